This design comes from an exercise in tuning for small area on the open sky130 flow, not from production work. At most, simulation tests tie the RTL to the original design; equivalence was not proved. The runs stand in the order in which they began. Some may have run side by side, so a run need not build on the results above it, and the first need not be the original design. Some runs may be left out. An edit can pass the tests and still lose a function that they never use. Only the layout flow was run in run 2; the RTL was not checked for function there. No activity file was given, so power comes from the tool's default toggle rates.

<file path="flow/config.mk">
export PLATFORM = sky130hd
export DESIGN_NAME = regfile_scoreboard
export DESIGN_NICKNAME = regfile_scoreboard
export VERILOG_FILES = /design/flow/design.v
export SDC_FILE = /design/flow/constraint.sdc
export NUM_CORES = 4
export LEC_CHECK = 0
export CAP_MARGIN = 20
export CORE_MARGIN = 2
export CORE_UTILIZATION = 25
export SLEW_MARGIN = 20
</file>
<file path="flow/constraint.sdc">
create_clock -name core_clock -period 8.0 [get_ports {clock}]
set_input_delay 1.6000 -clock core_clock [delete_from_list [all_inputs] [get_ports {clock}]]
set_output_delay 1.6000 -clock core_clock [all_outputs]
set_load 0.01 [all_outputs]
</file>
<file path="flow/design.v">
module regfile_pending #(
    parameter int ADDR_W   = 5,
    parameter int ZERO_REG = 1
) (
    input  logic                   clock,
    input  logic                   reset_n,
    input  logic [ADDR_W-1:0]      addr_s1,
    input  logic [ADDR_W-1:0]      addr_s2,
    input  logic                   wr_en,
    input  logic [ADDR_W-1:0]      wr_addr,
    input  logic                   issue_en,
    input  logic [ADDR_W-1:0]      issue_addr,
    output logic                   stall,
    output logic [(1<<ADDR_W)-1:0] pending
);
    localparam int DEPTH = 1 << ADDR_W;
    localparam bit ZR    = (ZERO_REG != 0);
    logic [DEPTH-1:0] pending_q;
    logic [DEPTH-1:0] pending_d;
    logic             hit_s1;
    logic             hit_s2;
    always_comb begin
        pending_d = pending_q;
        if (wr_en) begin
            pending_d[wr_addr] = 1'b0;
        end
        if (issue_en && !(ZR && issue_addr == '0)) begin
            pending_d[issue_addr] = 1'b1;
        end
    end
    always_ff @(posedge clock or negedge reset_n) begin
        if (!reset_n) begin
            pending_q <= '0;
        end else begin
            pending_q <= pending_d;
        end
    end
    always_comb begin
        hit_s1 = pending_q[addr_s1]
               && !(wr_en && wr_addr == addr_s1)
               && !(ZR && addr_s1 == '0);
        hit_s2 = pending_q[addr_s2]
               && !(wr_en && wr_addr == addr_s2)
               && !(ZR && addr_s2 == '0);
        stall = reset_n && (hit_s1 || hit_s2);
    end
    assign pending = pending_q;
endmodule
module regfile_scoreboard #(
    parameter int DATA_W   = 32,
    parameter int ADDR_W   = 5,
    parameter int ZERO_REG = 1
) (
    input  logic                   clock,
    input  logic                   reset_n,
    input  logic [ADDR_W-1:0]      w_address_s1,
    input  logic [ADDR_W-1:0]      w_address_s2,
    output logic [DATA_W-1:0]      w_data_s1val,
    output logic [DATA_W-1:0]      w_data_s2val,
    input  logic                   w_wr_en,
    input  logic [ADDR_W-1:0]      w_address_d,
    input  logic [DATA_W-1:0]      w_data_dval,
    input  logic                   w_issue_en,
    input  logic [ADDR_W-1:0]      w_issue_addr,
    output logic                   w_stall,
    output logic [(1<<ADDR_W)-1:0] w_pending
);
    localparam int DEPTH = 1 << ADDR_W;
    localparam bit ZR    = (ZERO_REG != 0);
    logic [DATA_W-1:0] regs_q [DEPTH];
    logic              wr_accept;
    regfile_pending #(
        .ADDR_W   (ADDR_W),
        .ZERO_REG (ZERO_REG)
    ) u_pending (
        .clock      (clock),
        .reset_n    (reset_n),
        .addr_s1    (w_address_s1),
        .addr_s2    (w_address_s2),
        .wr_en      (w_wr_en),
        .wr_addr    (w_address_d),
        .issue_en   (w_issue_en),
        .issue_addr (w_issue_addr),
        .stall      (w_stall),
        .pending    (w_pending)
    );
    assign wr_accept = w_wr_en && !(ZR && w_address_d == '0);
    always_ff @(posedge clock or negedge reset_n) begin
        if (!reset_n) begin
            for (int i = 0; i < DEPTH; i++) begin
                regs_q[i] <= '0;
            end
        end else if (wr_accept) begin
            regs_q[w_address_d] <= w_data_dval;
        end
    end
    always_comb begin
        w_data_s1val = '0;
        w_data_s2val = '0;
        if (reset_n) begin
            if (ZR && w_address_s1 == '0) begin
                w_data_s1val = '0;
            end else if (w_wr_en && w_address_d == w_address_s1) begin
                w_data_s1val = w_data_dval;
            end else begin
                w_data_s1val = regs_q[w_address_s1];
            end
            if (ZR && w_address_s2 == '0) begin
                w_data_s2val = '0;
            end else if (w_wr_en && w_address_d == w_address_s2) begin
                w_data_s2val = w_data_dval;
            end else begin
                w_data_s2val = regs_q[w_address_s2];
            end
        end
    end
endmodule
</file>
<file path="flow/run.sh">
#!/bin/bash
# synth_recipe.tcl (not shown) runs the flow's synth.tcl, then flattens the netlist and writes it again
# the make line also repeats each setting of config.mk as NAME=value (left out here)
make -C /OpenROAD-flow-scripts/flow DESIGN_CONFIG=/design/flow/config.mk WORK_HOME=/design/flow/orfs CLKGATE_MAP_FILE= SYNTH_SCRIPT=/design/flow/synth_recipe.tcl finish
</file>
==> qor.log, run 1 <==
INFO  power_and_ir_drop power.static_leakage=27.6nW
INFO  routing        avgViaCountPerCell=6.45
INFO  logic_synthesis most_common_flop_cell_mapped_by_yosys=dfrtp_1
INFO  power_and_ir_drop vdd_drop_max=0.178mV
INFO  routing        detail_route.iter0.violations=9883
INFO  critical_path  worst-path-buf-inv=4
INFO  place          portbufs=152
INFO  clock_tree     worst_skew_pair.late_latency=0.78ns
INFO  die            fp.dieH=467um
INFO  logic_synthesis synth_area_per_cell=11.4squm
INFO  critical_path  slowest_stage=nor4_1
INFO  place          hpwl=190000um
INFO  timing         worstMarginPinSlew=1.34ns
INFO  timing         slew_viol_final=0
INFO  layout         layout.filler_cells=21900
INFO  logic_synthesis synth.area.top_cells=dfrtp_1 48%, mux2_2 21%, a22oi_1 8.1%, and3_1 4.7%, clkbuf_1 1.8%
INFO  die            io_pins=153
INFO  logic_synthesis synth-edff-count=0
INFO  critical_path  path_max_fanout=20
INFO  grt            grt_pass1_vias=47100
INFO  clock_tree     h_tree_lvl_count=3
INFO  timing         final_min_period_over_clock_period=0.935
INFO  logic_synthesis synth.net_count=4789
INFO  layout         drive_gt1_frac=0.339
INFO  routing        detail_route.drc_violations=0
INFO  routing        ant_nets=0
INFO  layout         design.final.nets=4842
INFO  logic_synthesis async_reset_ff_frac=1.00
INFO  logic_synthesis synth_area=0.0536sqmm
INFO  power_and_ir_drop power_report.internal_total=10.7mW
INFO  logic_synthesis synth_cells=4723
INFO  timing         finish_stage_setup_viols=0
INFO  power_and_ir_drop power.density=244mW/mm^2
INFO  status         run_status=complete, no violations
INFO  logic_synthesis synth_seq_area_share=0.478
INFO  critical_path  timing.critical_path.max_delay_family=simple AND/OR/NAND/NOR gates
INFO  die            die-width=467um
INFO  clock_tree     cts.sink_count=1024
INFO  critical_path  slowest_stage_delay_cp=0.84ns
INFO  power_and_ir_drop swShare=0.311
INFO  routing        first_pass_iters=10
INFO  power_and_ir_drop seq_power_share=0.475
INFO  grt            grt_first_pass_wirelength=404000um
INFO  timing         finalHoldViolCount=0
INFO  clock_tree     cts-buffers-inserted=113
INFO  critical_path  worst_ep_arrival_time=5.88ns
INFO  hold_path      hp-class=reg -> reg
INFO  routing        postRouteWirelength=301000um
INFO  critical_path  crit_path_frequent_cell=buf_4
INFO  layout         seq_area=0.0256sqmm
INFO  clock_tree     ctsResizeCount=0
INFO  run            cap_violations=0
INFO  place          placedCellCount=7499
INFO  critical_path  critical_path_required=6.40ns
INFO  logic_synthesis post-synth-top-area-fraction=0.478
INFO  logic_synthesis synth.yosys.warnings=3
INFO  power_and_ir_drop comb_power_share=0.162
INFO  timing         setup_repair_after_global_routing_missed_its_margin=no
INFO  power_and_ir_drop p_sw=4.82mW
INFO  clock_tree     cts_hold_repair.buffers=0
INFO  critical_path  crit_path_cell_trace=buf_2, or2_1, nor2_4, buf_4, a2111oi_1, nand3_1, nor4_1, buf_4, o21ai_1, clkdlybuf4s50_1
INFO  timing         fin_skew=0ns
INFO  grt            grt_max_degree=171
INFO  routing        dr_wl_cell=39.0um
INFO  timing         setup_tns=0ns
INFO  clock_tree     cts_post_setup_buffers_inserted=0
INFO  die            floorplan.initialDensity=0.251
INFO  timing         fmax=134MHz
INFO  critical_path  timing_worst_setup_path_type=in -> out
INFO  die            die-area=0.218sqmm
INFO  place          gp_congestion=1.01
INFO  critical_path  cp-end-kind=output port
INFO  critical_path  worst_setup_path_start_kind=input pin
INFO  logic_synthesis synth_largest_area_cell=dfrtp_1
INFO  grt            initial_antenna_violation_count=38
INFO  timing         worst_max_slew_margin_expressed_relative_to_the_limit=0.101
INFO  grt            grt.total_usage=0.265
INFO  routing        dr_total_vias=49800
INFO  die            core_area=0.214sqmm
INFO  clock_tree     cts.reportedPaths.clkPinSlew=0.06ns
INFO  clock_tree     max-clock-path-buffers=3
INFO  layout         area_growth_syn_to_layout=18.4%
INFO  layout         multi_input_comb_area=0.0265sqmm
INFO  grt            grt_remaining_overflow=0
INFO  power_and_ir_drop clock_share_of_power=0.364
INFO  logic_synthesis synth_cell_types=80
INFO  timing         min_period=7.48ns
INFO  layout         layout.cells.non_filler=7734
INFO  clock_tree     tritoncts=done
INFO  logic_synthesis ys_ff_latch=1024
INFO  clock_tree     clockRootBuffer=clkbuf_16
INFO  die            row_count=170
## flip-flops by register name (all words and copies together), names as in the netlist
register	flops
regs_q	992
u_pending.pending_q	32
## power groups by stage
| stage | Clock, mW | Sequential [mW] | Combinational, mW |
|---|---|---|---|
| CTS | 5.64 | 7.27 | 2.46 |
| global route | 5.84 | 7.40 | 2.63 |
| finish | 5.63 | 7.35 | 2.51 |
| floorplan | 0 | 6.87 | 1.45 |
| global placement | 0 | 7.33 | 2.39 |
| detailed placement | 0 | 7.35 | 2.45 |
## layout by cell type, fill, tap and decap left out, types with 11 or more instances in the layout
master,Yosys,final
dfrtp_1,1024,1024
mux2_2,993,993
a22oi_1,582,582
and3_1,403,398
buf_4,14,226
nand2_1,169,157
o21ai_0,153,153
nand3_1,138,138
clkdlybuf4s50_1,0,125
clkbuf_16,0,115
nand4_1,113,113
a2111oi_0,105,104
nor4_1,66,63
nor2_4,0,63
o21ai_1,57,57
a21oi_1,36,36
a221oi_1,31,31
clkbuf_8,0,30
buf_12,0,28
buf_2,168,26
diode_2,0,23
nand2b_1,23,23
clkinv_2,0,21
nor3_1,28,20
nor2_1,70,18
clkbuf_1,261,18
mux4_2,16,16
inv_1,13,13
nand2_2,1,12
a31o_2,12,12
mux2i_1,11,11
clkinvlp_4,0,11
## cell families (layout without fill, tap and decap cells)
| logic type | count (synthesis) | after routing | synth area share |
|---|---|---|---|
| simple gates | 1112 | 1112 | 0.118 |
| compound gates | 1050 | 1050 | 0.142 |
| flops | 1024 | 1024 | 0.478 |
| mux | 1020 | 1020 | 0.217 |
| buf+inv | 489 | 639 | 0.0407 |
| xor+xnor | 18 | 18 | 0.00294 |
| fa+ha+maj | 10 | 10 | 0.00233 |
| other cells | 0 | 23 | 0 |
## Yosys cell counts, types with 7 or more instances
library cell,count
and3b_1,7
nand2_1,169
o21ai_0,153
mux2i_1,11
ha_1,10
or3_1,7
nand3b_1,8
nand4_1,113
xnor2_1,10
and3_1,403
buf_4,14
a2111oi_1,7
nor4_1,66
xor2_1,8
dfrtp_1,1024
a221oi_1,31
a2111oi_2,9
o22ai_1,8
a32oi_1,10
buf_1,18
a31o_2,12
nor3_1,28
inv_1,13
a22oi_1,582
a21oi_1,36
mux4_2,16
o21ai_1,57
nand2b_1,23
nor2b_1,11
mux2_2,993
nand3_1,138
a31oi_1,7
nor3b_1,10
clkbuf_1,261
buf_2,168
nor2_1,70
nor2_2,21
a2111oi_0,105
buf_6,9
## path summary, 6_finish.rpt
path                                       from               to  slack (ns)  cells past startpoint
max in group asynchronous               reset_n    regs_q[7][27]        4.38                      4
worst min register to register   regs_q[16][18]   regs_q[16][18]        0.51                      1
worst max-delay path            w_address_s1[0]  w_data_s1val[8]        0.52                     10
min in group asynchronous               reset_n    regs_q[6][12]        0.73                      1
worst min-delay path             regs_q[16][18]   regs_q[16][18]        0.51                      1
worst max register to register   regs_q[20][12]   regs_q[20][12]        7.04                      1
## area by class of cell
cell class	count	share of cell area
Multi-Input combinational cell	3210	0.417
Sequential cell	1024	0.404
Timing Repair Buffer	414	0.0598
Tap cell	2838	0.0559
Clock buffer	163	0.0529
Clock inverter	49	0.00907
Antenna cell	23	0.000907
Inverter	13	0.000769
## stage by stage
stage / power, mW / cell area (sq um) / hold WS (ns) / utilization / setup WS, ns
4_1_cts: 15.4 / 63500 / 0.507 / 0.297 / 0.658
3_3_place_gp: 9.72 / 59400 / 0.491 / 0.278 / 0.743
5_1_grt: 15.9 / 63400 / 0.531 / 0.296 / 0.396
3_5_place_dp: 9.79 / 59600 / 0.494 / 0.278 / 0.692
2_1_floorplan: 8.32 / 53600 / 0.479 / - / 3.20
6_report: 15.5 / 63500 / 0.509 / 0.297 / 0.522
## per-layer routing
metal	GRT usage	wire, um	vias to the layer above
li1	-	-	18300
met1	0.330	110000	25200
met2	0.375	122000	4816
met3	0.107	42700	1589
met4	0.179	26300	20
met5	0.00242	165	-
==> run 2, diff against run 1 <==
==> flow/design.v (replaced) <==
module regfile_pending #(
    parameter int ADDR_W   = 5,
    parameter int ZERO_REG = 1
) (
    input  logic                   clock,
    input  logic                   reset_n,
    input  logic [(1<<ADDR_W)-1:0] dec_s1,    
    input  logic [(1<<ADDR_W)-1:0] dec_s2,    
    input  logic [(1<<ADDR_W)-1:0] wr_dec,    
    input  logic                   issue_en,
    input  logic [ADDR_W-1:0]      issue_addr,
    output logic                   stall,
    output logic [(1<<ADDR_W)-1:0] pending
);
    localparam int DEPTH = 1 << ADDR_W;
    logic [DEPTH-1:1] pending_q;
    logic [DEPTH-1:1] hit;
    always_ff @(posedge clock or negedge reset_n) begin
        if (!reset_n) begin
            pending_q <= '0;
        end else begin
            for (int i = 1; i < DEPTH; i++) begin
                if (issue_en && issue_addr == ADDR_W'(i)) begin
                    pending_q[i] <= 1'b1;
                end else if (wr_dec[i]) begin
                    pending_q[i] <= 1'b0;
                end
            end
        end
    end
    always_comb begin
        for (int i = 1; i < DEPTH; i++) begin
            hit[i] = pending_q[i] && !wr_dec[i] && (dec_s1[i] || dec_s2[i]);
        end
        stall = |hit;
    end
    assign pending = {pending_q, 1'b0};
endmodule
module regfile_scoreboard #(
    parameter int DATA_W   = 32,
    parameter int ADDR_W   = 5,
    parameter int ZERO_REG = 1
) (
    input  logic                   clock,
    input  logic                   reset_n,
    input  logic [ADDR_W-1:0]      w_address_s1,
    input  logic [ADDR_W-1:0]      w_address_s2,
    output logic [DATA_W-1:0]      w_data_s1val,
    output logic [DATA_W-1:0]      w_data_s2val,
    input  logic                   w_wr_en,
    input  logic [ADDR_W-1:0]      w_address_d,
    input  logic [DATA_W-1:0]      w_data_dval,
    input  logic                   w_issue_en,
    input  logic [ADDR_W-1:0]      w_issue_addr,
    output logic                   w_stall,
    output logic [(1<<ADDR_W)-1:0] w_pending
);
    localparam int DEPTH = 1 << ADDR_W;
    logic [DATA_W-1:0] regs_q [1:DEPTH-1];
    logic [DEPTH-1:1]  valid_q;
    logic [DEPTH-1:0]  dec_s1, dec_s2, wr_dec;
    logic [DEPTH-1:1]  sel_s1, sel_s2;
    logic              byp_s1, byp_s2;
    always_comb begin
        for (int i = 0; i < DEPTH; i++) begin
            dec_s1[i] = (i != 0) && (w_address_s1 == ADDR_W'(i));
            dec_s2[i] = (i != 0) && (w_address_s2 == ADDR_W'(i));
            wr_dec[i] = (i != 0) && w_wr_en && (w_address_d == ADDR_W'(i));
        end
    end
    regfile_pending #(
        .ADDR_W   (ADDR_W),
        .ZERO_REG (ZERO_REG)
    ) u_pending (
        .clock      (clock),
        .reset_n    (reset_n),
        .dec_s1     (dec_s1),
        .dec_s2     (dec_s2),
        .wr_dec     (wr_dec),
        .issue_en   (w_issue_en),
        .issue_addr (w_issue_addr),
        .stall      (w_stall),
        .pending    (w_pending)
    );
    always_ff @(posedge clock or negedge reset_n) begin
        if (!reset_n) begin
            valid_q <= '0;
        end else begin
            valid_q <= valid_q | wr_dec[DEPTH-1:1];
        end
    end
    always_ff @(posedge clock) begin
        for (int i = 1; i < DEPTH; i++) begin
            if (wr_dec[i]) begin
                regs_q[i] <= w_data_dval;
            end
        end
    end
    always_comb begin
        sel_s1 = dec_s1[DEPTH-1:1] & valid_q & ~wr_dec[DEPTH-1:1];
        sel_s2 = dec_s2[DEPTH-1:1] & valid_q & ~wr_dec[DEPTH-1:1];
        byp_s1 = reset_n && |(dec_s1 & wr_dec);
        byp_s2 = reset_n && |(dec_s2 & wr_dec);
    end
    for (genvar b = 0; b < DATA_W; b++) begin : g_rd
        logic [DEPTH-1:1] col;
        for (genvar i = 1; i < DEPTH; i++) begin : g_col
            assign col[i] = regs_q[i][b];
        end
        regfile_rdbit #(.N(DEPTH)) u_rd1 (
            .sel  ({sel_s1, byp_s1}),
            .data ({col, w_data_dval[b]}),
            .q    (w_data_s1val[b])
        );
        regfile_rdbit #(.N(DEPTH)) u_rd2 (
            .sel  ({sel_s2, byp_s2}),
            .data ({col, w_data_dval[b]}),
            .q    (w_data_s2val[b])
        );
    end
endmodule
module regfile_rdbit #(
    parameter int N = 32
) (
    input  logic [N-1:0] sel,
    input  logic [N-1:0] data,
    output logic         q
);
    localparam int G3 = N / 3;             
    localparam int R  = N - 3 * G3;        
    localparam int G  = G3 + (R != 0);
    logic [G-1:0] grp_n;
    for (genvar g = 0; g < G3; g++) begin : g_grp
        regfile_aoi3 u_aoi (
            .s  (sel[3*g +: 3]),
            .d  (data[3*g +: 3]),
            .qn (grp_n[g])
        );
    end
    if (R != 0) begin : g_rest
        assign grp_n[G-1] = ~|(sel[N-1:3*G3] & data[N-1:3*G3]);
    end
    assign q = ~&grp_n;
endmodule
module regfile_aoi3 (
    input  logic [2:0] s,
    input  logic [2:0] d,
    output logic       qn
);
    assign qn = ~|(s & d);
endmodule
--- a/flow/config.mk
+++ b/flow/config.mk
@@ -11 +11,2 @@
 export SLEW_MARGIN = 20
+export SYNTH_HIERARCHICAL = 1
==> run 2 against run 1 <==
Maximum frequency decreased by 3.6%. Die area decreased by 19%. Critical path depth decreased by 2. Largest cell class is now registers. Cell area decreased by 18%. Sequential share of layout area increased by 20 points. Combinational power decreased by 56%. Sequential power decreased by 15%. Area after synthesis decreased by 19%. Critical path type unchanged. Cell count decreased by 31%. Setup slack got worse by 0.28 ns.
==> qor.log, run 2 <==
INFO  status         run_status=complete, no violations
INFO  power_and_ir_drop power.density=233mW/mm^2
INFO  layout         area_growth_syn_to_layout=20.7%
INFO  die            die-width=420um
INFO  routing        detail_route.drc_violations=0
INFO  power_and_ir_drop vdd_drop_max=0.171mV
INFO  layout         multi_input_comb_area=0.0119sqmm
INFO  logic_synthesis synth_cells=2560
INFO  layout         finish.instance_area=0.0521sqmm
INFO  timing         finalHoldViolCount=0
INFO  layout         largest_reg_flops=992
INFO  power_and_ir_drop totalPowerFinal=12.2mW
INFO  timing         min_period=7.76ns
INFO  routing        dr_wl_cell=33.9um
INFO  critical_path  worst_ep_arrival_time=6.16ns
INFO  clock_tree     max-clock-path-buffers=3
INFO  routing        detail_route.iter0.violations=8057
INFO  clock_tree     tritoncts=done
INFO  critical_path  critical_path_required=6.40ns
INFO  die            row_count=152
INFO  clock_tree     cts-buffers-inserted=107
INFO  clock_tree     cts.reportedPaths.clkPinSlew=0.06ns
INFO  timing         worstMarginPinSlew=1.34ns
INFO  power_and_ir_drop power.static_leakage=16.2nW
INFO  layout         seq_area=0.0313sqmm
INFO  timing         fin_skew=0ns
INFO  grt            grt_first_pass_wirelength=246000um
INFO  power_and_ir_drop swShare=0.232
INFO  logic_synthesis synth_area_per_cell=16.9squm
INFO  place          portbufs=151
INFO  timing         worst_max_slew_margin_expressed_relative_to_the_limit=0.107
INFO  place          pre_cts_slack=0.366ns
INFO  critical_path  timing_worst_setup_path_type=in -> out
INFO  die            floorplan.initialDensity=0.252
INFO  timing         setup_ws=0.241ns
INFO  power_and_ir_drop power_report.internal_total=9.34mW
INFO  grt            grt_remaining_overflow=0
INFO  logic_synthesis synth.net_count=2616
INFO  die            core_area=0.172sqmm
INFO  layout         reg_top3=regs_q (992), u_pending.pending_q (31), valid_q (31)
INFO  routing        avgViaCountPerCell=6.21
INFO  grt            grt.met3_usage=0.0591
INFO  power_and_ir_drop clock_share_of_power=0.394
INFO  place          postPlaceCellArea=0.0489sqmm
INFO  timing         setup_repair_after_global_routing_missed_its_margin=no
INFO  hold_path      hp-class=reg -> reg
INFO  run            cap_violations=0
INFO  logic_synthesis synth_area=0.0432sqmm
INFO  hold_path      hold_path_depth=1
INFO  timing         finish_stage_setup_viols=0
INFO  layout         layout.filler_cells=17000
INFO  clock_tree     worst_skew_pair.late_latency=0.68ns
INFO  layout         largest_register=regs_q
INFO  clock_tree     cts_post_setup_buffers_inserted=0
INFO  die            fp.dieH=420um
INFO  routing        dr_total_vias=33000
INFO  clock_tree     cts.sink_count=1054
INFO  timing         slew_viol_final=0
INFO  power_and_ir_drop p_sw=2.82mW
INFO  layout         drive_gt1_frac=0.163
INFO  critical_path  path_max_fanout=32
INFO  grt            grt_pass1_vias=32200
INFO  layout         post-route-util=0.304
INFO  grt            initial_antenna_violation_count=10
INFO  grt            grt_max_degree=37
INFO  critical_path  crit_path_cell_trace=clkdlybuf4s50_1, nand4b_1, or2_1, and3_2, a222oi_1, nand4_1, or4_4, clkdlybuf4s50_1
INFO  routing        postRouteWirelength=180000um
INFO  die            io_pins=153
INFO  clock_tree     clockRootBuffer=clkbuf_16
INFO  grt            grt.total_usage=0.197
INFO  clock_tree     h_tree_lvl_count=3
INFO  critical_path  cp-end-kind=output port
INFO  critical_path  worst_setup_path_start_kind=input pin
INFO  power_and_ir_drop comb_power_share=0.092
INFO  critical_path  slowest_stage=clkdlybuf4s50_1
INFO  place          hpwl=105000um
INFO  logic_synthesis synth.yosys.warnings=9
INFO  grt            grt.busiest_layer=met2
INFO  critical_path  crit_path_frequent_cell=clkdlybuf4s50_1
INFO  layout         design.final.nets=2978
INFO  critical_path  slowest_stage_delay_cp=0.81ns
INFO  power_and_ir_drop seq_power_share=0.514
INFO  clock_tree     cts_hold_repair.buffers=0
INFO  grt            groute.layer.met2.usage=0.301
INFO  timing         final_min_period_over_clock_period=0.970
INFO  die            die-area=0.176sqmm
INFO  routing        ant_nets=0
INFO  place          gp_congestion=0.942
INFO  critical_path  timing.reg2reg.setup_slack=7.04ns
INFO  grt            grt_use_met1=0.256
INFO  routing        first_pass_iters=14
INFO  layout         mostFrequentLayoutCell=edfxtp_1
INFO  timing         fmax=129MHz
INFO  layout         most-common-layout-cells=992 x edfxtp_1, 641 x a222oi_1, 141 x clkdlybuf4s50_1, 140 x buf_4, 139 x nand4_1
INFO  critical_path  worstRegToRegCells=2
INFO  clock_tree     ctsResizeCount=0
INFO  timing         setup_tns=0ns
run 2: critical path, delay by kind of cell:
family / cells / cell delay, ns
AND/OR/NAND/NOR: 5 / 2.62
buffers and inverters: 2 / 1.31
AO/OA/AOI/OAI: 1 / 0.58
run 2: layout make-up:
type                            count  area share
Clock inverter                     51     0.00746
Antenna cell                        2   0.0000960
Sequential cell                  1054       0.601
Timing Repair Buffer              295      0.0497
Clock buffer                      142      0.0555
Tap cell                         2310      0.0554
Multi-Input combinational cell   1436       0.229
Inverter                           28     0.00202
run 2: layer usage:
metal  up-vias  wire length [um]
met1     16700             65400
li1      12900                 -
met3       508             26300
met4         0              9440
met5         -                 0
met2      2908             79000
run 2: path summary, 6_finish.rpt:
check / startpoint / end
setup / recovery: w_wr_en / w_data_s1val[7]
hold / removal: valid_q[25] / valid_q[25]
setup reg to reg: u_pending.pending_q[12] / u_pending.pending_q[12]
hold reg to reg: valid_q[25] / valid_q[25]
max in group asynchronous: reset_n / valid_q[13]
min in group asynchronous: reset_n / u_pending.pending_q[1]
run 2: power groups by stage:
stage	clock [mW]	combinational, mW	sequential, mW
after floorplan	0	0.448	6.35
after global placement	0	1.11	6.36
after detailed placement	0	1.11	6.37
after CTS	4.82	1.12	6.26
after global routing	5.04	1.17	6.27
final	4.79	1.11	6.26
run 2: metrics by stage:
stage | hold WS, ns | std cells
CTS | 0.461 | 5316
global route | 0.478 | 5318
finish | 0.461 | 5318
global placement | 0.448 | 5123
detailed placement | 0.446 | 5123
floorplan | 0.432 | 2560
==> run 3, diff against run 2 <==
--- a/flow/design.v
+++ b/flow/design.v
@@ -109,3 +109,3 @@
         end
-        regfile_rdbit #(.N(DEPTH)) u_rd1 (
+        regfile_rdbit u_rd1 (
             .sel  ({sel_s1, byp_s1}),
@@ -114,3 +114,3 @@
         );
-        regfile_rdbit #(.N(DEPTH)) u_rd2 (
+        regfile_rdbit u_rd2 (
             .sel  ({sel_s2, byp_s2}),
@@ -121,14 +121,10 @@
 endmodule
-module regfile_rdbit #(
-    parameter int N = 32
-) (
-    input  logic [N-1:0] sel,
-    input  logic [N-1:0] data,
-    output logic         q
+module regfile_rdbit (
+    input  logic [31:0] sel,
+    input  logic [31:0] data,
+    output logic        q
 );
-    localparam int G3 = N / 3;             
-    localparam int R  = N - 3 * G3;        
-    localparam int G  = G3 + (R != 0);
-    logic [G-1:0] grp_n;
-    for (genvar g = 0; g < G3; g++) begin : g_grp
+    logic [10:0] grp_n;
+    logic [2:0]  part;
+    for (genvar g = 0; g < 10; g++) begin : g_grp
         regfile_aoi3 u_aoi (
@@ -139,6 +135,11 @@
     end
-    if (R != 0) begin : g_rest
-        assign grp_n[G-1] = ~|(sel[N-1:3*G3] & data[N-1:3*G3]);
-    end
-    assign q = ~&grp_n;
+    regfile_aoi2 u_aoi_last (
+        .s  (sel[31:30]),
+        .d  (data[31:30]),
+        .qn (grp_n[10])
+    );
+    regfile_nand4 u_nand_0 (.a (grp_n[3:0]),  .y (part[0]));
+    regfile_nand4 u_nand_1 (.a (grp_n[7:4]),  .y (part[1]));
+    regfile_nand3 u_nand_2 (.a (grp_n[10:8]), .y (part[2]));
+    regfile_or3   u_or     (.a (part),        .y (q));
 endmodule
@@ -151 +152,26 @@
 endmodule
+module regfile_aoi2 (
+    input  logic [1:0] s,
+    input  logic [1:0] d,
+    output logic       qn
+);
+    assign qn = ~|(s & d);
+endmodule
+module regfile_nand4 (
+    input  logic [3:0] a,
+    output logic       y
+);
+    assign y = ~&a;
+endmodule
+module regfile_nand3 (
+    input  logic [2:0] a,
+    output logic       y
+);
+    assign y = ~&a;
+endmodule
+module regfile_or3 (
+    input  logic [2:0] a,
+    output logic       y
+);
+    assign y = |a;
+endmodule
==> flow/flow/run.sh (new file) <==
#!/bin/bash
# Own flow: the standard ORFS layout (standard.sh, unchanged synthesis)
# with these changes:
#  - port buffers are buf_1 instead of the default delay buffer;
#  - before repair_design, combinational cells are set to the smallest size
#    of their family (flow/downsize.tcl), so repair sizes up only where needed;
#  - CTS uses clkbuf_8 with smaller clusters and no dummy loads;
#  - power recovery (downsizing of non-critical gates) after global routing.
# Each ORFS step writes its full log under orfs/logs/; standard.sh's own
# output goes to standard.log here.
set -euo pipefail
here=$(pwd)
export BUFFER_PORTS_ARGS="-buffer_cell sky130_fd_sc_hd__buf_1"
export PRE_RESIZE_TCL="$here/flow/downsize.tcl"
export CTS_ARGS="-sink_clustering_enable -repair_clock_nets -dont_use_dummy_load -buf_list sky130_fd_sc_hd__clkbuf_8 -sink_clustering_size 16 -sink_clustering_max_diameter 50"
export RECOVER_POWER=100
bash standard.sh > "$here/standard.log" 2>&1
==> flow/flow/downsize.tcl (new file) <==
# Hooked in before repair_design (PRE_RESIZE_TCL): set every combinational
# cell to the smallest-area cell of its family (same function, e.g.
# a22oi_2 -> a22oi_1). repair_design and repair_timing then size up only
# the cells that slew, capacitance or timing need. Flip-flops, clock cells
# and tap cells are left alone.
set family_min [dict create]
set masters {}
foreach db_lib [[ord::get_db] getLibs] { lappend masters {*}[$db_lib getMasters] }
foreach m $masters {
  set n [$m getName]
  if {![regexp {^(sky130_fd_sc_hd__[a-z0-9]+)_([0-9]+)$} $n -> fam drv]} { continue }
  set lc [get_lib_cells -quiet */$n]
  if {$lc == ""} { continue }
  if {[get_property $lc dont_use]} { continue }
  set a [expr {[$m getWidth] * [$m getHeight]}]
  if {![dict exists $family_min $fam] || $a < [lindex [dict get $family_min $fam] 1]} {
    dict set family_min $fam [list $n $a]
  }
}
set skip {^sky130_fd_sc_hd__(df|edf|sdf|dl|clk|tap|fill|decap|conb|diode|buf_|bufbuf|bufinv|lpflow|probe)}
set n_resized 0
foreach inst [[ord::get_db_block] getInsts] {
  set m [$inst getMaster]
  set n [$m getName]
  if {[regexp $skip $n]} { continue }
  if {![regexp {^(sky130_fd_sc_hd__[a-z0-9]+)_([0-9]+)$} $n -> fam drv]} { continue }
  if {![dict exists $family_min $fam]} { continue }
  set target [lindex [dict get $family_min $fam] 0]
  if {$target ne $n} {
    replace_cell [$inst getName] $target
    incr n_resized
  }
}
puts "downsize.tcl: resized $n_resized instances to the smallest cell of their family"
==> flow/standard.sh (new file) <==
#!/bin/bash
# synth_recipe.tcl (not shown) runs the flow's synth.tcl, then flattens the netlist and writes it again
# the make line also repeats each setting of config.mk as NAME=value (left out here)
make -C /OpenROAD-flow-scripts/flow DESIGN_CONFIG=/design/flow/config.mk WORK_HOME=/design/flow/orfs CLKGATE_MAP_FILE= SYNTH_SCRIPT=/design/flow/synth_recipe.tcl "${@:-finish}"
removed: flow/run.sh
==> run 3 against run 2 <==
Sequential power about the same. Non-clock buffer count up 32. Wire length up 4.0%. Highest routed layer is now met5. Setup slack better by 0.16 ns. Core utilization down 2.0 points. Now fails the layout checks on max-capacitance violations, max-slew violations. Critical path type unchanged. Area after synthesis unchanged. Combinational power down 19%. Register-to-register slack worse by 0.03 ns.
==> qor.log, run 3 <==
INFO  routing        first_pass_iters=11
INFO  power_and_ir_drop vdd_drop_max=0.0999mV
INFO  hold_path      timing.hold.worst.start=valid_q[8]
INFO  clock_tree     cts.reportedPaths.clkPinSlew=0.06ns
INFO  grt            grt.total_usage=0.205
INFO  power_and_ir_drop power.density=202mW/mm^2
INFO  routing        dr_wl_cell=35.7um
INFO  timing         finish_stage_setup_viols=0
INFO  logic_synthesis synth_area=0.0432sqmm
INFO  timing         setup_ws=0.405ns
INFO  die            die-area=0.176sqmm
INFO  die            core_area=0.172sqmm
INFO  logic_synthesis synth.net_count=2616
INFO  logic_synthesis synth_area_per_cell=16.9squm
INFO  layout         most-common-layout-cells=992 x edfxtp_1, 641 x a222oi_1, 139 x nand4_1, 138 x buf_1, 96 x buf_4
INFO  die            fp.dieH=420um
INFO  die            io_pins=153
INFO  timing         setup_tns=0ns
INFO  routing        dr_total_vias=33300
INFO  hold_path      hold_path_depth=1
INFO  critical_path  reg2reg_capture_point=u_pending.pending_q[23]
INFO  clock_tree     cts_hold_repair.buffers=0
INFO  critical_path  timing.reg2reg.setup_slack=7.01ns
INFO  clock_tree     cts-buffers-inserted=85
INFO  logic_synthesis synth_cells=2560
INFO  logic_synthesis synth.yosys.warnings=9
INFO  timing         finalHoldViolCount=0
INFO  grt            initial_antenna_violation_count=15
INFO  critical_path  cp-end-kind=output port
INFO  critical_path  worst_ep_arrival_time=5.99ns
INFO  routing        detail_route.iter0.violations=7786
INFO  timing         slew_viol_final=1384
INFO  hold_path      hp-class=reg -> reg
INFO  clock_tree     clockRootBuffer=clkbuf_8
INFO  critical_path  critical_path_required=6.40ns
INFO  routing        ant_nets=0
INFO  clock_tree     cts.sink_count=1054
INFO  status         run_status=finished with violations
INFO  clock_tree     ctsResizeCount=0
INFO  critical_path  startpoint_of_the_most_critical_setup_path=w_address_d[4]
INFO  layout         reg_top3=regs_q (992), u_pending.pending_q (31), valid_q (31)
INFO  power_and_ir_drop totalPowerFinal=9.82mW
INFO  timing         worstMarginPinSlew=4.22ns
INFO  layout         mostFrequentLayoutCell=edfxtp_1
INFO  grt            grt_remaining_overflow=0
INFO  clock_tree     tritoncts=done
INFO  grt            grt_pass1_vias=32800
INFO  die            die-width=420um
INFO  die            row_count=152
INFO  routing        postRouteWirelength=187000um
INFO  timing         worst_max_slew_margin_expressed_relative_to_the_limit=-1.81
INFO  place          hpwl=109000um
INFO  timing         final_min_period_over_clock_period=0.949
INFO  hold_path      min_delay_worst_endpoint=valid_q[8]
INFO  layout         design.final.nets=2988
INFO  critical_path  timing_worst_setup_path_type=in -> out
INFO  layout         layout.cells.non_filler=5246
INFO  timing         fmax=132MHz
INFO  timing         setup_repair_after_global_routing_missed_its_margin=no
INFO  grt            grt_max_degree=41
INFO  grt            grt_first_pass_wirelength=253000um
INFO  critical_path  worstReg2RegStart=u_pending.pending_q[23]
INFO  layout         area_growth_syn_to_layout=12.6%
INFO  clock_tree     worst_skew_pair.late_latency=0.75ns
INFO  status         violations=max-capacitance violations, max-slew violations
INFO  die            floorplan.initialDensity=0.252
INFO  routing        detail_route.drc_violations=0
INFO  power_and_ir_drop power.static_leakage=14.6nW
INFO  layout         layout.filler_cells=17300
INFO  clock_tree     max-clock-path-buffers=3
INFO  clock_tree     h_tree_lvl_count=3
INFO  layout         post-route-util=0.284
INFO  place          gp_congestion=0.950
INFO  place          placedCellCount=5155
INFO  timing         min_period=7.59ns
INFO  place          portbufs=151
INFO  timing         fin_skew=0ns
INFO  routing        avgViaCountPerCell=6.34
INFO  layout         largest_register=regs_q
INFO  layout         drive_gt1_frac=0.0751
INFO  critical_path  worstRegToRegCells=2
INFO  run            cap_violations=41
INFO  clock_tree     cts_post_setup_buffers_inserted=0
INFO  place          pre_cts_slack=0.626ns
INFO  layout         largest_reg_flops=992
INFO  critical_path  path_max_fanout=25
INFO  critical_path  worst_setup_path_start_kind=input pin
==> run 3: critical path, cell delays in order <==
cell and delay, ns:
clkbuf_1 0.26, nand2_1 0.38, clkbuf_1 0.37, or2_0 0.49
o22ai_1 0.16, a2111o_1 0.45, o41a_1 0.58, buf_12 0.31
a222oi_1 0.44, nand4_1 0.19, or3_1 0.50, buf_1 0.17
==> run 3: metrics by stage <==
step	hold WS, ns	cell area (sq um)
2_1_floorplan	0.432	43200
3_3_place_gp	0.450	48000
3_5_place_dp	0.452	47700
4_1_cts	0.480	48900
5_1_grt	0.497	48600
6_report	0.475	48700
==> run 3: where the power goes <==
group | internal [mW] | switching, mW
combinational | 0.255 | 0.644
clock | 0.949 | 1.73
sequential | 6.17 | 0.0804
==> run 3: how the worst max path moves through the flow <==
stage	end	slack, ns	cells after the start
after floorplan	w_data_s1val[0]	0.60	8
after global placement	w_data_s1val[12]	0.93	11
after detailed placement	w_data_s1val[12]	0.63	11
after CTS	w_data_s1val[12]	0.62	11
after global routing	w_data_s1val[12]	0.37	11
final	w_data_s1val[24]	0.41	12
==> run 3: metal layers <==
layer | vias up | share of wire | global-route usage
met5 | - | 0.00082 | 0
li1 | 12800 | - | -
met4 | 26 | 0.086 | 0.152
met3 | 783 | 0.13 | 0.0614
met1 | 16600 | 0.32 | 0.228
met2 | 3001 | 0.46 | 0.331
==> run 3: cell type report <==
cell class	count	area, sq um	share of cell area
Antenna cell	6	15.0	0.000309
Sequential cell	1054	31300	0.644
Clock buffer	85	1170	0.0240
Timing Repair Buffer	327	1940	0.0399
Multi-Input combinational cell	1436	11200	0.230
Inverter	28	105	0.00216
Tap cell	2310	2890	0.0594
==> run 4, diff against run 3 <==
==> flow/design.v (replaced) <==
module regfile_pending #(
    parameter int ADDR_W   = 5,
    parameter int ZERO_REG = 1
) (
    input  logic                   clock,
    input  logic                   reset_n,
    input  logic [31:1]            dec_s1,      
    input  logic [31:1]            dec_s2,      
    input  logic [31:1]            wr_dec,      
    input  logic [3:0]             iss_lo_n,    
    input  logic [7:0]             iss_hi_n,    
    input  logic                   wb_hit_s1,   
    input  logic                   wb_hit_s2,   
    output logic                   stall,
    output logic [31:0]            pending
);
    logic [31:1] pending_q;
    logic [31:1] pending_d;
    logic        pend_s1, pend_s2;
    for (genvar i = 1; i < 32; i++) begin : g_row
        regfile_pendrow u_row (
            .iss_lo_n (iss_lo_n[i % 4]),
            .iss_hi_n (iss_hi_n[i / 4]),
            .we       (wr_dec[i]),
            .q        (pending_q[i]),
            .d        (pending_d[i])
        );
    end
    always_ff @(posedge clock or negedge reset_n) begin
        if (!reset_n) begin
            pending_q <= '0;
        end else begin
            pending_q <= pending_d;
        end
    end
    regfile_aor31 u_pend_s1 (.sel (dec_s1), .data (pending_q), .q (pend_s1));
    regfile_aor31 u_pend_s2 (.sel (dec_s2), .data (pending_q), .q (pend_s2));
    assign stall   = (pend_s1 && !wb_hit_s1) || (pend_s2 && !wb_hit_s2);
    assign pending = {pending_q, 1'b0};
endmodule
module regfile_pendrow (
    input  logic iss_lo_n,
    input  logic iss_hi_n,
    input  logic we,
    input  logic q,
    output logic d
);
    assign d = !(iss_lo_n || iss_hi_n) || (q && !we);
endmodule
module regfile_aor31 (
    input  logic [31:1] sel,
    input  logic [31:1] data,
    output logic        q
);
    logic [10:0] grp_n;
    logic [2:0]  part;
    for (genvar g = 0; g < 10; g++) begin : g_grp
        regfile_aoi3 u_aoi (
            .s  (sel[3*g+1 +: 3]),
            .d  (data[3*g+1 +: 3]),
            .qn (grp_n[g])
        );
    end
    regfile_nand2 u_last (.a ({sel[31], data[31]}), .y (grp_n[10]));
    regfile_nand4 u_nand_0 (.a (grp_n[3:0]),  .y (part[0]));
    regfile_nand4 u_nand_1 (.a (grp_n[7:4]),  .y (part[1]));
    regfile_nand3 u_nand_2 (.a (grp_n[10:8]), .y (part[2]));
    regfile_or3   u_or     (.a (part),        .y (q));
endmodule
module regfile_scoreboard #(
    parameter int DATA_W   = 32,
    parameter int ADDR_W   = 5,
    parameter int ZERO_REG = 1
) (
    input  logic                   clock,
    input  logic                   reset_n,
    input  logic [ADDR_W-1:0]      w_address_s1,
    input  logic [ADDR_W-1:0]      w_address_s2,
    output logic [DATA_W-1:0]      w_data_s1val,
    output logic [DATA_W-1:0]      w_data_s2val,
    input  logic                   w_wr_en,
    input  logic [ADDR_W-1:0]      w_address_d,
    input  logic [DATA_W-1:0]      w_data_dval,
    input  logic                   w_issue_en,
    input  logic [ADDR_W-1:0]      w_issue_addr,
    output logic                   w_stall,
    output logic [(1<<ADDR_W)-1:0] w_pending
);
    logic [31:0] regs_q [1:31];
    logic [31:1] valid_q, valid_d;
    logic [3:0]  lo1_n, lo2_n, lod_n, loi_n;
    logic [7:0]  hi1_n, hi2_n, hid_n, hii_n;
    logic [31:1] dec_s1, dec_s2, wr_dec, sel_s1, sel_s2;
    logic        wb_hit_s1, wb_hit_s2, byp_s1, byp_s2;
    regfile_predec2 u_lo1 (.a (w_address_s1[1:0]), .y_n (lo1_n));
    regfile_predec2 u_lo2 (.a (w_address_s2[1:0]), .y_n (lo2_n));
    regfile_predec2 u_lod (.a (w_address_d[1:0]),  .y_n (lod_n));
    regfile_predec2 u_loi (.a (w_issue_addr[1:0]), .y_n (loi_n));
    regfile_predec3 u_hi1 (.a (w_address_s1[4:2]), .y_n (hi1_n));
    regfile_predec3 u_hi2 (.a (w_address_s2[4:2]), .y_n (hi2_n));
    regfile_predec3e u_hid (.a (w_address_d[4:2]),  .en (w_wr_en),    .y_n (hid_n));
    regfile_predec3e u_hii (.a (w_issue_addr[4:2]), .en (w_issue_en), .y_n (hii_n));
    for (genvar i = 1; i < 32; i++) begin : g_ctl
        regfile_rowctl u_ctl (
            .lo1_n   (lo1_n[i % 4]),
            .hi1_n   (hi1_n[i / 4]),
            .lo2_n   (lo2_n[i % 4]),
            .hi2_n   (hi2_n[i / 4]),
            .lod_n   (lod_n[i % 4]),
            .hid_n   (hid_n[i / 4]),
            .valid_q (valid_q[i]),
            .dec1    (dec_s1[i]),
            .dec2    (dec_s2[i]),
            .we      (wr_dec[i]),
            .sel1    (sel_s1[i]),
            .sel2    (sel_s2[i]),
            .valid_d (valid_d[i])
        );
    end
    assign wb_hit_s1 = w_wr_en && (w_address_d == w_address_s1);
    assign wb_hit_s2 = w_wr_en && (w_address_d == w_address_s2);
    assign byp_s1    = reset_n && wb_hit_s1 && (w_address_s1 != '0);
    assign byp_s2    = reset_n && wb_hit_s2 && (w_address_s2 != '0);
    regfile_pending #(
        .ADDR_W   (ADDR_W),
        .ZERO_REG (ZERO_REG)
    ) u_pending (
        .clock     (clock),
        .reset_n   (reset_n),
        .dec_s1    (dec_s1),
        .dec_s2    (dec_s2),
        .wr_dec    (wr_dec),
        .iss_lo_n  (loi_n),
        .iss_hi_n  (hii_n),
        .wb_hit_s1 (wb_hit_s1),
        .wb_hit_s2 (wb_hit_s2),
        .stall     (w_stall),
        .pending   (w_pending)
    );
    always_ff @(posedge clock or negedge reset_n) begin
        if (!reset_n) begin
            valid_q <= '0;
        end else begin
            valid_q <= valid_d;
        end
    end
    always_ff @(posedge clock) begin
        for (int i = 1; i < 32; i++) begin
            if (wr_dec[i]) begin
                regs_q[i] <= w_data_dval;
            end
        end
    end
    for (genvar b = 0; b < DATA_W; b++) begin : g_rd
        logic [31:1] col;
        for (genvar i = 1; i < 32; i++) begin : g_col
            assign col[i] = regs_q[i][b];
        end
        regfile_rdbit u_rd1 (
            .sel  ({sel_s1, byp_s1}),
            .data ({col, w_data_dval[b]}),
            .q    (w_data_s1val[b])
        );
        regfile_rdbit u_rd2 (
            .sel  ({sel_s2, byp_s2}),
            .data ({col, w_data_dval[b]}),
            .q    (w_data_s2val[b])
        );
    end
endmodule
module regfile_rowctl (
    input  logic lo1_n,
    input  logic hi1_n,
    input  logic lo2_n,
    input  logic hi2_n,
    input  logic lod_n,
    input  logic hid_n,
    input  logic valid_q,
    output logic dec1,
    output logic dec2,
    output logic we,
    output logic sel1,
    output logic sel2,
    output logic valid_d
);
    logic live;
    assign dec1    = !(lo1_n || hi1_n);
    assign dec2    = !(lo2_n || hi2_n);
    assign we      = !(lod_n || hid_n);
    assign live    = valid_q && !we;
    assign sel1    = dec1 && live;
    assign sel2    = dec2 && live;
    assign valid_d = valid_q || we;
endmodule
module regfile_predec2 (
    input  logic [1:0] a,
    output logic [3:0] y_n
);
    for (genvar k = 0; k < 4; k++) begin : g_y
        assign y_n[k] = !(a == 2'(k));
    end
endmodule
module regfile_predec3 (
    input  logic [2:0] a,
    output logic [7:0] y_n
);
    for (genvar k = 0; k < 8; k++) begin : g_y
        assign y_n[k] = !(a == 3'(k));
    end
endmodule
module regfile_predec3e (
    input  logic [2:0] a,
    input  logic       en,
    output logic [7:0] y_n
);
    for (genvar k = 0; k < 8; k++) begin : g_y
        assign y_n[k] = !(en && a == 3'(k));
    end
endmodule
module regfile_rdbit (
    input  logic [31:0] sel,
    input  logic [31:0] data,
    output logic        q
);
    logic [10:0] grp_n;
    logic [2:0]  part;
    for (genvar g = 0; g < 10; g++) begin : g_grp
        regfile_aoi3 u_aoi (
            .s  (sel[3*g +: 3]),
            .d  (data[3*g +: 3]),
            .qn (grp_n[g])
        );
    end
    regfile_aoi2 u_aoi_last (
        .s  (sel[31:30]),
        .d  (data[31:30]),
        .qn (grp_n[10])
    );
    regfile_nand4 u_nand_0 (.a (grp_n[3:0]),  .y (part[0]));
    regfile_nand4 u_nand_1 (.a (grp_n[7:4]),  .y (part[1]));
    regfile_nand3 u_nand_2 (.a (grp_n[10:8]), .y (part[2]));
    regfile_or3   u_or     (.a (part),        .y (q));
endmodule
module regfile_aoi3 (
    input  logic [2:0] s,
    input  logic [2:0] d,
    output logic       qn
);
    assign qn = ~|(s & d);
endmodule
module regfile_aoi2 (
    input  logic [1:0] s,
    input  logic [1:0] d,
    output logic       qn
);
    assign qn = ~|(s & d);
endmodule
module regfile_nand2 (
    input  logic [1:0] a,
    output logic       y
);
    assign y = ~&a;
endmodule
module regfile_nand3 (
    input  logic [2:0] a,
    output logic       y
);
    assign y = ~&a;
endmodule
module regfile_nand4 (
    input  logic [3:0] a,
    output logic       y
);
    assign y = ~&a;
endmodule
module regfile_or3 (
    input  logic [2:0] a,
    output logic       y
);
    assign y = |a;
endmodule
==> flow/flow/run.sh (replaced) <==
#!/bin/bash
# Own flow: the standard ORFS layout (standard.sh, unchanged synthesis)
# with these changes:
#  - port buffers are buf_1 instead of the default delay buffer.
#  - before repair_design, combinational cells are set to the smallest size
#    of their family (flow/downsize.tcl), so repair sizes up only where needed.
#  - CTS uses clkbuf_8 with smaller clusters and no dummy loads.
# Each ORFS step writes its full log under orfs/logs/; standard.sh's own
# output goes to standard.log here.
set -euo pipefail
here=$(pwd)
export BUFFER_PORTS_ARGS="-buffer_cell sky130_fd_sc_hd__buf_1"
export PRE_RESIZE_TCL="$here/flow/downsize.tcl"
export CTS_ARGS="-sink_clustering_enable -repair_clock_nets -dont_use_dummy_load -buf_list sky130_fd_sc_hd__clkbuf_8 -sink_clustering_size 16 -sink_clustering_max_diameter 50"
bash standard.sh > "$here/standard.log" 2>&1
==> run 4 against run 3 <==
Now clean on timing, DRC and antenna. Flip-flop and latch count did not move. Combinational power decreased by 2.8%. Maximum frequency rose by 13%. Hold slack better by 0.0064 ns.
==> qor.log, run 4 <==
INFO  routing        detail_route.iter0.violations=7917
INFO  clock_tree     ctsResizeCount=0
INFO  timing         min_period=6.73ns
INFO  place          pre_cts_slack=1.43ns
INFO  routing        dr_total_vias=31500
INFO  critical_path  timing.reg2reg.setup_slack=7.22ns
INFO  clock_tree     cts.reportedPaths.clkPinSlew=0.08ns
INFO  status         run_status=complete, no violations
INFO  timing         setup_tns=0ns
INFO  grt            grt_first_pass_wirelength=229000um
INFO  run            cap_violations=0
INFO  logic_synthesis most_common_flop_cell_mapped_by_yosys=edfxtp_1
INFO  timing         setup_ws=1.27ns
INFO  layout         design.final.nets=2836
INFO  routing        dr_wl_cell=33.4um
INFO  critical_path  worstReg2RegStart=u_pending.pending_q[23]
INFO  timing         slew_viol_final=0
INFO  layout         mostFrequentLayoutCell=edfxtp_1
INFO  critical_path  path_max_fanout=32
INFO  timing         setup_repair_after_global_routing_missed_its_margin=no
INFO  hold_path      hold_path_depth=1
INFO  routing        first_pass_iters=11
INFO  timing         finish_stage_setup_viols=0
INFO  routing        avgViaCountPerCell=6.29
INFO  die            die-area=0.173sqmm
INFO  critical_path  worstRegToRegCells=2
INFO  die            io_pins=153
INFO  critical_path  worst_ep_arrival_time=5.13ns
INFO  hold_path      min_delay_worst_endpoint=valid_q[7]
INFO  die            fp.dieH=416um
INFO  timing         worstMarginPinSlew=1.02ns
INFO  layout         largest_register=regs_q
INFO  place          portbufs=151
INFO  power_and_ir_drop power.density=207mW/mm^2
INFO  place          hpwl=97100um
INFO  power_and_ir_drop swShare=0.249
INFO  grt            grt.total_usage=0.183
INFO  die            floorplan.initialDensity=0.251
INFO  timing         finalHoldViolCount=0
INFO  timing         fmax=149MHz
INFO  timing         fin_skew=0ns
INFO  logic_synthesis synth_cells=2398
INFO  clock_tree     h_tree_lvl_count=3
INFO  layout         drive_gt1_frac=0.0871
INFO  clock_tree     tritoncts=done
INFO  timing         worst_max_slew_margin_expressed_relative_to_the_limit=0.317
INFO  critical_path  reg2reg_capture_point=u_pending.pending_q[23]
INFO  grt            grt_remaining_overflow=0
INFO  power_and_ir_drop power_report.internal_total=7.39mW
INFO  logic_synthesis synth-edff-count=992
INFO  routing        detail_route.drc_violations=0
INFO  clock_tree     worst_skew_pair.late_latency=0.73ns
INFO  logic_synthesis synth.net_count=2454
INFO  logic_synthesis synth_seq_area_share=0.739
INFO  logic_synthesis synth_cell_types=27
INFO  clock_tree     cts.sink_count=1054
INFO  power_and_ir_drop totalPowerFinal=9.84mW
INFO  die            core_area=0.169sqmm
INFO  layout         largest_reg_flops=992
INFO  hold_path      timing.hold.worst.start=valid_q[7]
INFO  die            row_count=151
INFO  logic_synthesis synth.area.top_cells=edfxtp_1 70%, a222oi_1 16%, dfrtp_1 3.7%, nand4_1 2.0%, a22oi_2 1.9%
INFO  die            die-width=416um
INFO  grt            grt_pass1_vias=30000
INFO  place          gp_congestion=0.895
INFO  logic_synthesis ys_ff_latch=1054
INFO  routing        postRouteWirelength=167000um
INFO  power_and_ir_drop clock_share_of_power=0.274
INFO  timing         final_min_period_over_clock_period=0.841
INFO  grt            grt_max_degree=64
INFO  power_and_ir_drop p_sw=2.45mW
INFO  logic_synthesis async_reset_ff_frac=0.0588
INFO  layout         reg_top3=regs_q (992), u_pending.pending_q (31), valid_q (31)
INFO  critical_path  startpoint_of_the_most_critical_setup_path=w_address_d[1]
INFO  logic_synthesis synth.yosys.warnings=9
INFO  critical_path  cp-end-kind=output port
INFO  logic_synthesis synth_area=0.0424sqmm
INFO  power_and_ir_drop vdd_drop_max=0.122mV
INFO  logic_synthesis count_leader_synth=edfxtp_1
INFO  place          placedCellCount=4906
INFO  layout         finish.instance_area=0.0476sqmm
INFO  critical_path  timing_worst_setup_path_type=in -> out
INFO  clock_tree     cts_post_setup_buffers_inserted=0
INFO  timing         holdWs=0.481ns
INFO  clock_tree     cts_hold_repair.buffers=0
INFO  critical_path  critical_path_required=6.40ns
INFO  clock_tree     clockRootBuffer=clkbuf_8
INFO  logic_synthesis post-synth-top-area-fraction=0.703
INFO  clock_tree     max-clock-path-buffers=3
INFO  layout         area_growth_syn_to_layout=12.3%
INFO  grt            initial_antenna_violation_count=26
INFO  layout         most-common-layout-cells=992 x edfxtp_1, 660 x a222oi_1, 147 x buf_1, 136 x nand4_1, 135 x buf_4
INFO  logic_synthesis synth_area_per_cell=17.7squm
INFO  logic_synthesis synth_common_cells=992 x edfxtp_1, 660 x a222oi_1, 136 x nand4_1
INFO  layout         post-route-util=0.282
INFO  routing        ant_nets=0
INFO  power_and_ir_drop seq_power_share=0.637
INFO  critical_path  worst_setup_path_start_kind=input pin
INFO  power_and_ir_drop comb_power_share=0.089
INFO  power_and_ir_drop power.static_leakage=14.2nW
INFO  layout         layout.cells.non_filler=4998
INFO  hold_path      hp-class=reg -> reg
INFO  place          postPlaceCellArea=0.0463sqmm
INFO  logic_synthesis synth_largest_area_cell=edfxtp_1
INFO  clock_tree     cts-buffers-inserted=90
## run 4: cell type report
type                       count  area (sq um)
fill                       16900        121000
timing repair buffer         291          1670
antenna                        2          5.00
multi-input combinational   1310         10400
inverter                      33           124
tap                         2218          2780
clock buffer                  90          1240
sequential                  1054         31300
## run 4: power groups by stage
stage / logic (mW) / registers [mW] / clock network (mW)
detailed placement: 0.854 / 6.39 / 0
CTS: 0.854 / 6.27 / 2.72
floorplan: 0.372 / 6.37 / 0
global placement: 0.899 / 6.39 / 0
finish: 0.874 / 6.27 / 2.70
global route: 0.901 / 6.28 / 2.91
## run 4: logic make-up after synthesis
group,after synthesis,share of synthesized area
and+or+nand+nor,510,0.0672
DFF,1054,0.739
other,1,0.0000885
buffers and inverters,34,0.00310
xor gates and xnor gates,10,0.00207
AOI/OAI and AO/OA,789,0.188
## run 4: worst max path at each step
stage                        to  cells after the start
6_report       w_data_s2val[17]                     10
5_1_grt         w_data_s2val[5]                     10
4_1_cts        w_data_s2val[17]                     10
3_5_place_dp   w_data_s2val[17]                     10
3_3_place_gp   w_data_s2val[17]                      9
2_1_floorplan   w_data_s1val[0]                      6
## run 4: routing by layer
| metal | vias up | wire [um] | GRT usage |
|---|---|---|---|
| met4 | 16 | 11100 | 0.112 |
| met5 | - | 90 | 0.00111 |
| met3 | 542 | 21200 | 0.0403 |
| li1 | 12300 | - | - |
| met2 | 2687 | 79300 | 0.305 |
| met1 | 15900 | 55200 | 0.216 |
## run 4: per-module statistics from Yosys, one instance, submodules excluded, a selection
module,times used,cells inside,flip-flops and latches
regfile_aoi2,64,1,0
regfile_predec3,2,8,0
regfile_scoreboard,1,1045,1023
regfile_nand3,66,1,0
regfile_pendrow,31,2,0
regfile_rowctl,31,7,0
regfile_nand4,132,1,0
regfile_predec2,4,4,0
regfile_aoi3,660,1,0
regfile_or3,66,1,0
regfile_nand2,2,1,0
regfile_predec3e,2,8,0
## run 4: critical path, stage by stage
cell and delay, ns:
buf_1 0.30, nand2b_1 0.49, buf_4 0.34, o21ai_0 0.29, nor3_1 0.08, buf_4 0.33
a222oi_1 0.51, nand4_1 0.45, or3_1 0.54, buf_1 0.16
==> run 5, diff against run 4 <==
--- a/flow/config.mk
+++ b/flow/config.mk
@@ -10,2 +10,3 @@
 export CORE_UTILIZATION = 25
+export PLACE_DENSITY = 0.9
 export SLEW_MARGIN = 20
==> run 5 against run 4 <==
Still clean on timing, DRC and antenna. Hold slack worse by 0.0032 ns. Cell count is 0.32% lower. Setup slack worse by 0.15 ns. Register-to-register slack worse by 0.03 ns. First-iteration DRC count is 36% higher. Largest cell class unchanged. Largest power group unchanged. Highest routed layer unchanged.
==> qor.log, run 5 <==
INFO  status         run_status=complete, no violations
INFO  routing        detail_route.drc_violations=0
INFO  logic_synthesis synth_cell_types=27
INFO  logic_synthesis synth_common_cells=992 x edfxtp_1, 660 x a222oi_1, 136 x nand4_1
INFO  layout         drive_gt1_frac=0.0762
INFO  layout         mostFrequentLayoutCell=edfxtp_1
INFO  timing         finalHoldViolCount=0
INFO  layout         layout.cells.non_filler=4982
INFO  clock_tree     cts.sink_count=1054
INFO  critical_path  timing_worst_setup_path_type=in -> out
INFO  die            die-area=0.173sqmm
INFO  critical_path  worst_setup_path_start_kind=input pin
INFO  logic_synthesis synth_seq_area_share=0.739
INFO  logic_synthesis synth_largest_area_cell=edfxtp_1
INFO  logic_synthesis dominant_combinational_cell_family_by_area_after_synthesis=compound AO/OA/AOI/OAI gates
INFO  timing         holdWs=0.478ns
INFO  clock_tree     worst_skew_pair.late_latency=0.72ns
INFO  critical_path  crit_path_frequent_cell=buf_1
INFO  grt            grt_remaining_overflow=0
INFO  logic_synthesis post_synth_and_or_nand_nor_area_fraction=0.0672
INFO  logic_synthesis synthAdderAreaFrac=0
INFO  clock_tree     tritoncts=done
INFO  grt            groute.layer.met2.usage=0.261
INFO  grt            grt_pass1_vias=31500
INFO  die            die-width=416um
INFO  timing         fmax=145MHz
INFO  logic_synthesis most_common_flop_cell_mapped_by_yosys=edfxtp_1
INFO  routing        ant_nets=0
INFO  power_and_ir_drop power.density=204mW/mm^2
INFO  layout         most-common-layout-cells=992 x edfxtp_1, 660 x a222oi_1, 149 x buf_1, 136 x nand4_1, 131 x buf_4
INFO  clock_tree     cts_post_setup_buffers_inserted=0
INFO  clock_tree     max-clock-path-buffers=3
INFO  routing        detail_route.iter0.violations=10700
INFO  routing        dr_wl_cell=29.8um
INFO  logic_synthesis synth.net_count=2454
INFO  hold_path      hp-class=reg -> reg
INFO  timing         setup_repair_after_global_routing_missed_its_margin=no
INFO  timing         worst_max_slew_margin_expressed_relative_to_the_limit=0.248
INFO  routing        dr_total_vias=32400
INFO  routing        avgViaCountPerCell=6.51
INFO  grt            grt.busiest_layer=met2
INFO  grt            grt_max_degree=55
INFO  layout         largest_register=regs_q
INFO  critical_path  crit_path_cell_trace=buf_1, nand4bb_1, o21ai_0, nor3_1, buf_4, a222oi_1, nand4_1, or3_1, buf_1
INFO  die            core_area=0.169sqmm
INFO  logic_synthesis ys_ff_latch=1054
INFO  place          portbufs=151
INFO  critical_path  slowest_stage=a222oi_1
INFO  layout         design.final.nets=2814
INFO  grt            grt_use_met1=0.181
INFO  clock_tree     ctsResizeCount=0
INFO  logic_synthesis synth.area.top_cells=edfxtp_1 70%, a222oi_1 16%, dfrtp_1 3.7%, nand4_1 2.0%, a22oi_2 1.9%
INFO  logic_synthesis count_leader_synth=edfxtp_1
INFO  timing         worstMarginPinSlew=1.13ns
INFO  place          postPlaceCellArea=0.0462sqmm
INFO  logic_synthesis post-synth-top-area-fraction=0.703
INFO  logic_synthesis post_synth_xor_area_fraction=0.00207
INFO  timing         setup_tns=0ns
INFO  clock_tree     cts-buffers-inserted=77
INFO  layout         reg_top3=regs_q (992), u_pending.pending_q (31), valid_q (31)
INFO  die            floorplan.initialDensity=0.251
INFO  grt            grt.total_usage=0.162
INFO  critical_path  path_max_fanout=32
INFO  logic_synthesis synth.yosys.warnings=9
INFO  critical_path  worst_ep_arrival_time=5.27ns
INFO  die            fp.dieH=416um
INFO  run            cap_violations=0
INFO  critical_path  critical_path_required=6.40ns
INFO  power_and_ir_drop vdd_drop_max=0.105mV
INFO  timing         finish_stage_setup_viols=0
INFO  place          hpwl=89300um
INFO  layout         finish.instance_area=0.0473sqmm
INFO  logic_synthesis async_reset_ff_frac=0.0588
INFO  clock_tree     cts.reportedPaths.clkPinSlew=0.06ns
INFO  layout         area_growth_syn_to_layout=11.5%
INFO  timing         fin_skew=0ns
INFO  timing         slew_viol_final=0
INFO  logic_synthesis synth_area_per_cell=17.7squm
INFO  grt            grt_first_pass_wirelength=212000um
INFO  logic_synthesis synth-edff-count=992
INFO  power_and_ir_drop power.static_leakage=14.0nW
INFO  timing         final_min_period_over_clock_period=0.859
INFO  logic_synthesis synth_cells=2398
INFO  die            io_pins=153
INFO  grt            initial_antenna_violation_count=24
INFO  place          gp_congestion=0.940
INFO  logic_synthesis synth.area.mux_share=0
INFO  timing         min_period=6.87ns
INFO  place          placedCellCount=4897
INFO  clock_tree     clockRootBuffer=clkbuf_8
INFO  grt            grt.met3_usage=0.0483
INFO  routing        postRouteWirelength=149000um
INFO  logic_synthesis synth_area=0.0424sqmm
INFO  clock_tree     cts_hold_repair.buffers=0
INFO  critical_path  slowest_stage_delay_cp=0.90ns
INFO  routing        first_pass_iters=17
INFO  layout         largest_reg_flops=992
INFO  logic_synthesis synth-compound-area-share=0.188
INFO  die            row_count=151
INFO  clock_tree     h_tree_lvl_count=3
INFO  power_and_ir_drop totalPowerFinal=9.63mW
INFO  critical_path  cp-end-kind=output port
==> run 5: report_power, final <==
group,total (mW),leakage [nW],internal (mW),switching (mW)
clock,2.48,0.554,0.865,1.62
sequential,6.27,9.63,6.16,0.109
combinational,0.878,3.83,0.230,0.647
total,9.63,14.0,7.25,2.37
==> run 5: Yosys stat by module, one instance, submodules excluded, excerpt <==
module | area, sq um | times used
regfile_nand3 | 5.00 | 66
regfile_scoreboard | 30700 | 1
regfile_pendrow | 16.3 | 31
regfile_rowctl | 32.5 | 31
regfile_nand2 | 3.75 | 2
regfile_predec3 | 60.1 | 2
regfile_or3 | 6.26 | 66
regfile_aoi3 | 10.0 | 660
regfile_nand4 | 6.26 | 132
regfile_aoi2 | 12.5 | 64
regfile_predec2 | 22.5 | 4
regfile_predec3e | 76.3 | 2
==> run 5: area by class of cell <==
type	instances	area [sq um]
Fill cell	16600	122000
Clock buffer	77	1060
Inverter	33	124
Antenna cell	8	20.0
Multi-Input combinational cell	1310	10400
Sequential cell	1054	31300
Tap cell	2218	2780
Timing Repair Buffer	282	1550
==> run 5: routing by layer <==
| metal | vias to the layer above | part of all wire | wire length, um |
|---|---|---|---|
| met5 | - | 0.0011 | 168 |
| met4 | 28 | 0.10 | 15200 |
| met3 | 1085 | 0.17 | 25700 |
| met2 | 4049 | 0.44 | 65700 |
| met1 | 15000 | 0.28 | 41800 |
| li1 | 12300 | - | - |
==> run 5: cells by family after synthesis <==
group,after synthesis
AND/OR/NAND/NOR,510
AO/OA/AOI/OAI,789
other,1
XOR/XNOR,10
flip-flops,1054
buffers and inverters,34
==> run 5: critical path: cells and delay by family <==
family | cells | cell delay [ns]
compound gates | 2 | 1.30
buf+inv | 3 | 0.88
simple gates | 4 | 1.45
==> run 5: metrics by stage <==
step                      utilization  setup WS [ns]
after floorplan                     -          0.763
after global placement          0.280           1.37
after detailed placement        0.273           1.56
after CTS                       0.280           1.55
after global routing            0.280           1.03
final                           0.280           1.13
==> run 5: final timing paths <==
path	start	to	slack, ns	cells past startpoint
worst max-delay path	w_wr_en	w_data_s1val[1]	1.13	9
worst min-delay path	valid_q[11]	valid_q[11]	0.48	1
worst max register to register	u_pending.pending_q[12]	u_pending.pending_q[12]	7.19	2
worst min register to register	valid_q[11]	valid_q[11]	0.48	1
max in group asynchronous	reset_n	valid_q[9]	6.23	2
min in group asynchronous	reset_n	u_pending.pending_q[18]	0.69	1
==> run 6, diff against run 5 <==
--- a/flow/design.v
+++ b/flow/design.v
@@ -6,7 +6,9 @@
     input  logic                   reset_n,
-    input  logic [31:1]            dec_s1,      
-    input  logic [31:1]            dec_s2,      
+    input  logic [3:0]             lo1,         
+    input  logic [7:0]             hi1,         
+    input  logic [3:0]             lo2,         
+    input  logic [7:0]             hi2,         
     input  logic [31:1]            wr_dec,      
-    input  logic [3:0]             iss_lo_n,    
-    input  logic [7:0]             iss_hi_n,    
+    input  logic [3:0]             iss_lo,      
+    input  logic [7:0]             iss_hi,      
     input  logic                   wb_hit_s1,   
@@ -21,7 +23,7 @@
         regfile_pendrow u_row (
-            .iss_lo_n (iss_lo_n[i % 4]),
-            .iss_hi_n (iss_hi_n[i / 4]),
-            .we       (wr_dec[i]),
-            .q        (pending_q[i]),
-            .d        (pending_d[i])
+            .iss_lo (iss_lo[i % 4]),
+            .iss_hi (iss_hi[i / 4]),
+            .we     (wr_dec[i]),
+            .q      (pending_q[i]),
+            .d      (pending_d[i])
         );
@@ -35,4 +37,4 @@
     end
-    regfile_aor31 u_pend_s1 (.sel (dec_s1), .data (pending_q), .q (pend_s1));
-    regfile_aor31 u_pend_s2 (.sel (dec_s2), .data (pending_q), .q (pend_s2));
+    regfile_pendsel u_pend_s1 (.lo (lo1), .hi (hi1), .pend ({pending_q, 1'b0}), .q (pend_s1));
+    regfile_pendsel u_pend_s2 (.lo (lo2), .hi (hi2), .pend ({pending_q, 1'b0}), .q (pend_s2));
     assign stall   = (pend_s1 && !wb_hit_s1) || (pend_s2 && !wb_hit_s2);
@@ -41,4 +43,4 @@
 module regfile_pendrow (
-    input  logic iss_lo_n,
-    input  logic iss_hi_n,
+    input  logic iss_lo,
+    input  logic iss_hi,
     input  logic we,
@@ -47,23 +49,37 @@
 );
-    assign d = !(iss_lo_n || iss_hi_n) || (q && !we);
-endmodule
-module regfile_aor31 (
-    input  logic [31:1] sel,
-    input  logic [31:1] data,
+    assign d = (iss_lo && iss_hi) || (q && !we);
+endmodule
+module regfile_pendsel (
+    input  logic [3:0]  lo,
+    input  logic [7:0]  hi,
+    input  logic [31:0] pend,
     output logic        q
 );
-    logic [10:0] grp_n;
-    logic [2:0]  part;
-    for (genvar g = 0; g < 10; g++) begin : g_grp
-        regfile_aoi3 u_aoi (
-            .s  (sel[3*g+1 +: 3]),
-            .d  (data[3*g+1 +: 3]),
-            .qn (grp_n[g])
-        );
-    end
-    regfile_nand2 u_last (.a ({sel[31], data[31]}), .y (grp_n[10]));
-    regfile_nand4 u_nand_0 (.a (grp_n[3:0]),  .y (part[0]));
-    regfile_nand4 u_nand_1 (.a (grp_n[7:4]),  .y (part[1]));
-    regfile_nand3 u_nand_2 (.a (grp_n[10:8]), .y (part[2]));
-    regfile_or3   u_or     (.a (part),        .y (q));
+    logic [7:0] grp;
+    regfile_oh3 u_grp0 (.sel (lo[3:1]), .data (pend[3:1]), .q (grp[0]));
+    for (genvar k = 1; k < 8; k++) begin : g_grp
+        regfile_oh4 u_grp (.sel (lo), .data (pend[4*k +: 4]), .q (grp[k]));
+    end
+    regfile_oh8 u_top (.sel (hi), .data (grp), .q (q));
+endmodule
+module regfile_oh3 (
+    input  logic [2:0] sel,
+    input  logic [2:0] data,
+    output logic       q
+);
+    assign q = |(sel & data);
+endmodule
+module regfile_oh4 (
+    input  logic [3:0] sel,
+    input  logic [3:0] data,
+    output logic       q
+);
+    assign q = |(sel & data);
+endmodule
+module regfile_oh8 (
+    input  logic [7:0] sel,
+    input  logic [7:0] data,
+    output logic       q
+);
+    assign q = |(sel & data);
 endmodule
@@ -90,25 +106,23 @@
     logic [31:1] valid_q, valid_d;
-    logic [3:0]  lo1_n, lo2_n, lod_n, loi_n;
-    logic [7:0]  hi1_n, hi2_n, hid_n, hii_n;
-    logic [31:1] dec_s1, dec_s2, wr_dec, sel_s1, sel_s2;
+    logic [3:0]  lo1, lo2, lod, loi;
+    logic [7:0]  hi1, hi2, hid, hii;
+    logic [31:1] wr_dec, sel_s1, sel_s2;
     logic        wb_hit_s1, wb_hit_s2, byp_s1, byp_s2;
-    regfile_predec2 u_lo1 (.a (w_address_s1[1:0]), .y_n (lo1_n));
-    regfile_predec2 u_lo2 (.a (w_address_s2[1:0]), .y_n (lo2_n));
-    regfile_predec2 u_lod (.a (w_address_d[1:0]),  .y_n (lod_n));
-    regfile_predec2 u_loi (.a (w_issue_addr[1:0]), .y_n (loi_n));
-    regfile_predec3 u_hi1 (.a (w_address_s1[4:2]), .y_n (hi1_n));
-    regfile_predec3 u_hi2 (.a (w_address_s2[4:2]), .y_n (hi2_n));
-    regfile_predec3e u_hid (.a (w_address_d[4:2]),  .en (w_wr_en),    .y_n (hid_n));
-    regfile_predec3e u_hii (.a (w_issue_addr[4:2]), .en (w_issue_en), .y_n (hii_n));
+    regfile_predec2  u_lo1 (.a (w_address_s1[1:0]), .y (lo1));
+    regfile_predec2  u_lo2 (.a (w_address_s2[1:0]), .y (lo2));
+    regfile_predec2  u_lod (.a (w_address_d[1:0]),  .y (lod));
+    regfile_predec2  u_loi (.a (w_issue_addr[1:0]), .y (loi));
+    regfile_predec3  u_hi1 (.a (w_address_s1[4:2]), .y (hi1));
+    regfile_predec3  u_hi2 (.a (w_address_s2[4:2]), .y (hi2));
+    regfile_predec3e u_hid (.a (w_address_d[4:2]),  .en (w_wr_en),    .y (hid));
+    regfile_predec3e u_hii (.a (w_issue_addr[4:2]), .en (w_issue_en), .y (hii));
     for (genvar i = 1; i < 32; i++) begin : g_ctl
         regfile_rowctl u_ctl (
-            .lo1_n   (lo1_n[i % 4]),
-            .hi1_n   (hi1_n[i / 4]),
-            .lo2_n   (lo2_n[i % 4]),
-            .hi2_n   (hi2_n[i / 4]),
-            .lod_n   (lod_n[i % 4]),
-            .hid_n   (hid_n[i / 4]),
+            .lo1     (lo1[i % 4]),
+            .hi1     (hi1[i / 4]),
+            .lo2     (lo2[i % 4]),
+            .hi2     (hi2[i / 4]),
+            .lod     (lod[i % 4]),
+            .hid     (hid[i / 4]),
             .valid_q (valid_q[i]),
-            .dec1    (dec_s1[i]),
-            .dec2    (dec_s2[i]),
             .we      (wr_dec[i]),
@@ -129,7 +143,9 @@
         .reset_n   (reset_n),
-        .dec_s1    (dec_s1),
-        .dec_s2    (dec_s2),
+        .lo1       (lo1),
+        .hi1       (hi1),
+        .lo2       (lo2),
+        .hi2       (hi2),
         .wr_dec    (wr_dec),
-        .iss_lo_n  (loi_n),
-        .iss_hi_n  (hii_n),
+        .iss_lo    (loi),
+        .iss_hi    (hii),
         .wb_hit_s1 (wb_hit_s1),
@@ -171,11 +187,9 @@
 module regfile_rowctl (
-    input  logic lo1_n,
-    input  logic hi1_n,
-    input  logic lo2_n,
-    input  logic hi2_n,
-    input  logic lod_n,
-    input  logic hid_n,
+    input  logic lo1,
+    input  logic hi1,
+    input  logic lo2,
+    input  logic hi2,
+    input  logic lod,
+    input  logic hid,
     input  logic valid_q,
-    output logic dec1,
-    output logic dec2,
     output logic we,
@@ -186,9 +200,19 @@
     logic live;
-    assign dec1    = !(lo1_n || hi1_n);
-    assign dec2    = !(lo2_n || hi2_n);
-    assign we      = !(lod_n || hid_n);
+    regfile_and2 u_we   (.a ({lod, hid}),       .y (we));
     assign live    = valid_q && !we;
-    assign sel1    = dec1 && live;
-    assign sel2    = dec2 && live;
+    regfile_and3 u_sel1 (.a ({lo1, hi1, live}), .y (sel1));
+    regfile_and3 u_sel2 (.a ({lo2, hi2, live}), .y (sel2));
     assign valid_d = valid_q || we;
+endmodule
+module regfile_and2 (
+    input  logic [1:0] a,
+    output logic       y
+);
+    assign y = &a;
+endmodule
+module regfile_and3 (
+    input  logic [2:0] a,
+    output logic       y
+);
+    assign y = &a;
 endmodule
@@ -196,6 +220,6 @@
     input  logic [1:0] a,
-    output logic [3:0] y_n
+    output logic [3:0] y
 );
     for (genvar k = 0; k < 4; k++) begin : g_y
-        assign y_n[k] = !(a == 2'(k));
+        assign y[k] = (a == 2'(k));
     end
@@ -204,6 +228,6 @@
     input  logic [2:0] a,
-    output logic [7:0] y_n
+    output logic [7:0] y
 );
     for (genvar k = 0; k < 8; k++) begin : g_y
-        assign y_n[k] = !(a == 3'(k));
+        assign y[k] = (a == 3'(k));
     end
@@ -213,6 +237,6 @@
     input  logic       en,
-    output logic [7:0] y_n
+    output logic [7:0] y
 );
     for (genvar k = 0; k < 8; k++) begin : g_y
-        assign y_n[k] = !(en && a == 3'(k));
+        assign y[k] = en && (a == 3'(k));
     end
--- a/flow/flow/run.sh
+++ b/flow/flow/run.sh
@@ -3,5 +3,8 @@
 # with these changes:
-#  - port buffers are buf_1 instead of the default delay buffer.
-#  - before repair_design, combinational cells are set to the smallest size
-#    of their family (flow/downsize.tcl), so repair sizes up only where needed.
+#  - port buffers are buf_1 instead of the default delay buffer;
+#  - before global placement, the AND gates that drive a whole register row
+#    are sized up (flow/upsize_fanout.tcl), so they need no buffers;
+#  - before repair_design, the other combinational cells are set to the
+#    smallest size of their family (flow/downsize.tcl), so repair sizes up
+#    only where needed;
 #  - CTS uses clkbuf_8 with smaller clusters and no dummy loads.
@@ -12,2 +15,3 @@
 export BUFFER_PORTS_ARGS="-buffer_cell sky130_fd_sc_hd__buf_1"
+export PRE_GLOBAL_PLACE_TCL="$here/flow/upsize_fanout.tcl"
 export PRE_RESIZE_TCL="$here/flow/downsize.tcl"
--- a/flow/flow/downsize.tcl
+++ b/flow/flow/downsize.tcl
@@ -1,4 +1,4 @@
 # Hooked in before repair_design (PRE_RESIZE_TCL): set every combinational
-# cell to the smallest-area cell of its family (same function, e.g.
-# a22oi_2 -> a22oi_1). repair_design and repair_timing then size up only
+# cell that drives fewer than 16 pins to the smallest-area cell of its
+# family (same function, e.g. a22oi_2 -> a22oi_1). repair_design and repair_timing then size up only
 # the cells that slew, capacitance or timing need. Flip-flops, clock cells
@@ -22,2 +22,5 @@
 foreach inst [[ord::get_db_block] getInsts] {
+  set fo 0
+  foreach it [$inst getITerms] { if {[$it isOutputSignal] && [$it getNet] ne "NULL"} { set fo [expr {[llength [[$it getNet] getITerms]] - 1}] } }
+  if {$fo >= 16} { continue }
   set m [$inst getMaster]
==> flow/flow/upsize_fanout.tcl (new file) <==
# Hooked in before global placement (PRE_GLOBAL_PLACE_TCL): the AND gates
# that drive 16 or more pins (the row write enables and read selects) get
# the _2 size of their family, which drives a whole row without a buffer.
set n 0
foreach inst [[ord::get_db_block] getInsts] {
  set m [[$inst getMaster] getName]
  if {![regexp {^sky130_fd_sc_hd__(and2|and3|and4)_1$} $m -> fam]} { continue }
  set fo 0
  foreach it [$inst getITerms] {
    if {[$it isOutputSignal] && [$it getNet] ne "NULL"} { set fo [expr {[llength [[$it getNet] getITerms]] - 1}] }
  }
  if {$fo >= 16} { replace_cell [$inst getName] sky130_fd_sc_hd__${fam}_2; incr n }
}
puts "upsize_fanout.tcl: upsized $n high-fanout drivers"
==> run 6 against run 5 <==
Critical endpoint is now w_data_s1val[21]. Non-clock buffer count is 47 lower. Cell count fell by 1.0%. Wire length grew 3.1%. Cell area down 0.14%. Largest cell class unchanged. Sequential share of layout area grew 0.095 points. Flip-flop and latch count did not move. Via count is 0.31% lower. Synthesized cell count shrank 0.21%. Clock power increased by 2%. Combinational power rose by 2.8%. Die area increased by 0.31%. Global-route usage is 0.32 points higher.
==> qor.log, run 6 <==
INFO  timing         setup_ws=0.998ns
INFO  clock_tree     worst_skew_pair.late_latency=0.74ns
INFO  routing        detail_route.drc_violations=0
INFO  hold_path      hp-class=reg -> reg
INFO  critical_path  worstReg2RegStart=u_pending.pending_q[5]
INFO  logic_synthesis ys_ff_latch=1054
INFO  layout         finish.instance_area=0.0472sqmm
INFO  clock_tree     cts_hold_repair.buffers=0
INFO  place          pre_cts_slack=1.34ns
INFO  hold_path      timing.hold.worst.start=valid_q[11]
INFO  critical_path  worst_setup_path_start_kind=input pin
INFO  routing        avgViaCountPerCell=6.55
INFO  logic_synthesis async_reset_ff_frac=0.0588
INFO  logic_synthesis synth.area.top_cells=edfxtp_1 70%, a222oi_1 15%, dfrtp_1 3.6%, nand4_1 1.9%, a22oi_2 1.9%
INFO  die            die-width=416um
INFO  power_and_ir_drop swShare=0.248
INFO  timing         setup_repair_after_global_routing_missed_its_margin=no
INFO  die            row_count=151
INFO  place          gp_congestion=0.963
INFO  power_and_ir_drop seq_power_share=0.645
INFO  logic_synthesis synth_area=0.0425sqmm
INFO  critical_path  cp-end-kind=output port
INFO  power_and_ir_drop power.static_leakage=14.3nW
INFO  logic_synthesis synth_common_cells=992 x edfxtp_1, 642 x a222oi_1, 132 x nand4_1
INFO  clock_tree     h_tree_lvl_count=3
INFO  layout         drive_gt1_frac=0.0846
INFO  logic_synthesis synth_cells=2393
INFO  die            io_pins=153
INFO  clock_tree     clockRootBuffer=clkbuf_8
INFO  layout         layout.filler_cells=16400
INFO  layout         mostFrequentLayoutCell=edfxtp_1
INFO  logic_synthesis synth.net_count=2449
INFO  timing         finalHoldViolCount=0
INFO  layout         largest_register=regs_q
INFO  routing        ant_nets=0
INFO  logic_synthesis synth_seq_area_share=0.737
INFO  critical_path  critical_path_required=6.40ns
INFO  logic_synthesis count_leader_synth=edfxtp_1
INFO  timing         setup_tns=0ns
INFO  layout         area_growth_syn_to_layout=11.0%
INFO  die            die-area=0.173sqmm
INFO  layout         post-route-util=0.279
INFO  grt            grt_remaining_overflow=0
INFO  logic_synthesis most_common_flop_cell_mapped_by_yosys=edfxtp_1
INFO  clock_tree     cts-buffers-inserted=80
INFO  grt            grt.total_usage=0.165
INFO  grt            grt_pass1_vias=30700
INFO  grt            initial_antenna_violation_count=18
INFO  power_and_ir_drop vdd_drop_max=0.133mV
INFO  routing        dr_wl_cell=31.1um
INFO  timing         final_min_period_over_clock_period=0.875
INFO  power_and_ir_drop power.density=206mW/mm^2
INFO  status         run_status=complete, no violations
INFO  logic_synthesis synth_area_per_cell=17.8squm
INFO  critical_path  path_max_fanout=35
INFO  clock_tree     cts.reportedPaths.clkPinSlew=0.07ns
INFO  grt            grt_max_degree=46
INFO  critical_path  worst_ep_arrival_time=5.40ns
INFO  timing         worstMarginPinSlew=1.09ns
INFO  logic_synthesis synth_largest_area_cell=edfxtp_1
INFO  timing         fin_skew=0ns
INFO  clock_tree     cts.sink_count=1054
INFO  logic_synthesis synth-edff-count=992
INFO  routing        dr_total_vias=32300
INFO  clock_tree     ctsResizeCount=0
INFO  routing        postRouteWirelength=153000um
INFO  die            core_area=0.169sqmm
INFO  power_and_ir_drop comb_power_share=0.093
INFO  power_and_ir_drop p_sw=2.40mW
INFO  logic_synthesis synth.yosys.warnings=9
INFO  place          postPlaceCellArea=0.0461sqmm
INFO  critical_path  timing_worst_setup_path_type=in -> out
INFO  die            fp.dieH=416um
INFO  power_and_ir_drop clock_share_of_power=0.262
INFO  timing         min_period=7.00ns
INFO  layout         design.final.nets=2765
INFO  layout         most-common-layout-cells=992 x edfxtp_1, 642 x a222oi_1, 147 x buf_1, 132 x nand4_1, 100 x a22oi_1
INFO  layout         multi_input_comb_area=0.0106sqmm
INFO  clock_tree     max-clock-path-buffers=3
INFO  die            floorplan.initialDensity=0.251
INFO  critical_path  startpoint_of_the_most_critical_setup_path=w_address_d[1]
INFO  timing         worst_max_slew_margin_expressed_relative_to_the_limit=0.271
INFO  routing        first_pass_iters=17
INFO  run            cap_violations=0
INFO  clock_tree     cts_post_setup_buffers_inserted=0
INFO  layout         reg_top3=regs_q (992), u_pending.pending_q (31), valid_q (31)
INFO  place          portbufs=151
INFO  grt            grt_first_pass_wirelength=213000um
INFO  layout         largest_reg_flops=992
INFO  logic_synthesis synth_cell_types=33
INFO  clock_tree     tritoncts=done
INFO  power_and_ir_drop power_report.internal_total=7.30mW
INFO  timing         fmax=143MHz
INFO  timing         slew_viol_final=0
INFO  timing         finish_stage_setup_viols=0
INFO  routing        detail_route.iter0.violations=11200
INFO  layout         seq_area=0.0313sqmm
INFO  place          hpwl=91200um
INFO  logic_synthesis post-synth-top-area-fraction=0.701
INFO  timing         holdWs=0.474ns
-- run 6: final timing paths --
| path | endpoint | slack (ns) | depth (start not counted) |
|---|---|---|---|
| worst max-delay path | w_data_s1val[21] | 1.0 | 10 |
| worst min-delay path | valid_q[11] | 0.47 | 1 |
| worst max register to register | u_pending.pending_q[5] | 7.21 | 2 |
| worst min register to register | valid_q[11] | 0.47 | 1 |
| max in group asynchronous | u_pending.pending_q[30] | 6.12 | 2 |
| min in group asynchronous | u_pending.pending_q[2] | 0.83 | 1 |
-- run 6: worst max-delay path, cell delays in order --
cell and delay, ns:
buf_1 0.27, and2_0 0.39, and2_0 0.19, buf_4 0.49
nor2b_1 0.13, and3_2 0.53, a222oi_1 0.48, nand3_1 0.49
or3_1 0.61, buf_1 0.17
-- run 6: area by class of cell --
cell class,instances,area share
Multi-Input combinational cell,1303,0.225
Inverter,35,0.00278
Timing Repair Buffer,235,0.0255
Clock buffer,80,0.0233
Antenna cell,6,0.000318
Tap cell,2218,0.0588
Sequential cell,1054,0.664
-- run 6: power groups by stage --
stage / Sequential, mW / Combinational [mW] / Clock [mW]
final: 6.26 / 0.903 / 2.54
after global routing: 6.27 / 0.917 / 2.69
after CTS: 6.25 / 0.862 / 2.49
after detailed placement: 6.38 / 0.860 / 0
after global placement: 6.37 / 0.878 / 0
after floorplan: 6.36 / 0.379 / 0
-- run 6: Yosys stat by module, one instance, submodules excluded, excerpt --
module	times used	cell area, sq um	cells
regfile_oh3	2	13.8	2
regfile_and3	62	6.26	1
regfile_aoi3	640	10.0	1
regfile_predec3e	2	96.3	8
regfile_oh8	2	36.3	5
regfile_nand4	128	6.26	1
regfile_or3	64	6.26	1
regfile_rowctl	31	12.5	2
regfile_and2	31	6.26	1
regfile_predec3	2	65.1	8
-- run 6: metal layers --
metal,vias to the layer above,wire (um),global-route usage
li1,12100,-,-
met1,15100,42100,0.185
met2,4111,68900,0.268
met3,931,28900,0.0594
met4,24,13100,0.103
met5,-,140,0.00167
-- run 6: metrics by stage --
stage	instances	total power, mW
after CTS	4925	9.60
final	4931	9.70
after detailed placement	4845	7.24
after global routing	4926	9.87
after global placement	4845	7.25
after floorplan	2393	6.74
-- run 6: kinds of logic (layout without fill, tap and decap cells) --
logic type / Yosys count / count (layout) / share of synthesized area
flip-flops: 1054 / 1054 / 0.737
AO/OA/AOI/OAI: 776 / 776 / 0.183
AND/OR/NAND/NOR: 516 / 516 / 0.0742
buffers and inverters: 36 / 350 / 0.00327
XOR/XNOR: 10 / 10 / 0.00206
other: 1 / 7 / 0.0000882
==> run 7, diff against run 6 <==
--- a/flow/design.v
+++ b/flow/design.v
@@ -105,2 +105,4 @@
     logic [31:0] regs_q [1:31];
+    logic [31:0] regs_d [1:31];
+    logic [31:1] wr_dec_n;
     logic [31:1] valid_q, valid_d;
@@ -128,2 +130,3 @@
             .we      (wr_dec[i]),
+            .we_n    (wr_dec_n[i]),
             .sel1    (sel_s1[i]),
@@ -162,7 +165,14 @@
     end
+    for (genvar i = 1; i < 32; i++) begin : g_row
+        regfile_hold u_hold (
+            .we   (wr_dec[i]),
+            .we_n (wr_dec_n[i]),
+            .wd   (w_data_dval),
+            .q    (regs_q[i]),
+            .d    (regs_d[i])
+        );
+    end
     always_ff @(posedge clock) begin
         for (int i = 1; i < 32; i++) begin
-            if (wr_dec[i]) begin
-                regs_q[i] <= w_data_dval;
-            end
+            regs_q[i] <= regs_d[i];
         end
@@ -195,2 +205,3 @@
     output logic we,
+    output logic we_n,
     output logic sel1,
@@ -200,3 +211,4 @@
     logic live;
-    regfile_and2 u_we   (.a ({lod, hid}),       .y (we));
+    regfile_and2  u_we   (.a ({lod, hid}),       .y (we));
+    regfile_inv   u_we_n (.a (we),               .y (we_n));
     assign live    = valid_q && !we;
@@ -206,2 +218,11 @@
 endmodule
+module regfile_hold (
+    input  logic        we,
+    input  logic        we_n,
+    input  logic [31:0] wd,
+    input  logic [31:0] q,
+    output logic [31:0] d
+);
+    assign d = ({32{we}} & wd) | ({32{we_n}} & q);
+endmodule
 module regfile_and2 (
@@ -281,7 +302,7 @@
 endmodule
-module regfile_nand2 (
-    input  logic [1:0] a,
-    output logic       y
+module regfile_inv (
+    input  logic a,
+    output logic y
 );
-    assign y = ~&a;
+    assign y = ~a;
 endmodule
--- a/flow/flow/run.sh
+++ b/flow/flow/run.sh
@@ -9,3 +9,3 @@
 #    only where needed;
-#  - CTS uses clkbuf_8 with smaller clusters and no dummy loads.
+#  - CTS uses clkbuf_4 with small clusters and no dummy loads.
 # Each ORFS step writes its full log under orfs/logs/; standard.sh's own
@@ -17,3 +17,3 @@
 export PRE_RESIZE_TCL="$here/flow/downsize.tcl"
-export CTS_ARGS="-sink_clustering_enable -repair_clock_nets -dont_use_dummy_load -buf_list sky130_fd_sc_hd__clkbuf_8 -sink_clustering_size 16 -sink_clustering_max_diameter 50"
+export CTS_ARGS="-sink_clustering_enable -repair_clock_nets -dont_use_dummy_load -buf_list sky130_fd_sc_hd__clkbuf_4 -sink_clustering_size 10 -sink_clustering_max_diameter 35"
 bash standard.sh > "$here/standard.log" 2>&1
==> flow/flow/upsize_fanout.tcl (replaced) <==
# Hooked in before global placement (PRE_GLOBAL_PLACE_TCL): the AND gates
# and inverters that drive 16 or more pins (the row write enables and read
# selects) are sized up (_4 for AND2, _2 for the others), which drives a
# whole row without a buffer.
set n 0
foreach inst [[ord::get_db_block] getInsts] {
  set m [[$inst getMaster] getName]
  if {![regexp {^sky130_fd_sc_hd__(and2|and3|and4|inv)_1$} $m -> fam]} { continue }
  set fo 0
  foreach it [$inst getITerms] {
    if {[$it isOutputSignal] && [$it getNet] ne "NULL"} { set fo [expr {[llength [[$it getNet] getITerms]] - 1}] }
  }
  set size [expr {$fam eq "and2" ? 4 : 2}]
  if {$fo >= 16} { replace_cell [$inst getName] sky130_fd_sc_hd__${fam}_$size; incr n }
}
puts "upsize_fanout.tcl: upsized $n high-fanout drivers"
--- a/flow/config.mk
+++ b/flow/config.mk
@@ -10,3 +10,3 @@
 export CORE_UTILIZATION = 25
-export PLACE_DENSITY = 0.9
+export PLACE_DENSITY = 0.7
 export SLEW_MARGIN = 20
==> run 7 against run 6 <==
Still clean. Non-clock buffer count increased by 40. Cell area decreased by 0.99%. Maximum frequency increased by 1.2%. Critical endpoint is now w_data_s2val[0]. Largest cell class unchanged.
==> qor.log, run 7 <==
INFO  critical_path  timing_worst_setup_path_type=in -> out
INFO  critical_path  worst_setup_path_start_kind=input pin
INFO  power_and_ir_drop swShare=0.310
INFO  critical_path  cp-end-kind=output port
INFO  logic_synthesis count_leader_synth=dfxtp_1
INFO  grt            grt_remaining_overflow=0
INFO  layout         finish.instance_area=0.0467sqmm
INFO  die            fp.dieH=421um
INFO  clock_tree     clockRootBuffer=clkbuf_4
INFO  logic_synthesis synth_largest_area_cell=dfxtp_1
INFO  logic_synthesis synth_common_cells=992 x dfxtp_1, 930 x a22o_1, 642 x a222oi_1
INFO  layout         largest_reg_flops=992
INFO  die            row_count=153
INFO  grt            grt_pass1_vias=40000
INFO  power_and_ir_drop vdd_drop_max=0.135mV
INFO  timing         finish_stage_setup_viols=0
INFO  layout         layout.cells.non_filler=6195
INFO  timing         fin_skew=0ns
INFO  die            core_area=0.173sqmm
INFO  logic_synthesis post-synth-top-area-fraction=0.456
INFO  layout         largest_register=regs_q
INFO  critical_path  timing.reg2reg.setup_slack=7.18ns
INFO  logic_synthesis synth_area=0.0436sqmm
INFO  critical_path  slowest_stage_delay_cp=0.57ns
INFO  routing        avgViaCountPerCell=6.94
INFO  critical_path  critical_path_required=6.40ns
INFO  routing        dr_total_vias=43000
INFO  grt            grt_first_pass_wirelength=293000um
INFO  place          gp_congestion=0.935
INFO  status         run_status=complete, no violations
INFO  die            io_pins=153
INFO  power_and_ir_drop power.static_leakage=18.3nW
INFO  routing        detail_route.drc_violations=0
INFO  critical_path  timing.critical_path.max_delay_family=simple AND/OR/NAND/NOR gates
INFO  power_and_ir_drop seq_power_share=0.613
INFO  power_and_ir_drop totalPowerFinal=11.7mW
INFO  logic_synthesis synth_cell_types=36
INFO  grt            grt.total_usage=0.221
INFO  critical_path  cp_num_cells=10
INFO  timing         min_period=6.92ns
INFO  critical_path  worstRegToRegCells=2
INFO  critical_path  worst_ep_arrival_time=5.32ns
INFO  clock_tree     max-clock-path-buffers=3
INFO  logic_synthesis ys_ff_latch=1054
INFO  timing         setup_repair_after_global_routing_missed_its_margin=no
INFO  clock_tree     cts_hold_repair.buffers=0
INFO  timing         final_min_period_over_clock_period=0.864
INFO  critical_path  worst-path-buf-inv=3
INFO  clock_tree     h_tree_lvl_count=4
INFO  logic_synthesis synth-edff-count=0
INFO  critical_path  crit_path_cell_trace=buf_1, and2_0, and2_0, nor2b_1, and3_1, buf_4, a222oi_1, nand4_1, or3_1, buf_1
INFO  routing        detail_route.iter0.violations=12200
INFO  layout         most-common-layout-cells=992 x a22o_1, 992 x dfxtp_1, 642 x a222oi_1, 164 x clkbuf_4, 132 x nand4_1
INFO  logic_synthesis synth.net_count=3658
INFO  logic_synthesis synth_area_per_cell=12.1squm
INFO  logic_synthesis synth.area.top_cells=dfxtp_1 46%, a22o_1 19%, a222oi_1 15%, buf_6 4.8%, dfrtp_1 3.6%
INFO  power_and_ir_drop comb_power_share=0.149
INFO  logic_synthesis synth.yosys.warnings=11
INFO  timing         finalHoldViolCount=0
INFO  clock_tree     cts-buffers-inserted=164
INFO  layout         design.final.nets=3912
INFO  die            floorplan.initialDensity=0.251
INFO  power_and_ir_drop p_sw=3.64mW
INFO  clock_tree     ctsResizeCount=0
INFO  timing         slew_viol_final=0
INFO  clock_tree     tritoncts=done
INFO  run            cap_violations=0
INFO  layout         area_growth_syn_to_layout=7.26%
INFO  grt            grt_max_degree=54
INFO  clock_tree     cts_post_setup_buffers_inserted=0
INFO  place          portbufs=151
INFO  routing        dr_wl_cell=34.0um
INFO  power_and_ir_drop power.density=251mW/mm^2
INFO  power_and_ir_drop clock_share_of_power=0.238
INFO  clock_tree     worst_skew_pair.late_latency=1.05ns
INFO  place          hpwl=124000um
INFO  logic_synthesis synth_seq_area_share=0.491
INFO  routing        first_pass_iters=15
INFO  routing        postRouteWirelength=210000um
INFO  place          placedCellCount=6013
INFO  timing         worstMarginPinSlew=1.33ns
INFO  timing         fmax=145MHz
INFO  routing        ant_nets=0
INFO  clock_tree     cts.sink_count=1054
INFO  hold_path      hp-class=in -> async
INFO  critical_path  path_max_fanout=22
INFO  logic_synthesis async_reset_ff_frac=0.0588
INFO  power_and_ir_drop power_report.internal_total=8.10mW
INFO  logic_synthesis synth_cells=3602
INFO  layout         drive_gt1_frac=0.0947
INFO  grt            initial_antenna_violation_count=44
INFO  timing         worst_max_slew_margin_expressed_relative_to_the_limit=0.112
INFO  logic_synthesis most_common_flop_cell_mapped_by_yosys=dfxtp_1
INFO  timing         setup_tns=0ns
INFO  critical_path  slowest_stage=and3_1
INFO  layout         reg_top3=regs_q (992), u_pending.pending_q (31), valid_q (31)
INFO  place          postPlaceCellArea=0.0454sqmm
INFO  clock_tree     cts.reportedPaths.clkPinSlew=0.11ns
INFO  die            die-area=0.178sqmm
INFO  die            die-width=421um
==> run 7: changes by cell type in the layout (fill, tap and decap cells not counted), moves of 21 or more <==
| cell | delta |
|---|---|
| a22o_1 | +992 |
| buf_1 | -21 |
| buf_4 | +38 |
| clkbuf_4 | +164 |
| clkbuf_8 | -80 |
| dfxtp_1 | +992 |
| edfxtp_1 | -992 |
| inv_1 | +31 |
==> run 7: final timing paths <==
check / end / from
setup / recovery: w_data_s2val[0] / w_address_d[0]
hold reg to reg: valid_q[26] / valid_q[26]
setup reg to reg: u_pending.pending_q[1] / u_pending.pending_q[1]
min in group core_clock: valid_q[26] / valid_q[26]
max in group asynchronous: u_pending.pending_q[9] / reset_n
hold / removal: valid_q[14] / reset_n
==> run 7: per-module statistics from Yosys (local to each module, per instance), a selection <==
module	cells	area (sq um)	copies in the design	flip-flops and latches
regfile_and2	1	6.26	31	0
regfile_and3	1	6.26	62	0
regfile_aoi2	1	12.5	64	0
regfile_hold	38	350	31	0
regfile_nand3	1	5.00	64	0
regfile_nand4	1	6.26	128	0
regfile_oh3	2	13.8	2	0
regfile_predec2	4	26.3	4	0
regfile_predec3	8	65.1	2	0
regfile_predec3e	8	96.3	2	0
regfile_rowctl	2	12.5	31	0
regfile_scoreboard	1045	20800	1	1023
==> run 7: worst reg2reg max path, delay by kind of cell, from the launching register on <==
kind	cells	cell delay (ns)
flip-flops	1	0.51
AO/OA/AOI/OAI	1	0.16
buffers and inverters	1	0.07
==> run 7: per-layer routing <==
| metal | wire (um) | GRT usage | vias up |
|---|---|---|---|
| met2 | 86800 | 0.321 | 4691 |
| met3 | 36700 | 0.100 | 1211 |
| met4 | 16700 | 0.148 | 32 |
| met1 | 70000 | 0.260 | 20500 |
| met5 | 198 | 0.00108 | - |
| li1 | - | - | 16500 |
==> run 7: cells by family (layout without fill, tap and decap cells) <==
kind of cell / count (synthesis) / after routing / synth area share
compound gates: 1768 / 1768 / 0.380
xor+xnor: 10 / 10 / 0.00201
buf+inv: 253 / 505 / 0.0539
flops: 1054 / 1054 / 0.491
other cells: 1 / 17 / 0.0000861
simple gates: 516 / 516 / 0.0724
==> run 7: stage by stage <==
stage / worst slack, ns / utilization / hold slack, ns
after CTS: 1.33 / 0.269 / 0.338
final: 1.08 / 0.269 / 0.383
after floorplan: 2.14 / - / 0.425
after global placement: 1.46 / 0.265 / 0.439
after detailed placement: 1.34 / 0.262 / 0.458
after global routing: 1.16 / 0.269 / 0.368
==> run 7: cell type report <==
| type | instances | area, sq um |
|---|---|---|
| Timing Repair Buffer | 275 | 1550 |
| Tap cell | 2325 | 2910 |
| Antenna cell | 16 | 40.0 |
| Inverter | 66 | 248 |
| Fill cell | 18200 | 127000 |
| Clock buffer | 164 | 1230 |
| Sequential cell | 1054 | 21400 |
| Multi-Input combinational cell | 2295 | 19300 |
==> run 7: power by group through the flow <==
stage	clock, mW	sequential [mW]	combinational, mW
floorplan	0	7.03	1.14
global placement	0	7.20	1.68
detailed placement	0	7.23	1.69
CTS	2.76	7.13	1.69
global route	2.98	7.29	1.84
finish	2.80	7.19	1.75
==> run 8, diff against run 7 <==
--- a/flow/flow/run.sh
+++ b/flow/flow/run.sh
@@ -9,3 +9,3 @@
 #    only where needed;
-#  - CTS uses clkbuf_4 with small clusters and no dummy loads.
+#  - CTS uses clkbuf_8 with smaller clusters and no dummy loads.
 # Each ORFS step writes its full log under orfs/logs/; standard.sh's own
@@ -17,3 +17,3 @@
 export PRE_RESIZE_TCL="$here/flow/downsize.tcl"
-export CTS_ARGS="-sink_clustering_enable -repair_clock_nets -dont_use_dummy_load -buf_list sky130_fd_sc_hd__clkbuf_4 -sink_clustering_size 10 -sink_clustering_max_diameter 35"
+export CTS_ARGS="-sink_clustering_enable -repair_clock_nets -dont_use_dummy_load -buf_list sky130_fd_sc_hd__clkbuf_8 -sink_clustering_size 16 -sink_clustering_max_diameter 50"
 bash standard.sh > "$here/standard.log" 2>&1
==> run 8 against run 7 <==
Still clean on timing, DRC and antenna. Sequential share of layout area down 0.19 points. Hold slack improved by 0.083 ns. Maximum frequency hardly changed. Flip-flop and latch count unchanged. Clock skew unchanged. Non-clock buffer count is 1 lower. Critical path depth unchanged. Cell area increased by 0.42%. Die area is the same. Critical path type unchanged. Largest power group unchanged. Highest routed layer unchanged.
==> qor.log, run 8 <==
INFO  timing         finish_stage_setup_viols=0
INFO  critical_path  startpoint_of_the_most_critical_setup_path=w_address_d[0]
INFO  critical_path  timing_worst_setup_path_type=in -> out
INFO  clock_tree     cts.reportedPaths.clkPinSlew=0.05ns
INFO  logic_synthesis synth_seq_area_share=0.491
INFO  clock_tree     h_tree_lvl_count=3
INFO  logic_synthesis synth_cell_types=36
INFO  logic_synthesis count_leader_synth=dfxtp_1
INFO  timing         worst_max_slew_margin_expressed_relative_to_the_limit=0.119
INFO  clock_tree     max-clock-path-buffers=3
INFO  logic_synthesis synth.area.top_cells=dfxtp_1 46%, a22o_1 19%, a222oi_1 15%, buf_6 4.8%, dfrtp_1 3.6%
INFO  grt            grt_remaining_overflow=0
INFO  die            die-width=421um
INFO  run            cap_violations=0
INFO  layout         design.final.nets=3853
INFO  die            fp.dieH=421um
INFO  logic_synthesis synth-edff-count=0
INFO  grt            grt_first_pass_wirelength=291000um
INFO  routing        ant_nets=0
INFO  die            core_area=0.173sqmm
INFO  clock_tree     clockRootBuffer=clkbuf_8
INFO  power_and_ir_drop power.density=254mW/mm^2
INFO  critical_path  cp-end-kind=output port
INFO  logic_synthesis post-synth-top-area-fraction=0.456
INFO  power_and_ir_drop p_sw=3.60mW
INFO  die            row_count=153
INFO  logic_synthesis synth_area_per_cell=12.1squm
INFO  logic_synthesis synth_area=0.0436sqmm
INFO  clock_tree     cts.sink_count=1054
INFO  critical_path  worstReg2RegStart=u_pending.pending_q[3]
INFO  die            io_pins=153
INFO  place          gp_congestion=0.935
INFO  logic_synthesis most_common_flop_cell_mapped_by_yosys=dfxtp_1
INFO  critical_path  timing.reg2reg.setup_slack=7.18ns
INFO  clock_tree     cts-buffers-inserted=106
INFO  critical_path  worstRegToRegCells=2
INFO  layout         largest_reg_flops=992
INFO  critical_path  worst_setup_path_start_kind=input pin
INFO  routing        dr_wl_cell=34.1um
INFO  timing         fin_skew=0ns
INFO  power_and_ir_drop power.static_leakage=18.3nW
INFO  place          placedCellCount=6013
INFO  grt            initial_antenna_violation_count=43
INFO  routing        first_pass_iters=12
INFO  timing         worstMarginPinSlew=1.32ns
INFO  die            floorplan.initialDensity=0.251
INFO  timing         slew_viol_final=0
INFO  routing        postRouteWirelength=209000um
INFO  power_and_ir_drop seq_power_share=0.603
INFO  logic_synthesis synth.net_count=3658
INFO  routing        detail_route.iter0.violations=12200
INFO  routing        dr_total_vias=42500
INFO  grt            grt.total_usage=0.219
INFO  timing         fmax=145MHz
INFO  layout         reg_top3=regs_q (992), u_pending.pending_q (31), valid_q (31)
INFO  power_and_ir_drop vdd_drop_max=0.125mV
INFO  hold_path      hp-class=reg -> reg
INFO  layout         largest_register=regs_q
INFO  timing         final_min_period_over_clock_period=0.865
INFO  status         run_status=complete, no violations
INFO  layout         drive_gt1_frac=0.0809
INFO  routing        detail_route.drc_violations=0
INFO  layout         layout.cells.non_filler=6131
INFO  power_and_ir_drop comb_power_share=0.146
INFO  critical_path  reg2reg_capture_point=u_pending.pending_q[3]
INFO  critical_path  setup.worst_path.end=w_data_s2val[0]
INFO  clock_tree     cts_post_setup_buffers_inserted=0
INFO  logic_synthesis synth.yosys.warnings=11
INFO  clock_tree     ctsResizeCount=0
INFO  logic_synthesis synth_largest_area_cell=dfxtp_1
INFO  power_and_ir_drop clock_share_of_power=0.250
INFO  place          portbufs=151
INFO  layout         area_growth_syn_to_layout=7.71%
INFO  power_and_ir_drop power_report.internal_total=8.33mW
INFO  timing         setup_tns=0ns
INFO  clock_tree     tritoncts=done
INFO  grt            grt_pass1_vias=39700
INFO  timing         min_period=6.92ns
INFO  place          hpwl=124000um
INFO  timing         finalHoldViolCount=0
INFO  logic_synthesis ys_ff_latch=1054
INFO  critical_path  path_max_fanout=22
INFO  logic_synthesis async_reset_ff_frac=0.0588
INFO  layout         most-common-layout-cells=992 x a22o_1, 992 x dfxtp_1, 642 x a222oi_1, 132 x nand4_1, 126 x buf_1
INFO  hold_path      timing.hold.worst.start=valid_q[28]
INFO  clock_tree     worst_skew_pair.late_latency=0.77ns
INFO  critical_path  worst_ep_arrival_time=5.32ns
INFO  clock_tree     cts_hold_repair.buffers=0
INFO  timing         setup_repair_after_global_routing_missed_its_margin=no
INFO  grt            grt_max_degree=54
INFO  logic_synthesis synth_cells=3602
INFO  power_and_ir_drop swShare=0.301
INFO  critical_path  critical_path_required=6.40ns
INFO  logic_synthesis synth_common_cells=992 x dfxtp_1, 930 x a22o_1, 642 x a222oi_1
INFO  die            die-area=0.178sqmm
INFO  routing        avgViaCountPerCell=6.94
run 8: worst max-delay path: stages:
cell      delay, ns
buf_1          0.31
and2_0         0.56
and2_0         0.26
nor2b_1        0.07
and3_1         0.56
buf_4          0.45
a222oi_1       0.36
nand4_1        0.42
or3_1          0.52
buf_1          0.15
run 8: cell families (layout without fill, tap and decap cells):
kind of cell	after synthesis	count (layout)	share of synthesized area
xor+xnor	10	10	0.00201
simple gates	516	516	0.0724
flops	1054	1054	0.491
buf+inv	253	446	0.0539
compound gates	1768	1768	0.380
other cells	1	12	0.0000861
run 8: worst min path at each step:
stage | cells past startpoint | end | slack [ns]
2_1_floorplan | 1 | valid_q[10] | 0.42
3_3_place_gp | 1 | valid_q[17] | 0.44
3_5_place_dp | 1 | valid_q[6] | 0.46
4_1_cts | 1 | valid_q[24] | 0.47
5_1_grt | 1 | valid_q[9] | 0.49
6_report | 1 | valid_q[28] | 0.47
run 8: area by class of cell:
cell class,count,area [sq um]
Fill cell,18100,127000
Sequential cell,1054,21400
Multi-Input combinational cell,2295,19300
Tap cell,2325,2910
Timing Repair Buffer,274,1530
Clock buffer,106,1460
Inverter,66,248
Antenna cell,11,27.5
run 8: power by group through the flow:
stage / combinational (mW) / clock, mW / sequential [mW]
after CTS: 1.69 / 2.95 / 7.13
after global placement: 1.68 / 0 / 7.20
after global routing: 1.84 / 3.16 / 7.29
after floorplan: 1.14 / 0 / 7.03
final: 1.75 / 2.99 / 7.20
after detailed placement: 1.69 / 0 / 7.23
run 8: Yosys stat by module (local to each module, per instance), a selection:
module,cell area (sq um),cells,copies in the design,flops+latches
regfile_or3,6.26,1,64,0
regfile_rowctl,12.5,2,31,0
regfile_oh3,13.8,2,2,0
regfile_oh8,36.3,5,2,0
regfile_nand4,6.26,1,128,0
regfile_scoreboard,20800,1045,1,1023
run 8: metal layers:
layer	up-vias	routed length (um)	GRT usage
met1	20400	70300	0.260
li1	16400	-	-
met5	-	211	0.00323
met4	28	16000	0.138
met2	4625	87600	0.324
met3	1122	35300	0.0955
run 8: metrics by stage:
step                       util  total power, mW  cell area [sq um]  hold WS [ns]  setup slack, ns
after detailed placement  0.262             8.92              45400         0.458             1.34
after floorplan               -             8.17              43600         0.425             2.14
after CTS                 0.270             11.8              46900         0.470             1.33
final                     0.271             11.9              46900         0.466             1.08
after global routing      0.270             12.3              46900         0.485             1.15
after global placement    0.265             8.89              46000         0.439             1.46

-- port drivers added, routing unchanged --
The results above use ideal ports. As a check the final layouts listed here were re-extracted and re-timed, cells and wires unchanged. Step 1: set_driving_cell puts a clkbuf_16 on clock and a buf_2 on each other input, an assumption about the parent block. Step 2 moves the port delays by t, midway between the first and last clock arrival at a register: inputs arrive t later, outputs are due t later. That takes back most of the time a late clock gives input paths. Slacks: ideal ports / drivers / drivers and shift; pairs: ideal ports / drivers.
run	shift t [ns]	setup WS [ns]	worst setup path after step 2
run 1	0.867	0.522 / 0.448 / 0.448	input to output
run 2	0.746	0.241 / 0.200 / 0.200	input to output
run 3	0.848	0.405 / 0.385 / 0.385	input to output
run 4	0.813	1.272 / 1.238 / 1.238	input to output
run 5	0.798	1.125 / 1.097 / 1.097	input to output
run 6	0.805	0.998 / 0.973 / 0.973	input to output
run 7	1.181	1.084 / 1.054 / 1.054	input to output
run 8	0.848	1.081 / 1.054 / 1.054	input to output
The setup slack of run 1, which loses most, moves by -0.074 ns with the drivers and by -0.074 ns with both steps.
